From an optimization exercise on the open Yosys and OpenROAD flow, aimed at small area; shortcuts taken in it are not production practice. The RTL was checked by simulation tests, not by an equivalence proof against the original design. The runs stand in the order in which they began. Some may have run side by side, so a run need not build on the results above it, and the first need not be the original design. The series may have gaps, and a smaller design here may also do less where the tests do not look. Power and IR drop assume default switching activity.

**flow/run.sh**
```bash
#!/bin/bash
# synth_recipe.tcl (not shown) runs the flow's synth.tcl, then flattens the netlist and writes it again
# the make line also repeats each setting of config.mk as NAME=value (left out here)
make -C /OpenROAD-flow-scripts/flow DESIGN_CONFIG=/design/flow/config.mk WORK_HOME=/design/flow/orfs CLKGATE_MAP_FILE= SYNTH_SCRIPT=/design/flow/synth_recipe.tcl finish
```
**flow/config.mk**
```make
export PLATFORM = sky130hd
export DESIGN_NAME = ex_stage
export DESIGN_NICKNAME = ex_stage
export VERILOG_FILES = /design/flow/design.v
export SDC_FILE = /design/flow/constraint.sdc
export NUM_CORES = 4
export LEC_CHECK = 0
export CAP_MARGIN = 20
export CORE_MARGIN = 2
export CORE_UTILIZATION = 30
export SLEW_MARGIN = 20
```
**flow/constraint.sdc**
```tcl
create_clock -name core_clock -period 8.0 [get_ports {CLK}]
set_input_delay 1.6000 -clock core_clock [delete_from_list [all_inputs] [get_ports {CLK}]]
set_output_delay 1.6000 -clock core_clock [all_outputs]
set_load 0.01 [all_outputs]
```
**flow/design.v**
```verilog
package ex_pkg;
    typedef logic [64-1:0] xword_t;
    typedef enum logic [3:0]
    {
        alu_idle,
        alu_add,
        alu_sub,
        alu_sll,
        alu_srl,
        alu_sra,
        alu_and,
        alu_or,
        alu_xor,
        alu_slt,
        alu_sltu,
        alu_pass
    } alu_op_t;
    typedef enum logic [3:0]
    {
        br_none,
        br_jal,
        br_jalr,
        br_eq,
        br_ne,
        br_lt,
        br_ge,
        br_ltu,
        br_geu
    } br_kind_t;
endpackage
module int_alu
(
    input  ex_pkg::alu_op_t op,
    input  logic            word,
    input  ex_pkg::xword_t  rs1,
    input  ex_pkg::xword_t  rs2,
    output ex_pkg::xword_t  result
);
    localparam int SH_W  = $clog2(64);
    localparam int WSH_W = $clog2(32);
    logic [SH_W-1:0]        shamt;
    logic [32-1:0]  a_w;
    logic [32-1:0]  b_w;
    logic [32-1:0]  add_w;
    logic [32-1:0]  sub_w;
    logic [32-1:0]  sll_w;
    logic [32-1:0]  srl_w;
    logic [32-1:0]  sra_w;
    ex_pkg::xword_t                 sra_x;
    function automatic [64-1:0] sext_word(input logic [32-1:0] v);
        sext_word = {{(64-32){v[32-1]}}, v};
    endfunction
    assign shamt = word ? SH_W'(rs2[WSH_W-1:0]) : rs2[SH_W-1:0];
    assign a_w   = rs1[32-1:0];
    assign b_w   = rs2[32-1:0];
    assign add_w = a_w + b_w;
    assign sub_w = a_w - b_w;
    assign sll_w = a_w << shamt[WSH_W-1:0];
    assign srl_w = a_w >> shamt[WSH_W-1:0];
    assign sra_w = $signed(a_w) >>> shamt[WSH_W-1:0];
    assign sra_x = $signed(rs1) >>> shamt;
    always_comb
    begin
        case (op)
            ex_pkg::alu_idle:
                result = '0;
            ex_pkg::alu_add:
                result = word ? sext_word(add_w) : rs1 + rs2;
            ex_pkg::alu_sub:
                result = word ? sext_word(sub_w) : rs1 - rs2;
            ex_pkg::alu_sll:
                result = word ? sext_word(sll_w) : rs1 << shamt;
            ex_pkg::alu_srl:
                result = word ? sext_word(srl_w) : rs1 >> shamt;
            ex_pkg::alu_sra:
                result = word ? sext_word(sra_w) : sra_x;
            ex_pkg::alu_and:
                result = rs1 & rs2;
            ex_pkg::alu_or:
                result = rs1 | rs2;
            ex_pkg::alu_xor:
                result = rs1 ^ rs2;
            ex_pkg::alu_slt:
                result = ex_pkg::xword_t'($signed(rs1) < $signed(rs2));
            ex_pkg::alu_sltu:
                result = ex_pkg::xword_t'(rs1 < rs2);
            ex_pkg::alu_pass:
                result = rs2;
            default:
                result = '0;
        endcase
    end
endmodule
module branch_resolver
(
    input  ex_pkg::br_kind_t br_kind,
    input  ex_pkg::xword_t   rs1,
    input  ex_pkg::xword_t   rs2,
    input  ex_pkg::xword_t   pc,
    input  ex_pkg::xword_t   imm,
    output logic             res_taken,
    output ex_pkg::xword_t   res_target,
    output ex_pkg::xword_t   res_link,
    output logic             res_misaligned
);
    localparam int ALIGN_W = $clog2(4);
    logic       eq;
    logic       lt;
    logic       ltu;
    logic       taken;
    ex_pkg::xword_t     base;
    ex_pkg::xword_t     target;
    assign eq  = rs1 == rs2;
    assign lt  = $signed(rs1) < $signed(rs2);
    assign ltu = rs1 < rs2;
    always_comb
    begin
        case (br_kind)
            ex_pkg::br_none:
                taken = 1'b0;
            ex_pkg::br_jal, ex_pkg::br_jalr:
                taken = 1'b1;
            ex_pkg::br_eq:
                taken = eq;
            ex_pkg::br_ne:
                taken = !eq;
            ex_pkg::br_lt:
                taken = lt;
            ex_pkg::br_ge:
                taken = !lt;
            ex_pkg::br_ltu:
                taken = ltu;
            ex_pkg::br_geu:
                taken = !ltu;
            default:
                taken = 1'b0;
        endcase
    end
    assign base   = (br_kind == ex_pkg::br_jalr) ? rs1 : pc;
    assign target = base + imm;
    assign res_taken      = taken;
    assign res_target     = target;
    assign res_link       = pc + ex_pkg::xword_t'(4);
    assign res_misaligned = taken && (|target[ALIGN_W-1:0]);
endmodule
module ex_result_reg
(
    input  logic             CLK,
    input  logic             RST,
    input  ex_pkg::br_kind_t br_kind,
    input  ex_pkg::xword_t   alu_result,
    input  logic             br_taken,
    input  ex_pkg::xword_t   br_target,
    input  ex_pkg::xword_t   br_link,
    input  logic             br_misaligned,
    input  logic             in_valid,
    output logic             in_ready,
    output logic             out_valid,
    input  logic             out_ready,
    output ex_pkg::xword_t   result,
    output logic             redirect,
    output ex_pkg::xword_t   redirect_pc,
    output logic             target_misaligned
);
    logic       accept;
    logic       is_jump;
    logic       redirect_d;
    ex_pkg::xword_t     result_d;
    assign is_jump    = (br_kind == ex_pkg::br_jal) || (br_kind == ex_pkg::br_jalr);
    assign result_d   = is_jump ? br_link : alu_result;
    assign redirect_d = br_taken && !br_misaligned;
    assign in_ready = !out_valid || out_ready;
    assign accept   = in_valid && in_ready;
    always_ff @(posedge CLK)
    begin
        if (RST)
        begin
            out_valid         <= 1'b0;
            redirect          <= 1'b0;
            target_misaligned <= 1'b0;
        end
        else if (in_ready)
        begin
            out_valid <= in_valid;
            if (accept)
            begin
                redirect          <= redirect_d;
                target_misaligned <= br_misaligned;
            end
        end
    end
    always_ff @(posedge CLK)
    begin
        if (accept)
        begin
            result      <= result_d;
            redirect_pc <= br_target;
        end
    end
endmodule
module ex_stage
(
    input  logic                CLK,
    input  logic                RST,
    input  logic                in_valid,
    output logic                in_ready,
    input  logic [3:0]          op,
    input  logic                word,
    input  logic [3:0]          br_kind,
    input  logic [63:0]         rs1,
    input  logic [63:0]         rs2,
    input  logic [63:0]         pc,
    input  logic [63:0]         imm,
    output logic                out_valid,
    input  logic                out_ready,
    output logic [63:0]         result,
    output logic                redirect,
    output logic [63:0]         redirect_pc,
    output logic                target_misaligned
);
    ex_pkg::alu_op_t    op_e;
    ex_pkg::br_kind_t   br_kind_e;
    ex_pkg::xword_t     alu_result;
    logic               br_taken;
    ex_pkg::xword_t     br_target;
    ex_pkg::xword_t     br_link;
    logic               br_misaligned;
    assign op_e      = ex_pkg::alu_op_t'(op);
    assign br_kind_e = ex_pkg::br_kind_t'(br_kind);
    int_alu u_alu
    (
        .op     (op_e),
        .word   (word),
        .rs1    (rs1),
        .rs2    (rs2),
        .result (alu_result)
    );
    branch_resolver u_branch
    (
        .br_kind        (br_kind_e),
        .rs1            (rs1),
        .rs2            (rs2),
        .pc             (pc),
        .imm            (imm),
        .res_taken      (br_taken),
        .res_target     (br_target),
        .res_link       (br_link),
        .res_misaligned (br_misaligned)
    );
    ex_result_reg u_result
    (
        .CLK               (CLK),
        .RST               (RST),
        .br_kind           (br_kind_e),
        .alu_result        (alu_result),
        .br_taken          (br_taken),
        .br_target         (br_target),
        .br_link           (br_link),
        .br_misaligned     (br_misaligned),
        .in_valid          (in_valid),
        .in_ready          (in_ready),
        .out_valid         (out_valid),
        .out_ready         (out_ready),
        .result            (result),
        .redirect          (redirect),
        .redirect_pc       (redirect_pc),
        .target_misaligned (target_misaligned)
    );
endmodule
```
==> run summary, run 1 <==
H-tree depth=4; crit path kind=in -> reg; Worst Setup EP=u_result.redirect_pc[60]; VDD IR-drop max=0.176 mV; Clock Tree Buf Depth=2; std cell rows=121; Crit path largest cell delay=630 ps; antenna violations before repair=18; Max Slew Vio Count=0; DIE AREA=0.112 mm2; WL final=208 mm; R2R Path End=u_result.result[45]; synthesis-stage register bit count=131; DRT Pass-1 Iters=7; CP required=8230 ps; vias in the first global route=37700; # DRC=0; Mapped Area=0.0328 mm2; Crit-path slowest cell=o21ai_0; global-route wire length before repair=288 mm; asr flop ratio synth=0%; dpl cells=6059; arrival time worst endpoint=7270 ps; Non-Filler Instances=6097; r2r startpoint=u_result.out_valid; RSZ-0062 raised after global routing=false; crit path max fanout=32; gr usage total=35.4%; filler instances=11400; skew final=24.4 ps; Startpoint Class=input port; Synthesis Warnings=3; FF-to-FF setup slack=5620 ps; Gate Count Post-Synth=4391; FMAX=142 MHz; Skew-Pair Late Insertion Delay=510 ps; Unique masters post-synth=88; worst r2r path cells=4; pin slew with the least headroom to its limit=1320 ps; Crit. End Element=flop; Final Hold Fails=0; placed cell area=0.0388 mm2; post-route cell area=0.0395 mm2; Post-synth EDFFs=128; Detail Placement HPWL=164 mm; ANT nets after route=0; syn_area_per_cell=7.48 um2; Layout area overhead=20.2%; DIE WIDTH=335 um; PortBufs=400; CTS Root Cell=clkbuf_16; cts bufs inserted=17; Layout Nets=5219; Iter 0 DRT Violations=6366; Final setup violation count=0; Critical Path, Cell by Cell=clkdlybuf4s50_1, inv_1, nor4_2, buf_12, mux2_2, ha_1, a21oi_1, o21ai_0, nand3_1, a31oi_1, o21ai_0, buf_4, a21oi_1, nor3_1, o31ai_1, a311oi_1, or3_1; die height=335 um; CTS tree=built; setup tns final=0 ps; I/O pins=401; Min-Delay Path Class=reg -> reg; Setup Fix Bufs, Post-CTS=0; Placer Congestion=1.13; Main synth FF type=edfxtp_1; total gr overflow=0; Tmin final=7040 ps; slew margin rel.=9.54%; P_leak=15.1 nW; fraction of layout cells with a size suffix above 1=11.5%; Critical Path Source=br_kind[1]; sequential fraction of the synthesis area=11.9%; number of max-cap violations=0; Core Box Area=0.109 mm2; # clock sinks=131; via count=40600; Vias/cell=6.66; Mapped Nets=4946; power per cell area=124 mW/mm2; hold_buf cts=0; status=finished clean; Tcrit/Tclk final=88.0%; Routed wire per std cell=34.1 um; Clock Pin Slew Worst Setup and Hold Paths=70 ps; Initial Utilization=30.2%; largest net degree at the start of global routing=104; post-cts sizing count=0
==> cell type report <==
cell class / count / area, um2 / share of cell area (%)
Multi-Input combinational cell: 3710 / 26800 / 68.0
Inverter: 228 / 865 / 2.19
Sequential cell: 131 / 3900 / 9.89
Clock buffer: 20 / 467 / 1.18
Clock inverter: 12 / 178 / 0.450
Timing Repair Buffer: 576 / 5420 / 13.7
Antenna cell: 6 / 15.0 / 0.0380
Tap cell: 1414 / 1770 / 4.48
==> flip-flops by register name (all words and copies together), names as in the netlist <==
name                        count
u_result.redirect_pc           64
u_result.result                64
u_result.target_misaligned      1
u_result.redirect               1
u_result.out_valid              1
==> cells in the mapped netlist, types with 72 or more instances <==
master | number | area [um2]
edfxtp_1 | 128 | 3840
inv_1 | 223 | 837
xnor2_1 | 98 | 858
nor2_1 | 432 | 1620
nor3_1 | 77 | 385
ha_1 | 283 | 3540
nand3_1 | 93 | 465
mux2i_1 | 96 | 961
mux4_2 | 135 | 3040
o21ai_0 | 325 | 1630
mux2_2 | 117 | 1320
nand2_1 | 426 | 1600
a21oi_1 | 435 | 2180
clkbuf_1 | 229 | 860
o211ai_1 | 72 | 541
==> logic make-up (layout without fill, tap and decap cells) <==
group	after synthesis	in the layout	synth area share [%]
DFF	131	131	11.9
adders and majority gates	286	286	11.0
AOI/OAI and AO/OA	1578	1578	31.4
other	0	6	0
buffers and inverters	550	836	6.65
and+or+nand+nor	1345	1345	18.8
muxes	348	348	16.2
xor gates and xnor gates	153	153	4.08
==> critical path, delay by kind of cell <==
kind | cells | cell delay [ps]
AO/OA/AOI/OAI | 7 | 2500
multiplexers | 1 | 370
adder cells (fa/ha/maj) | 1 | 350
buffers and inverters | 4 | 1090
AND/OR/NAND/NOR | 4 | 1300
==> worst min path at each step <==
stage	startpoint	slack (ps)	depth (start not counted)	endpoint
after floorplan	u_result.target_misaligned	500	2	u_result.target_misaligned
after global placement	u_result.redirect	490	2	u_result.redirect
after detailed placement	u_result.redirect	480	2	u_result.redirect
after CTS	u_result.target_misaligned	500	2	u_result.target_misaligned
after global routing	u_result.target_misaligned	530	2	u_result.target_misaligned
final	u_result.target_misaligned	490	2	u_result.target_misaligned
==> metal layers <==
layer | global-route usage, % | share of wire, % | vias to the layer above
met5 | 0 | 0.075 | -
met4 | 15.3 | 5.2 | 22
met1 | 46.3 | 39 | 19800
li1 | - | - | 17200
met3 | 12.7 | 14 | 580
met2 | 52.1 | 42 | 3038
==> report_power, final <==
| group | switching, W | internal, W | total, W | leakage (nW) |
|---|---|---|---|---|
| registers | 0.0000340 | 0.000876 | 0.000910 | 1.28 |
| clock network | 0.000377 | 0.000546 | 0.000924 | 0.316 |
| logic | 0.00197 | 0.00109 | 0.00306 | 13.5 |
==> placed cells by master (no fill, tap or decap), types with 67 or more instances in the layout <==
| cell | n |
|---|---|
| a211oi_1 | 67 |
| a21oi_1 | 435 |
| buf_4 | 171 |
| clkdlybuf4s50_1 | 394 |
| edfxtp_1 | 128 |
| ha_1 | 283 |
| inv_1 | 220 |
| mux2_2 | 117 |
| mux2i_1 | 96 |
| mux4_2 | 135 |
| nand2_1 | 424 |
| nand3_1 | 92 |
| nor2_1 | 426 |
| nor3_1 | 73 |
| o211ai_1 | 72 |
| o21ai_0 | 323 |
| xnor2_1 | 98 |
==> stage by stage <==
stage	utilization [%]	power [W]	setup slack (ps)	hold slack, ps
floorplan	-	0.00252	1850	499
global placement	35.7	0.00383	504	495
detailed placement	35.7	0.00381	528	479
CTS	36.3	0.00476	1030	499
global route	36.3	0.00503	745	530
finish	36.3	0.00489	961	493
==> inputs of run 2 (changes only) <==
--- a/flow/design.v
+++ b/flow/design.v
@@ -29,65 +29,80 @@
     } br_kind_t;
 endpackage
-module int_alu
+module ex_bk_carry #(parameter int N = 64)
 (
-    input  ex_pkg::alu_op_t op,
-    input  logic            word,
-    input  ex_pkg::xword_t  rs1,
-    input  ex_pkg::xword_t  rs2,
-    output ex_pkg::xword_t  result
-);
-    localparam int SH_W  = $clog2(64);
-    localparam int WSH_W = $clog2(32);
-    logic [SH_W-1:0]        shamt;
-    logic [32-1:0]  a_w;
-    logic [32-1:0]  b_w;
-    logic [32-1:0]  add_w;
-    logic [32-1:0]  sub_w;
-    logic [32-1:0]  sll_w;
-    logic [32-1:0]  srl_w;
-    logic [32-1:0]  sra_w;
-    ex_pkg::xword_t                 sra_x;
-    function automatic [64-1:0] sext_word(input logic [32-1:0] v);
-        sext_word = {{(64-32){v[32-1]}}, v};
-    endfunction
-    assign shamt = word ? SH_W'(rs2[WSH_W-1:0]) : rs2[SH_W-1:0];
-    assign a_w   = rs1[32-1:0];
-    assign b_w   = rs2[32-1:0];
-    assign add_w = a_w + b_w;
-    assign sub_w = a_w - b_w;
-    assign sll_w = a_w << shamt[WSH_W-1:0];
-    assign srl_w = a_w >> shamt[WSH_W-1:0];
-    assign sra_w = $signed(a_w) >>> shamt[WSH_W-1:0];
-    assign sra_x = $signed(rs1) >>> shamt;
-    always_comb
-    begin
-        case (op)
-            ex_pkg::alu_idle:
-                result = '0;
-            ex_pkg::alu_add:
-                result = word ? sext_word(add_w) : rs1 + rs2;
-            ex_pkg::alu_sub:
-                result = word ? sext_word(sub_w) : rs1 - rs2;
-            ex_pkg::alu_sll:
-                result = word ? sext_word(sll_w) : rs1 << shamt;
-            ex_pkg::alu_srl:
-                result = word ? sext_word(srl_w) : rs1 >> shamt;
-            ex_pkg::alu_sra:
-                result = word ? sext_word(sra_w) : sra_x;
-            ex_pkg::alu_and:
-                result = rs1 & rs2;
-            ex_pkg::alu_or:
-                result = rs1 | rs2;
-            ex_pkg::alu_xor:
-                result = rs1 ^ rs2;
-            ex_pkg::alu_slt:
-                result = ex_pkg::xword_t'($signed(rs1) < $signed(rs2));
-            ex_pkg::alu_sltu:
-                result = ex_pkg::xword_t'(rs1 < rs2);
-            ex_pkg::alu_pass:
-                result = rs2;
-            default:
-                result = '0;
-        endcase
+    input  logic [N-1:0] p,
+    input  logic [N-1:0] g,
+    input  logic         cin,
+    output logic [N-1:0] c
+);
+    localparam int D0 = 1 << ($clog2(N) - 2);
+    logic [N-1:0] G, P;
+    always_comb begin
+        G = g;
+        P = p;
+        G[0] = g[0] | (p[0] & cin);
+        for (int d = 1; d < N; d = d * 2)
+            for (int i = 2 * d - 1; i < N; i = i + 2 * d) begin
+                G[i] = G[i] | (P[i] & G[i-d]);
+                P[i] = P[i] & P[i-d];
+            end
+        for (int d = D0; d >= 1; d = d / 2)
+            for (int i = 3 * d - 1; i < N; i = i + 2 * d) begin
+                G[i] = G[i] | (P[i] & G[i-d]);
+                P[i] = P[i] & P[i-d];
+            end
+        c = {G[N-2:0], cin};
+    end
+endmodule
+module ex_bk_inc #(parameter int N = 62)
+(
+    input  logic [N-1:0] a,
+    output logic [N-1:0] s
+);
+    localparam int D0 = 1 << ($clog2(N) - 2);
+    logic [N-1:0] P;
+    always_comb begin
+        P = a;
+        for (int d = 1; d < N; d = d * 2)
+            for (int i = 2 * d - 1; i < N; i = i + 2 * d)
+                P[i] = P[i] & P[i-d];
+        for (int d = D0; d >= 1; d = d / 2)
+            for (int i = 3 * d - 1; i < N; i = i + 2 * d)
+                P[i] = P[i] & P[i-d];
+        s = a ^ {P[N-2:0], 1'b1};
+    end
+endmodule
+module ex_cmp #(parameter int N = 64)
+(
+    input  logic [N-1:0] x,
+    input  logic [N-1:0] b,
+    output logic         ne,
+    output logic         bhi
+);
+    logic [N-1:0] D, L;
+    always_comb begin
+        D = x;
+        L = b;
+        for (int d = 1; d < N; d = d * 2)
+            for (int i = 2 * d - 1; i < N; i = i + 2 * d) begin
+                L[i] = D[i] ? L[i] : L[i-d];
+                D[i] = D[i] | D[i-d];
+            end
+        ne  = D[N-1];
+        bhi = L[N-1];
+    end
+endmodule
+module ex_shr
+(
+    input  logic [63:0] x,
+    input  logic [5:0]  s,
+    input  logic        fill,
+    output logic [63:0] y
+);
+    always_comb begin
+        y = x;
+        for (int k = 0; k < 6; k++)
+            for (int i = 0; i < 64; i++)
+                y[i] = s[k] ? ((i + (1 << k) < 64) ? y[i + (1 << k)] : fill) : y[i];
     end
 endmodule
@@ -219,51 +234,114 @@
     output logic                target_misaligned
 );
-    ex_pkg::alu_op_t    op_e;
-    ex_pkg::br_kind_t   br_kind_e;
-    ex_pkg::xword_t     alu_result;
-    logic               br_taken;
-    ex_pkg::xword_t     br_target;
-    ex_pkg::xword_t     br_link;
-    logic               br_misaligned;
-    assign op_e      = ex_pkg::alu_op_t'(op);
-    assign br_kind_e = ex_pkg::br_kind_t'(br_kind);
-    int_alu u_alu
-    (
-        .op     (op_e),
-        .word   (word),
-        .rs1    (rs1),
-        .rs2    (rs2),
-        .result (alu_result)
-    );
-    branch_resolver u_branch
-    (
-        .br_kind        (br_kind_e),
-        .rs1            (rs1),
-        .rs2            (rs2),
-        .pc             (pc),
-        .imm            (imm),
-        .res_taken      (br_taken),
-        .res_target     (br_target),
-        .res_link       (br_link),
-        .res_misaligned (br_misaligned)
-    );
-    ex_result_reg u_result
-    (
-        .CLK               (CLK),
-        .RST               (RST),
-        .br_kind           (br_kind_e),
-        .alu_result        (alu_result),
-        .br_taken          (br_taken),
-        .br_target         (br_target),
-        .br_link           (br_link),
-        .br_misaligned     (br_misaligned),
-        .in_valid          (in_valid),
-        .in_ready          (in_ready),
-        .out_valid         (out_valid),
-        .out_ready         (out_ready),
-        .result            (result),
-        .redirect          (redirect),
-        .redirect_pc       (redirect_pc),
-        .target_misaligned (target_misaligned)
-    );
+    logic is_add, is_sub, is_sll, is_srl, is_sra, is_and, is_or, is_xor, is_slt, is_sltu, is_pass;
+    assign is_add  = op == 4'd1;
+    assign is_sub  = op == 4'd2;
+    assign is_sll  = op == 4'd3;
+    assign is_srl  = op == 4'd4;
+    assign is_sra  = op == 4'd5;
+    assign is_and  = op == 4'd6;
+    assign is_or   = op == 4'd7;
+    assign is_xor  = op == 4'd8;
+    assign is_slt  = op == 4'd9;
+    assign is_sltu = op == 4'd10;
+    assign is_pass = op == 4'd11;
+    logic is_jalr, is_jump;
+    assign is_jalr = br_kind == 4'd2;
+    assign is_jump = (br_kind == 4'd1) || is_jalr;
+    logic ld, hold;
+    assign in_ready = !out_valid || out_ready;
+    assign ld   = in_ready;
+    assign hold = !ld;
+    logic [63:0] x, ap, ag, ac, sum;
+    assign x  = rs1 ^ rs2;
+    assign ap = x ^ {64{is_sub}};
+    assign ag = rs1 & ~ap;
+    ex_bk_carry #(.N(64)) u_add (.p(ap), .g(ag), .cin(is_sub), .c(ac));
+    assign sum = ap ^ ac;
+    logic ne, bhi, ltu, lt;
+    ex_cmp #(.N(64)) u_cmp (.x(x), .b(rs2), .ne(ne), .bhi(bhi));
+    assign ltu = ne & bhi;
+    assign lt  = ne & (bhi ^ x[63]);
+    logic [63:0] sh_x, sh_y;
+    logic [5:0]  shamt;
+    logic        fill;
+    assign shamt = {rs2[5] & ~word, rs2[4:0]};
+    always_comb begin
+        for (int i = 0; i < 64; i++)
+            sh_x[i] = is_sll ? rs1[63-i] : rs1[i];
+        if (word & ~is_sll)
+            sh_x[63:32] = {32{is_sra & rs1[31]}};
+    end
+    assign fill = is_sra & sh_x[63];
+    ex_shr u_shr (.x(sh_x), .s(shamt), .fill(fill), .y(sh_y));
+    logic [63:0] link;
+    assign link[1:0] = pc[1:0];
+    ex_bk_inc #(.N(62)) u_inc (.a(pc[63:2]), .s(link[63:2]));
+    logic [63:0] base, tp, tg, tc, target;
+    assign base = is_jalr ? rs1 : pc;
+    assign tp = base ^ imm;
+    assign tg = base & imm;
+    ex_bk_carry #(.N(64)) u_tgt (.p(tp), .g(tg), .cin(1'b0), .c(tc));
+    assign target = tp ^ tc;
+    logic taken;
+    always_comb begin
+        case (br_kind)
+            4'd1, 4'd2: taken = 1'b1;
+            4'd3: taken = !ne;
+            4'd4: taken = ne;
+            4'd5: taken = lt;
+            4'd6: taken = !lt;
+            4'd7: taken = ltu;
+            4'd8: taken = !ltu;
+            default: taken = 1'b0;
+        endcase
+    end
+    logic k_arith, k_sr, k_sl, k_and, k_or, k_xor, k_pass, k_slt, k_sltu, k_link;
+    assign k_arith = ld & ~is_jump & (is_add | is_sub);
+    assign k_sr    = ld & ~is_jump & (is_srl | is_sra);
+    assign k_sl    = ld & ~is_jump & is_sll;
+    assign k_and   = ld & ~is_jump & is_and;
+    assign k_or    = ld & ~is_jump & is_or;
+    assign k_xor   = ld & ~is_jump & is_xor;
+    assign k_pass  = ld & ~is_jump & is_pass;
+    assign k_slt   = ld & ~is_jump & is_slt;
+    assign k_sltu  = ld & ~is_jump & is_sltu;
+    assign k_link  = ld & is_jump;
+    logic k_wa, k_wsr, k_wsl, w31;
+    assign k_wa  = k_arith & ~word;
+    assign k_wsr = k_sr & ~word;
+    assign k_wsl = k_sl & ~word;
+    assign w31   = (k_arith & sum[31]) | (k_sr & sh_y[31]) | (k_sl & sh_y[32]);
+    logic [63:0] res_d;
+    always_comb begin
+        for (int i = 0; i < 64; i++) begin
+            res_d[i] = (k_and & rs1[i] & rs2[i]) | (k_or & (rs1[i] | rs2[i]))
+                     | (k_xor & x[i]) | (k_pass & rs2[i])
+                     | (k_link & link[i]) | (hold & result[i]);
+            if (i < 32)
+                res_d[i] = res_d[i] | (k_arith & sum[i]) | (k_sr & sh_y[i]) | (k_sl & sh_y[63-i]);
+            else
+                res_d[i] = res_d[i] | (k_wa & sum[i]) | (k_wsr & sh_y[i]) | (k_wsl & sh_y[63-i])
+                         | (word & w31);
+        end
+        res_d[0] = res_d[0] | (k_slt & lt) | (k_sltu & ltu);
+    end
+    logic mis_d;
+    assign mis_d = taken & (target[1] | target[0]);
+    always_ff @(posedge CLK) begin
+        if (RST)
+            out_valid <= 1'b0;
+        else if (in_ready)
+            out_valid <= in_valid;
+    end
+    always_ff @(posedge CLK) begin
+        result <= res_d;
+    end
+    always_ff @(posedge CLK) begin
+        if (ld) begin
+            redirect_pc       <= target;
+            redirect          <= taken & ~mis_d;
+            target_misaligned <= mis_d;
+        end
+    end
 endmodule
==> run 2 against run 1 <==
Against the previous run: routed wire length shrank 42%; global-route usage is 6.1 points lower; largest power group unchanged; still clean on timing, DRC and antenna; cell area is 27% lower; clock skew decreased by 5.7 ps; combinational power fell by 25%; sequential cell count stayed put; via count down 34%; worst hold slack gained 150 ps; fmax down 7.1%; synthesized cell count down 30%.
==> run summary, run 2 <==
VDD IR-drop max=0.128 mV (-28%); R2R Path End=result[58]; Worst Setup EP=result[63]; Min-Delay Path Class=reg -> reg; hold_buf cts=0 (unchanged); Synthesis Warnings=5 (+2); asr flop ratio synth=0% (unchanged); H-tree depth=4 (unchanged); clock share of power=22.8% (+3.9 points); status=finished clean; Mapped Nets=3509 (-29%); Layout Nets=3765 (-28%); I/O pins=401 (unchanged); setup tns final=0 ps (unchanged); Largest regs=redirect_pc: 64 flops, result: 64 flops; RSZ-0062 raised after global routing=false; PortBufs=400 (unchanged); CTS tree=built; Mapped Area=0.0231 mm2 (-30%); DIE AREA=0.0793 mm2 (-29%); Switching Share=42.6% (-6.0 points); Routed wire per std cell=27.6 um (-19%); Initial Utilization=30.4% (+0.17 points); total power=0.00417 W (-15%); skew final=18.7 ps (-5.67 ps); filler instances=8062 (-30%); placed cell area=0.0282 mm2 (-27%); die height=282 um (-16%); Clock Tree Buf Depth=2 (unchanged); crit path kind=in -> reg; r2r startpoint=out_valid; FMAX=132 MHz (-7.1%); CP required=8370 ps (+140 ps); power per cell area=144 mW/mm2 (+16%); DRT Pass-1 Iters=11 (+4); post-cts sizing count=0 (unchanged); Yosys top cell by area=edfxtp_1; multi-input logic area=0.0179 mm2 (-33%); CTS Root Cell=clkbuf_16; synth top area cells=edfxtp_1 (8.6%), ha_1 (8.4%), mux2i_1 (6.6%); syn_area_per_cell=7.57 um2 (+1.3%); final core utilization=38.0% (+1.7 points); gr usage total=29.3% (-6.1 points); Gate power share=54.6% (-7.9 points); Vias/cell=6.16 (-7.5%); Iter 0 DRT Violations=3776 (-41%); Placer Congestion=1.05 (-6.8%); sequential share of power=22.6% (+4.0 points); Crit. End Element=flop; sequential fraction of the synthesis area=14.2% (+2.3 points); commonest non-fill, non-tap cells in the layout=clkdlybuf4s50_1 (398), nand2_1 (257), a21oi_1 (251); Final setup violation count=0 (unchanged); global-route wire length before repair=172 mm (-40%); dpl cells=4319 (-29%); Net Sw Power=0.00178 W (-25%); Max Slew Vio Count=0 (unchanged); Final Hold Fails=0 (unchanged); WL final=120 mm (-42%); crit path max fanout=4 (-88%); share of the synthesized area in the top cell type=8.58% (-3.1 points); slew margin rel.=18.3% (+8.8 points); ANT nets after route=0 (unchanged); Post-synth top cells=nand2_1 (257), a21oi_1 (251), inv_1 (242); Tmin final=7580 ps (+538 ps); antenna violations before repair=8 (-10); Clock Pin Slew Worst Setup and Hold Paths=90 ps (+20 ps); Unique masters post-synth=98 (+11%); Tcrit/Tclk final=94.7% (+6.7 points); Skew-Pair Late Insertion Delay=510 ps (about the same); P_leak=11.8 nW (-22%); fraction of layout cells with a size suffix above 1=9.33% (-2.1 points); total gr overflow=0 (unchanged); flip-flop and latch area=0.00328 mm2 (-16%); worst r2r path cells=10 (+6); most common cell after layout, fill and taps aside=clkdlybuf4s50_1; Core Box Area=0.0761 mm2 (-30%); Gate Count Post-Synth=3052 (-30%); # clock sinks=131 (unchanged); synthesis-stage register bit count=131 (unchanged); Worst Hold Depth=3 (+1); Post-synth EDFFs=66 (-48%); Setup Fix Bufs, Post-CTS=0 (unchanged); FF-to-FF setup slack=4050 ps (-1570 ps); DIE WIDTH=282 um (-16%); # DRC=0 (unchanged); most common cell in the netlist=nand2_1; number of max-cap violations=0 (unchanged); largest net degree at the start of global routing=63 (-39%); Layout area overhead=25.0%; post-route cell area=0.0289 mm2 (-27%); cts bufs inserted=17 (unchanged); std cell rows=101 (-17%); Non-Filler Instances=4352 (-29%); P_int=0.00239 W (-4.9%); pin slew with the least headroom to its limit=1210 ps (-107 ps); Startpoint Class=input port; Critical Path Source=pc[2]; arrival time worst endpoint=7940 ps (+670 ps); Main synth FF type=edfxtp_1; via count=26800 (-34%); Detail Placement HPWL=94.3 mm (-42%); vias in the first global route=24800 (-34%)
## run 2: area by class of cell
cell class                      instances  share of cell area [%]
Clock inverter                         11                   0.598
Inverter                              244                    3.18
Sequential cell                       131                    11.4
Timing Repair Buffer                  507                    16.8
Multi-Input combinational cell       2407                    61.9
Tap cell                             1030                    4.46
Clock buffer                           21                    1.67
Antenna cell                            1                 0.00866
## run 2: cells by family after synthesis
| family | count (synthesis) | synth area share (%) |
|---|---|---|
| multiplexers | 272 | 14.4 |
| adder cells (fa/ha/maj) | 188 | 11.2 |
| AND/OR/NAND/NOR | 811 | 16.3 |
| XOR/XNOR | 150 | 5.69 |
| buffers and inverters | 514 | 8.77 |
| AO/OA/AOI/OAI | 986 | 29.4 |
| flip-flops | 131 | 14.2 |
## run 2: layer usage
layer	vias to the layer above	track usage (%)	share of wire, %
li1	11900	-	-
met4	10	13.7	5.1
met3	287	7.95	11
met2	1712	45.4	44
met5	-	0	0.043
met1	12800	37.7	40
## run 2: worst min path at each step
stage	start	end	slack, ps
floorplan	result[28]	result[28]	620
global placement	result[31]	result[31]	630
detailed placement	result[31]	result[31]	620
CTS	result[31]	result[31]	640
global route	result[31]	result[31]	700
finish	result[31]	result[31]	640
## run 2: power groups by stage
stage                     logic [W]  registers (W)  clock network [W]
after floorplan             0.00117       0.000997                  0
after global routing        0.00242       0.000952           0.000986
after global placement      0.00222       0.000951                  0
final                       0.00228       0.000940           0.000950
after detailed placement    0.00221       0.000950                  0
after CTS                   0.00223       0.000939           0.000966
## run 2: worst max-delay path, stage by stage
cell	delay [ps]
clkdlybuf4s50_1	560
ha_1	210
nand3_1	140
nor3_1	450
nand3_1	460
inv_1	190
nand4_1	190
nor4_1	500
nand3_1	310
nor4_1	490
and3_1	250
and3_1	190
and3_1	190
and3_1	190
and3_1	190
and3_1	220
and3_1	190
ha_1	160
xor2_1	60
a222oi_1	310
o221ai_1	200
a2111oi_0	560
nand3_1	130
## run 2: through the flow
step	hold WS [ps]	setup slack [ps]
finish	639	423
global placement	627	404
floorplan	616	1010
global route	696	288
CTS	639	659
detailed placement	616	162
==> inputs of run 3 (changes only) <==
==> flow/flow/run.sh (new file) <==
#!/bin/bash
# Own layout flow: the standard synthesis for reference, then the same
# ORFS synthesis with an area-oriented ABC script (registers unchanged, checked
# below), then the standard layout with one small buffer cell per port.
set -euo pipefail
W=$PWD
F=$W/flow
R=$W/orfs/results/$FLOW_PLATFORM/ex_stage/base

bash standard.sh synth > $W/log_std_synth.txt 2>&1
cp $R/1_2_yosys.v $W/std_1_2_yosys.v

regs() {
  grep -E '^\s*sky130_fd_sc_hd__(e?dfxtp|dfrtp|dfstp|dfxbp|edfxbp|dfbbp|dfrbp|dfsbp)_[0-9]+ ' "$1" \
    | sed -E 's/_[0-9]+ / /; s/\(.*//' | awk '{print $1, $2}' | sort
}

# 2. Area-oriented synthesis: same script, ABC with an area script, no adder-cell extraction
rm -f $R/1_2_yosys.v $R/1_2_yosys.sdc $R/1_synth.odb $R/1_synth.sdc
export MY_ABC_SCRIPT=$F/area.abc
make -C $FLOW_HOME DESIGN_CONFIG=$W/config.mk WORK_HOME=$W/orfs CLKGATE_MAP_FILE= \
  SYNTH_SCRIPT=$F/own_synth.tcl ADDER_MAP_FILE= MY_ABC_SCRIPT=$F/area.abc synth \
  > $W/log_own_synth.txt 2>&1 || true

if [[ -f $R/1_synth.odb ]] && diff <(regs $W/std_1_2_yosys.v) <(regs $R/1_2_yosys.v) > $W/log_reg_diff.txt \
   && [[ $(regs $R/1_2_yosys.v | wc -l) -gt 0 ]]; then
  echo "own synthesis kept: $(regs $R/1_2_yosys.v | wc -l) registers match" > $W/log_choice.txt
else
  echo "own synthesis dropped: registers differ or it failed" > $W/log_choice.txt
  rm -f $R/1_2_yosys.v $R/1_2_yosys.sdc $R/1_synth.odb $R/1_synth.sdc
  bash standard.sh synth > $W/log_std_synth2.txt 2>&1
fi

# 3. Standard layout from the synthesized netlist
export BUFFER_PORTS_ARGS="-buffer_cell sky130_fd_sc_hd__buf_1"
bash standard.sh > $W/log_layout.txt 2>&1
==> flow/flow/area.abc (new file) <==
strash; dc2; dc2; dch -f; amap; topo; stime -c
==> flow/flow/own_synth.tcl (new file) <==
proc synth {args} { yosys synth -nofsm -noshare {*}$args }
proc abc {args} {
  set i [lsearch -exact $args -script]
  if { $i >= 0 && [info exists ::env(MY_ABC_SCRIPT)] } {
    lset args [expr { $i + 1 }] $::env(MY_ABC_SCRIPT)
  }
  yosys abc {*}$args
}
source $::env(SCRIPTS_DIR)/synth.tcl
# left out here: clear keep_hierarchy, flatten, clean up, hide names made inside functions, write 1_2_yosys.v
==> flow/standard.sh (new file) <==
#!/bin/bash
# synth_recipe.tcl (not shown) runs the flow's synth.tcl, then flattens the netlist and writes it again
# the make line also repeats each setting of config.mk as NAME=value (left out here)
make -C /OpenROAD-flow-scripts/flow DESIGN_CONFIG=/design/flow/config.mk WORK_HOME=/design/flow/orfs CLKGATE_MAP_FILE= SYNTH_SCRIPT=/design/flow/synth_recipe.tcl "${@:-finish}"
removed: flow/run.sh
==> run 3 against run 2 <==
Against the previous run: core utilization increased by 8.6 points; worst hold slack got worse by 150 ps; largest power group unchanged; now fails the layout checks on setup timing; cell area decreased by 15%; sequential cell count unchanged; area after synthesis decreased by 30%; total power decreased by 19%; global-route usage increased by 3.5 points; first-iteration DRC count decreased by 26%; sequential share of layout area increased by 2.0 points; critical path type unchanged; clock power decreased by about 20%.
==> run summary, run 3 <==
DRT Pass-1 Iters=7 (-4); setup ws final=-5560 ps (-5980 ps); filler instances=5564 (-31%); PortBufs=400 (unchanged); P_int=0.00195 W (-19%); post-route cell area=0.0246 mm2 (-15%); # clock sinks=131 (unchanged); Yosys top cell by area=edfxtp_1; sequential fraction of the synthesis area=20.4% (+6.2 points); Vias/cell=5.99 (-2.7%); RSZ-0062 raised after global routing=true; Startpoint Class=input port; CTS Root Cell=clkbuf_16; pin slew with the least headroom to its limit=1080 ps (-131 ps); Compound-Gate Fraction of Synth Area=54.5% (+25 points); Main synth FF type=edfxtp_1; R2R Path End=result[47]; FF-to-FF setup slack=3750 ps (-300 ps); top cell family by delay on the critical path=simple AND/OR/NAND/NOR gates; synth top area cells=edfxtp_1 (12%), nor2_1 (9.5%), o21ai_0 (9.3%); fraction of layout cells with a size suffix above 1=24.2% (+15 points); Switching Share=42.2% (-0.37 points); worst r2r path cells=11 (+1); # DRC=0 (unchanged); Net Sw Power=0.00142 W (-20%); gr usage total=32.8% (+3.5 points); Hold Crit Start=result[31]; Mapped Nets=2730 (-22%); Gate Count Post-Synth=2461 (-19%); sequential share of power=26.1% (+3.5 points); Non-Filler Instances=4198 (-3.5%); multi-input logic area=0.0128 mm2 (-29%); Tmin final=13560 ps (+5980 ps); DIE WIDTH=236 um (-16%); crit path kind=in -> reg; syn_area_per_cell=6.54 um2 (-14%); Routed wire per std cell=22.4 um (-19%); status=finished with violations; largest family of logic cells by synthesized area=compound AO/OA/AOI/OAI gates; Crit path top cell by count=o21ai_2; share of the synthesized area in the top cell type=12.3% (+3.7 points); flip-flop and latch area=0.00328 mm2 (unchanged); FMAX=73.8 MHz (-44%); Mapped Area=0.0161 mm2 (-30%); antenna violations before repair=12 (+4); Max Slew Vio Count=0 (unchanged); H-tree depth=4 (unchanged); post-synthesis mux area share=0% (-14 points); WL final=93.9 mm (-22%); Unique masters post-synth=48 (-51%); global-route wire length before repair=140 mm (-18%); Clock Tree Buf Depth=2 (unchanged); P_leak=9.11 nW (-23%); synthesis-stage register bit count=131 (unchanged); Crit-path slowest cell=or2_4; ANT nets after route=0 (unchanged); hold endpoint=result[31]; I/O pins=401 (unchanged); cts bufs inserted=17 (unchanged); Detail Placement HPWL=69.1 mm (-27%); power per cell area=137 mW/mm2 (-5.1%); Crit. End Element=flop; placed cell area=0.0225 mm2 (-20%); Fin Hold WS=485 ps (-154 ps); Crit path largest cell delay=260 ps (-300 ps); Simple-Gate Fraction of Synth Area=19.5% (+3.2 points); Skew-Pair Late Insertion Delay=510 ps (about the same); Clock Pin Slew Worst Setup and Hold Paths=60 ps (-30 ps); Tcrit/Tclk final=169% (+75 points); slew margin rel.=27.7% (+9.3 points); most common cell in the netlist=nor2_1; Post-synth EDFFs=66 (unchanged); Largest regs=redirect_pc: 64 flops, result: 64 flops; Layout area overhead=53.0%; Min-Delay Path Class=reg -> reg; DIE AREA=0.0555 mm2 (-30%); Initial Utilization=30.5% (+0.092 points); Gate power share=51.5% (-3.1 points); vias in the first global route=23400 (-5.8%); Placer Congestion=1.00 (-4.7%); Worst Hold Depth=2 (-1); most common cell after layout, fill and taps aside=buf_4; CP required=8420 ps (+50 ps); layout check fault list=setup timing; Final setup violation count=64 (+64); std cell rows=84 (-17%); die height=236 um (-16%); fraction of the mapped netlist area in adder cells=0% (-11 points); r2r startpoint=out_valid; XOR/XNOR Fraction of Synth Area=0% (-5.7 points); Iter 0 DRT Violations=2782 (-26%); asr flop ratio synth=0% (unchanged); Layout Nets=3759 (-0.16%); WP buf/inv=2 (unchanged); total gr overflow=0 (unchanged); Synthesis Warnings=5 (unchanged); Post-synth top cells=nor2_1 (408), o21ai_0 (298), a21oi_1 (253); largest net degree at the start of global routing=76 (+21%); commonest non-fill, non-tap cells in the layout=buf_4 (576), buf_1 (394), nor2_1 (375); skew final=11.4 ps (-7.29 ps); clock share of power=22.4% (-0.4 points); Core Box Area=0.0529 mm2 (-31%); Final Hold Fails=0 (unchanged); CTS tree=built; VDD IR-drop max=0.111 mV (-13%); crit path max fanout=3 (-1); arrival time worst endpoint=13980 ps (+6040 ps); number of max-cap violations=0 (unchanged); via count=25100 (-6.2%); dpl cells=4052 (-6.2%)
## run 3: how the worst max path moves through the flow
stage,cells past startpoint,slack [ps],startpoint,end
floorplan,119,-6090,op[3],result[63]
global placement,117,-6770,op[3],result[63]
detailed placement,117,-6990,op[3],result[63]
CTS,120,-5640,op[3],result[63]
global route,120,-6610,op[2],result[63]
finish,120,-5560,op[2],result[63]
## run 3: per-stage QoR
| step | TNS (ps) | power (W) | util [%] | setup WS, ps |
|---|---|---|---|---|
| after detailed placement | -263960 | 0.00238 | 42.6 | -6990 |
| after global routing | -225230 | 0.00353 | 46.6 | -6610 |
| after floorplan | -260960 | 0.00167 | - | -6090 |
| after CTS | -172770 | 0.00330 | 46.2 | -5640 |
| after global placement | -250770 | 0.00237 | 42.6 | -6770 |
| final | -173560 | 0.00337 | 46.6 | -5560 |
## run 3: kinds of logic (layout without fill, tap and decap cells)
| kind of cell | after synthesis | count (layout) |
|---|---|---|
| compound gates | 1319 | 1319 |
| buf+inv | 243 | 1285 |
| flops | 131 | 131 |
| other cells | 0 | 7 |
| simple gates | 768 | 768 |
## run 3: layout make-up
| class | instances | share of cell area, % |
|---|---|---|
| multi-input cells | 2087 | 51.9 |
| repair buffers | 1010 | 25.4 |
| flip-flops and latches | 131 | 13.3 |
| inverters | 243 | 3.84 |
| well taps | 688 | 3.49 |
| clock buffers | 24 | 1.87 |
| clock inverters | 8 | 0.157 |
| diodes | 7 | 0.0711 |
## run 3: metal layers
metal  track usage (%)  vias to the layer above  part of all wire (%)
met5                 0                        -                 0.070
li1                  -                    11800                     -
met1              41.7                    11600                    41
met4              17.3                       10                   5.1
met2              51.4                     1438                    44
met3              7.81                      291                    10
## run 3: what timing repair did
action | in CTS | in global routing
cloned | 0 | 0
gates resized for setup | 86 | 140
setup buffers | 143 | 82
pin swaps | 40 | 64
endpoints found under the setup margin | 67 | 70
hold buffers | 0 | 0
## run 3: power groups by stage
stage	logic, W	registers, W	clock network, W
2_1_floorplan	0.000731	0.000941	0
3_3_place_gp	0.00148	0.000889	0
3_5_place_dp	0.00149	0.000889	0
4_1_cts	0.00166	0.000877	0.000768
5_1_grt	0.00186	0.000888	0.000784
6_report	0.00174	0.000879	0.000757
## run 3: worst register-to-register path, stage by stage (launching register included)
cell and delay, ps:
dfxtp_1 320, nor2b_4 160, clkinv_2 450, nand2_1 560, or3_1 790, or2_1 690, buf_4 450, nor2_1 130
a221oi_1 230, nand3_1 130, nor3_1 160, o21ai_1 80
==> inputs of run 4 (changes only) <==
--- a/flow/design.v
+++ b/flow/design.v
@@ -253,10 +253,16 @@
     assign ld   = in_ready;
     assign hold = !ld;
-    logic [63:0] x, ap, ag, ac, sum;
+    logic [63:0] x, ap, ag, jp, jg, ac, sum;
     assign x  = rs1 ^ rs2;
     assign ap = x ^ {64{is_sub}};
     assign ag = rs1 & ~ap;
-    ex_bk_carry #(.N(64)) u_add (.p(ap), .g(ag), .cin(is_sub), .c(ac));
-    assign sum = ap ^ ac;
+    always_comb begin
+        for (int i = 0; i < 64; i++) begin
+            jp[i] = is_jump ? (pc[i] ^ (i == 2)) : ap[i];
+            jg[i] = is_jump ? (pc[i] & (i == 2)) : ag[i];
+        end
+    end
+    ex_bk_carry #(.N(64)) u_add (.p(jp), .g(jg), .cin(is_sub & ~is_jump), .c(ac));
+    assign sum = jp ^ ac;
     logic ne, bhi, ltu, lt;
     ex_cmp #(.N(64)) u_cmp (.x(x), .b(rs2), .ne(ne), .bhi(bhi));
@@ -275,7 +281,4 @@
     assign fill = is_sra & sh_x[63];
     ex_shr u_shr (.x(sh_x), .s(shamt), .fill(fill), .y(sh_y));
-    logic [63:0] link;
-    assign link[1:0] = pc[1:0];
-    ex_bk_inc #(.N(62)) u_inc (.a(pc[63:2]), .s(link[63:2]));
     logic [63:0] base, tp, tg, tc, target;
     assign base = is_jalr ? rs1 : pc;
@@ -308,6 +311,11 @@
     assign k_sltu  = ld & ~is_jump & is_sltu;
     assign k_link  = ld & is_jump;
+    logic k_ab, k_x;
+    assign k_ab    = k_and | k_or | k_pass;
+    assign k_x     = k_xor | k_or;
+    logic k_sum;
+    assign k_sum   = k_arith | k_link;
     logic k_wa, k_wsr, k_wsl, w31;
-    assign k_wa  = k_arith & ~word;
+    assign k_wa  = k_arith & ~word | k_link;
     assign k_wsr = k_sr & ~word;
     assign k_wsl = k_sl & ~word;
@@ -316,9 +324,8 @@
     always_comb begin
         for (int i = 0; i < 64; i++) begin
-            res_d[i] = (k_and & rs1[i] & rs2[i]) | (k_or & (rs1[i] | rs2[i]))
-                     | (k_xor & x[i]) | (k_pass & rs2[i])
-                     | (k_link & link[i]) | (hold & result[i]);
+            res_d[i] = (k_ab & ag[i]) | (x[i] & (k_x | (k_pass & rs2[i])))
+                     | (hold & result[i]);
             if (i < 32)
-                res_d[i] = res_d[i] | (k_arith & sum[i]) | (k_sr & sh_y[i]) | (k_sl & sh_y[63-i]);
+                res_d[i] = res_d[i] | (k_sum & sum[i]) | (k_sr & sh_y[i]) | (k_sl & sh_y[63-i]);
             else
                 res_d[i] = res_d[i] | (k_wa & sum[i]) | (k_wsr & sh_y[i]) | (k_wsl & sh_y[63-i])
@@ -327,6 +334,8 @@
         res_d[0] = res_d[0] | (k_slt & lt) | (k_sltu & ltu);
     end
-    logic mis_d;
-    assign mis_d = taken & (target[1] | target[0]);
+    logic taken_q, tmis;
+    assign tmis              = redirect_pc[1] | redirect_pc[0];
+    assign target_misaligned = taken_q & tmis;
+    assign redirect          = taken_q & ~tmis;
     always_ff @(posedge CLK) begin
         if (RST)
@@ -340,7 +349,6 @@
     always_ff @(posedge CLK) begin
         if (ld) begin
-            redirect_pc       <= target;
-            redirect          <= taken & ~mis_d;
-            target_misaligned <= mis_d;
+            redirect_pc <= target;
+            taken_q     <= taken;
         end
     end
--- a/flow/flow/run.sh
+++ b/flow/flow/run.sh
@@ -34,3 +34,4 @@
 # 3. Standard layout from the synthesized netlist
 export BUFFER_PORTS_ARGS="-buffer_cell sky130_fd_sc_hd__buf_1"
+export CTS_ARGS="-sink_clustering_enable -repair_clock_nets -buf_list sky130_fd_sc_hd__clkbuf_8 -sink_clustering_size 10 -dont_use_dummy_load"
 bash standard.sh > $W/log_layout.txt 2>&1
==> flow/flow/area.abc (replaced) <==
strash; dch -f; amap; topo
--- a/flow/config.mk
+++ b/flow/config.mk
@@ -8,4 +8,5 @@
 export CAP_MARGIN = 20
 export CORE_MARGIN = 2
-export CORE_UTILIZATION = 30
+export CORE_UTILIZATION = 50
+export GPL_TIMING_DRIVEN = 0
 export SLEW_MARGIN = 20
==> run 4 against run 3 <==
Against the previous run: the run now finishes clean; sequential cell count down 1; die area down 38%; cell count down 17%; clock power down 38%; clock-buffer cell count down 7; sequential power up 1%; critical path depth down 86; clock skew up 9.1 ps; first-iteration DRC count up 18%; largest cell class unchanged.
==> run summary, run 4 <==
fraction of layout cells with a size suffix above 1=4.30% (-20 points); post-synthesis mux area share=0% (unchanged); arrival time worst endpoint=8080 ps (-5900 ps); XOR/XNOR Fraction of Synth Area=0% (unchanged); std cell rows=66 (-21%); Core Box Area=0.0324 mm2 (-39%); Fin Hold WS=514 ps (+28.7 ps); Placer Congestion=1.03 (+2.4%); placed cell area=0.0194 mm2 (-14%); Initial Utilization=50.5% (+20 points); I/O pins=401 (unchanged); DIE WIDTH=185 um (-22%); Main synth FF type=edfxtp_1; Final Hold Fails=0 (unchanged); Gate Count Post-Synth=2553 (+3.7%); setup tns final=0 ps (+173560 ps); Simple-Gate Fraction of Synth Area=22.3% (+2.8 points); Unique masters post-synth=42 (-13%); Routed wire per std cell=23.2 um (+4.0%); Gate power share=53.1% (+1.6 points); Skew-Pair Late Insertion Delay=520 ps (about the same); pin slew with the least headroom to its limit=1160 ps (+75.7 ps); Worst Hold Depth=2 (unchanged); Crit-path slowest cell=o31ai_4; CP required=8350 ps (-70 ps); die height=185 um (-22%); total gr overflow=0 (unchanged); via count=24000 (-4.4%); largest net degree at the start of global routing=122 (+61%); synth top area cells=edfxtp_1 (12%), o21ai_0 (11%), o22ai_1 (9.5%); Yosys top cell by area=edfxtp_1; skew final=20.5 ps (+9.07 ps); gr usage total=45.1% (+12 points); WP buf/inv=11 (+9); Switching Share=46.9% (+4.7 points); Final setup violation count=0 (-100%); slew margin rel.=20.9% (-6.8 points); FMAX=129 MHz (+75%); CTS tree=built; Mapped Nets=2822 (+3.4%); synthesis-stage register bit count=130 (-0.76%); share of the synthesized area in the top cell type=11.9% (-0.37 points); commonest non-fill, non-tap cells in the layout=buf_1 (394), o21ai_0 (350), nand2_1 (347); DRT Pass-1 Iters=6 (-1); # DRC=0 (unchanged); asr flop ratio synth=0% (unchanged); Crit. End Element=flop; post-route cell area=0.0200 mm2 (-19%); Largest regs=redirect_pc: 64 flops, result: 64 flops; syn_area_per_cell=6.41 um2 (-2.1%); CTS Root Cell=clkbuf_8; Mapped Area=0.0164 mm2 (+1.6%); ANT nets after route=0 (unchanged); sequential share of power=30.7% (+4.6 points); P_int=0.00154 W (-21%); crit path kind=in -> reg; Net Sw Power=0.00136 W (-4.7%); vias in the first global route=21700 (-7.3%); sequential fraction of the synthesis area=19.9% (-0.50 points); PortBufs=400 (unchanged); most common cell in the netlist=o21ai_0; Vias/cell=6.94 (+16%); antenna violations before repair=0 (-12); number of max-cap violations=0 (unchanged); top cell family by delay on the critical path=compound AO/OA/AOI/OAI gates; DIE AREA=0.0342 mm2 (-38%); crit path max fanout=121 (+118); Max Slew Vio Count=0 (unchanged); Crit path largest cell delay=440 ps (+180 ps); Worst path depth=34 (-72%); Detail Placement HPWL=59.8 mm (-13%); largest family of logic cells by synthesized area=compound AO/OA/AOI/OAI gates; Post-synth top cells=o21ai_0 (358), nand2_1 (349), nor2_1 (336); Tmin final=7730 ps (-5830 ps); Layout area overhead=22.1%; Compound-Gate Fraction of Synth Area=52.6% (-1.9 points); VDD IR-drop max=0.111 mV (+0.30%); Startpoint Class=input port; Layout Nets=3293 (-12%); power per cell area=145 mW/mm2 (+5.8%); H-tree depth=4 (unchanged); Crit path top cell by count=nor2_1; Tcrit/Tclk final=96.6% (-73 points); worst r2r path cells=12 (+1); Iter 0 DRT Violations=3274 (+18%); most common cell after layout, fill and taps aside=buf_1; status=finished clean; clock share of power=16.2% (-6.2 points); cts bufs inserted=17 (unchanged); Clock Tree Buf Depth=2 (unchanged); Post-synth EDFFs=65 (-1.5%); Synthesis Warnings=4 (-1); P_leak=6.46 nW (-29%); Min-Delay Path Class=reg -> reg; # clock sinks=130 (-0.76%); Clock Pin Slew Worst Setup and Hold Paths=70 ps (about the same); RSZ-0062 raised after global routing=false; WL final=80.6 mm (-14%); global-route wire length before repair=119 mm (-15%); fraction of the mapped netlist area in adder cells=0% (unchanged)
run 4: cell count changes after synthesis, sizes merged, moves of 31 or more:
| cell | delta |
|---|---|
| nand2 | +124 |
| nor2 | -72 |
| o21ai | +60 |
| o221ai | -33 |
| o22ai | +34 |
| o311ai | +31 |
| or2 | +44 |
run 4: metal layers:
layer / up-vias / global-route usage [%] / wire length [um] / part of all wire (%)
li1: 11000 / - / - / -
met1: 10900 / 57.4 / 30600 / 38
met2: 1817 / 67.8 / 33600 / 42
met3: 387 / 12.7 / 11300 / 14
met4: 0 / 26.6 / 5030 / 6.2
met5: - / 0 / 0 / 0
run 4: area by class of cell:
cell class	count	area [um2]
inverters	228	916
clock buffers	17	234
diodes	1	2.50
fillers	3201	12400
flip-flops and latches	130	3250
well taps	442	553
multi-input cells	2197	12600
repair buffers	450	2430
run 4: path summary, 6_finish.rpt:
| check | start | endpoint | slack, ps |
|---|---|---|---|
| min reg2reg | result[6] | result[6] | 510 |
| min | result[6] | result[6] | 510 |
| max | br_kind[2] | result[58] | 270 |
| max reg2reg | out_valid | result[40] | 3580 |
run 4: kinds of logic after synthesis:
kind of cell,Yosys count
flip-flops,130
AND/OR/NAND/NOR,870
buffers and inverters,228
AO/OA/AOI/OAI,1325
run 4: power by group through the flow:
stage | registers, W | logic (W) | clock network [W]
3_5_place_dp | 0.000899 | 0.00143 | 0
6_report | 0.000889 | 0.00154 | 0.000467
4_1_cts | 0.000886 | 0.00146 | 0.000463
3_3_place_gp | 0.000900 | 0.00137 | 0
2_1_floorplan | 0.000954 | 0.000832 | 0
5_1_grt | 0.000900 | 0.00164 | 0.000480
run 4: worst register-to-register path: stages (launching register included):
cell and delay [ps]:
dfxtp_1 340, nor2b_4 520, buf_12 290, nor2_1 200, clkinv_1 150, nor3_2 110
a31oi_4 660, buf_16 260, clkinv_1 660, a222oi_1 660, o221ai_1 250, a21oi_1 160
nand2_1 70
run 4: what timing repair did:
action | in CTS | in global routing
gates cloned | 2 | 0
hold buffers | 0 | 0
pin swaps | 4 | 5
resized for setup | 17 | 14
setup buffers | 8 | 5
endpoints found under the setup margin | 78 | 38
run 4: per-stage QoR:
stage,utilization (%),total power [W],setup WS [ps],std cells
6_report,61.7,0.00289,274,3465
5_1_grt,61.7,0.00302,52.7,3464
4_1_cts,61.3,0.00281,8.76,3459
3_5_place_dp,59.8,0.00233,-2650,3432
3_3_place_gp,57.1,0.00227,-9100,3395
2_1_floorplan,-,0.00179,-1030,2553
==> inputs of run 5 (changes only) <==
--- a/flow/config.mk
+++ b/flow/config.mk
@@ -6,7 +6,7 @@
 export NUM_CORES = 4
 export LEC_CHECK = 0
-export CAP_MARGIN = 20
+export CAP_MARGIN = 10
 export CORE_MARGIN = 2
-export CORE_UTILIZATION = 50
+export CORE_UTILIZATION = 45
 export GPL_TIMING_DRIVEN = 0
-export SLEW_MARGIN = 20
+export SLEW_MARGIN = 10
==> run 5 against run 4 <==
Against the previous run: die area up 11%; combinational power about the same; still clean; total power up 0.19%; register-to-register slack about the same; non-clock buffer count down 2; cell area down 0.55%; largest power group unchanged; clock-buffer cell count unchanged; synthesized cell count unchanged; cell count up 0.52%; critical path type unchanged; sequential share of layout area up 0.089 points; core utilization down 6.0 points.
==> run summary, run 5 <==
status=finished clean; FF-to-FF setup slack=3570 ps (about the same); VDD IR-drop max=0.127 mV (+14%); Critical Path Source=op[3]; hold_buf cts=0 (unchanged); Largest regs=redirect_pc: 64 flops, result: 64 flops; Layout Nets=3292 (-0.030%); via count=23900 (-0.67%); Mapped Nets=2822 (unchanged); Core Box Area=0.0357 mm2 (+10%); Crit-path slowest cell=a31oi_2; arrival time worst endpoint=8080 ps (about the same); Min-Delay Path Class=reg -> reg; Mapped Area=0.0164 mm2 (unchanged); syn_area_per_cell=6.41 um2 (unchanged); worst r2r path cells=12 (unchanged); sequential fraction of the synthesis area=19.9% (unchanged); cts bufs inserted=17 (unchanged); fraction of layout cells with a size suffix above 1=4.20% (-0.098 points); Gate Count Post-Synth=2553 (unchanged); Startpoint Class=input port; Final Hold Fails=0 (unchanged); Tmin final=7680 ps (-42.3 ps); # clock sinks=130 (unchanged); std cell rows=69 (+4.5%); die height=195 um (+5.3%); share of the synthesized area in the top cell type=11.9% (unchanged); vias in the first global route=21300 (-1.8%); power per cell area=146 mW/mm2 (+0.74%); CTS tree=built; most common cell after layout, fill and taps aside=buf_1; DIE AREA=0.0379 mm2 (+11%); ANT nets after route=0 (unchanged); crit path max fanout=35 (-71%); CP required=8390 ps (+40 ps); Crit path top cell by count=nor2_1; synthesis-stage register bit count=130 (unchanged); Max Slew Vio Count=0 (unchanged); Fin Hold WS=516 ps (+2.01 ps); slew margin rel.=12.9% (-8.0 points); Yosys top cell by area=edfxtp_1; r2r startpoint=out_valid; global-route wire length before repair=122 mm (+2.9%); Unique masters post-synth=42 (unchanged); Clock Pin Slew Worst Setup and Hold Paths=90 ps (+20 ps); Initial Utilization=45.9% (-4.7 points); Vias/cell=6.85 (-1.2%); Skew-Pair Late Insertion Delay=530 ps (about the same); gr usage total=41.4% (-3.7 points); GRT busiest layer=met2; DRT Pass-1 Iters=9 (+3); CTS Root Cell=clkbuf_8; P_leak=6.39 nW (-1.0%); Final setup violation count=0 (unchanged); Clock Tree Buf Depth=2 (unchanged); H-tree depth=4 (unchanged); commonest non-fill, non-tap cells in the layout=buf_1 (394), o21ai_0 (350), nand2_1 (348); Main synth FF type=edfxtp_1; Post-synth top cells=o21ai_0 (358), nand2_1 (349), nor2_1 (336); Detail Placement HPWL=61.4 mm (+2.6%); R2R Path End=result[40]; Crit. End Element=flop; asr flop ratio synth=0% (unchanged); synth top area cells=edfxtp_1 (12%), o21ai_0 (11%), o22ai_1 (9.5%); pin slew with the least headroom to its limit=1290 ps (+138 ps); Synthesis Warnings=4 (unchanged); # DRC=0 (unchanged); number of max-cap violations=0 (unchanged); Worst Setup EP=result[63]; Layout area overhead=21.4%; largest net degree at the start of global routing=121 (-0.82%); RSZ-0062 raised after global routing=false; met1 usage=54.8% (-2.6 points); FMAX=130 MHz (+0.55%); total gr overflow=0 (unchanged); WL final=82.6 mm (+2.5%); most common cell in the netlist=o21ai_0; Tcrit/Tclk final=96.0% (-0.53 points); setup tns final=0 ps (unchanged); Crit path largest cell delay=420 ps (-20 ps); Post-synth EDFFs=65 (unchanged); Placer Congestion=0.976 (-4.8%); I/O pins=401 (unchanged); GRT met2 Usage=62.6% (-5.2 points); PortBufs=400 (unchanged); crit path kind=in -> reg; Iter 0 DRT Violations=3022 (-7.7%); global-route track usage on met3=10.9% (-1.8 points); DIE WIDTH=195 um (+5.3%); antenna violations before repair=2 (+2); Routed wire per std cell=23.7 um (+2.0%); skew final=16.9 ps (-3.56 ps)
==> run 5: metrics by stage <==
step / cells / util [%] / setup slack (ps) / area, um2 / power, W
final: 3483 / 55.7 / 316 / 19900 / 0.00290
after global routing: 3482 / 55.7 / 12.5 / 19900 / 0.00304
after CTS: 3466 / 55.0 / 6.79 / 19600 / 0.00281
after detailed placement: 3443 / 53.8 / -2770 / 19200 / 0.00233
after global placement: 3414 / 51.9 / -9330 / 18500 / 0.00229
after floorplan: 2553 / - / -1030 / 16400 / 0.00179
==> run 5: what timing repair did <==
item | in CTS | in global routing
gates resized for setup | 20 | 19
endpoints found under the setup margin | 74 | 37
endpoints found under the hold margin | 0 | 0
cloned | 1 | 2
setup buffers | 5 | 12
pin swaps | 3 | 7
==> run 5: logic make-up (layout without fill, tap and decap cells) <==
| logic type | after synthesis | in the layout | share of synthesized area, % |
|---|---|---|---|
| compound gates | 1325 | 1328 | 52.6 |
| buf+inv | 228 | 693 | 5.23 |
| flops | 130 | 130 | 19.9 |
| other cells | 0 | 1 | 0 |
| simple gates | 870 | 870 | 22.3 |
==> run 5: area by class of cell <==
| class | count | area (um2) |
|---|---|---|
| Antenna cell | 1 | 2.50 |
| Multi-Input combinational cell | 2198 | 12600 |
| Inverter | 228 | 931 |
| Fill cell | 3608 | 15800 |
| Sequential cell | 130 | 3250 |
| Clock buffer | 17 | 234 |
| Timing Repair Buffer | 448 | 2260 |
| Tap cell | 461 | 577 |
==> run 5: how the worst min path moves through the flow <==
stage,startpoint,endpoint,slack [ps],depth (start not counted)
floorplan,result[31],result[31],520,2
global placement,result[6],result[6],490,2
detailed placement,result[31],result[31],480,2
CTS,result[6],result[6],510,2
global route,result[6],result[6],540,2
finish,result[31],result[31],520,2
==> run 5: power by group <==
part | internal, W | leakage, nW | total (W) | switching, W
sequential | 0.000834 | 1.21 | 0.000893 | 0.0000594
combinational | 0.000507 | 5.06 | 0.00153 | 0.00102
clock | 0.000187 | 0.122 | 0.000479 | 0.000292
total | 0.00153 | 6.39 | 0.00290 | 0.00137
==> run 5: layer usage <==
| layer | up-vias | share of wire [%] |
|---|---|---|
| li1 | 11000 | - |
| met1 | 10900 | 40 |
| met2 | 1739 | 42 |
| met3 | 287 | 13 |
| met4 | 2 | 5.1 |
| met5 | - | 0.017 |
==> run 5: critical path: cells and delay by family <==
| family | cells | cell delay [ps] |
|---|---|---|
| simple gates | 14 | 2540 |
| compound gates | 11 | 2260 |
| buf+inv | 8 | 1580 |
==> inputs of run 6 (changes only) <==
--- a/flow/design.v
+++ b/flow/design.v
@@ -260,5 +260,5 @@
         for (int i = 0; i < 64; i++) begin
             jp[i] = is_jump ? (pc[i] ^ (i == 2)) : ap[i];
-            jg[i] = is_jump ? (pc[i] & (i == 2)) : ag[i];
+            jg[i] = is_jump ? (pc[i] & (i == 2)) : (ag[i] & ~(is_xor | is_or));
         end
     end
@@ -324,10 +324,10 @@
     always_comb begin
         for (int i = 0; i < 64; i++) begin
-            res_d[i] = (k_ab & ag[i]) | (x[i] & (k_x | (k_pass & rs2[i])))
+            res_d[i] = (k_ab & ag[i]) | (k_pass & x[i] & rs2[i])
                      | (hold & result[i]);
             if (i < 32)
-                res_d[i] = res_d[i] | (k_sum & sum[i]) | (k_sr & sh_y[i]) | (k_sl & sh_y[63-i]);
+                res_d[i] = res_d[i] | ((k_sum | k_x) & sum[i]) | (k_sr & sh_y[i]) | (k_sl & sh_y[63-i]);
             else
-                res_d[i] = res_d[i] | (k_wa & sum[i]) | (k_wsr & sh_y[i]) | (k_wsl & sh_y[63-i])
+                res_d[i] = res_d[i] | ((k_wa | k_x) & sum[i]) | (k_wsr & sh_y[i]) | (k_wsl & sh_y[63-i])
                          | (word & w31);
         end
--- a/flow/flow/run.sh
+++ b/flow/flow/run.sh
@@ -33,4 +33,5 @@
 
 # 3. Standard layout from the synthesized netlist
+export PRE_RESIZE_TCL=$F/small_bufs.tcl
 export BUFFER_PORTS_ARGS="-buffer_cell sky130_fd_sc_hd__buf_1"
 export CTS_ARGS="-sink_clustering_enable -repair_clock_nets -buf_list sky130_fd_sc_hd__clkbuf_8 -sink_clustering_size 10 -dont_use_dummy_load"
==> flow/flow/small_bufs.tcl (new file) <==
set_dont_use {sky130_fd_sc_hd__buf_4 sky130_fd_sc_hd__buf_6 sky130_fd_sc_hd__buf_8 sky130_fd_sc_hd__buf_12 sky130_fd_sc_hd__buf_16 sky130_fd_sc_hd__bufbuf_* sky130_fd_sc_hd__bufinv_* sky130_fd_sc_hd__inv_4 sky130_fd_sc_hd__inv_6 sky130_fd_sc_hd__inv_8 sky130_fd_sc_hd__inv_12 sky130_fd_sc_hd__inv_16 sky130_fd_sc_hd__clkbuf_4 sky130_fd_sc_hd__clkbuf_8 sky130_fd_sc_hd__clkbuf_16 sky130_fd_sc_hd__clkinv_4 sky130_fd_sc_hd__clkinv_8 sky130_fd_sc_hd__clkinv_16}
--- a/flow/config.mk
+++ b/flow/config.mk
@@ -8,5 +8,5 @@
 export CAP_MARGIN = 10
 export CORE_MARGIN = 2
-export CORE_UTILIZATION = 45
+export CORE_UTILIZATION = 50
 export GPL_TIMING_DRIVEN = 0
 export SLEW_MARGIN = 10
==> run 6 against run 5 <==
Against the previous run: still clean; cell count decreased by 3.5%; synthesized cell count decreased by 2.3%; die area decreased by 11%; sequential power increased by 0.8%; global-route usage increased by 3.0 points; non-clock buffer count decreased by 8; first-iteration DRC count increased by 1.8%; core utilization increased by 4.6 points; clock-buffer cell count unchanged; routed wire length decreased by 4.1%; critical path type unchanged.
==> run summary, run 6 <==
status=finished clean; Crit-path slowest cell=or2_1; Iter 0 DRT Violations=3075 (+1.8%); Initial Utilization=51.0% (+5.1 points); share of the synthesized area in the top cell type=12.1% (+0.17 points); filler instances=3117 (-14%); WL final=79.2 mm (-4.1%); synth top area cells=edfxtp_1 (12%), o21ai_0 (11%), o22ai_1 (9.5%); Routed wire per std cell=23.6 um (-0.59%); synthesis-stage register bit count=130 (unchanged); arrival time worst endpoint=8200 ps (+120 ps); Yosys top cell by area=edfxtp_1; multi-input logic area=0.0123 mm2 (-2.2%); Post-synth top cells=o21ai_0 (351), nor2_1 (341), nand2_1 (338); power per cell area=150 mW/mm2 (+3.0%); most common cell in the netlist=o21ai_0; Layout area overhead=18.2%; # DRC=0 (unchanged); worst r2r path cells=10 (-2); CTS tree=built; Max Slew Vio Count=0 (unchanged); final core utilization=60.2% (+4.6 points); crit path kind=in -> reg; DIE WIDTH=184 um (-5.7%); H-tree depth=4 (unchanged); Vias/cell=7.00 (+2.1%); Crit. End Element=flop; via count=23500 (-1.5%); Synthesis Warnings=4 (unchanged); Min-Delay Path Class=reg -> reg; Placer Congestion=1.07 (+9.5%); Tcrit/Tclk final=97.3% (+1.2 points); most common cell after layout, fill and taps aside=buf_1; pin slew with the least headroom to its limit=1170 ps (-126 ps); largest net degree at the start of global routing=67 (-45%); Layout Nets=3227 (-2.0%); Tmin final=7780 ps (+98.4 ps); sequential fraction of the synthesis area=20.2% (+0.28 points); syn_area_per_cell=6.47 um2 (+0.93%); Final setup violation count=0 (unchanged); Largest regs=redirect_pc: 64 flops, result: 64 flops; slew margin rel.=22.1% (+9.2 points); dpl cells=3325 (-3.4%); std cell rows=65 (-5.8%); P_leak=6.08 nW (-4.9%); crit path max fanout=53 (+51%); Skew-Pair Late Insertion Delay=520 ps (about the same); number of max-cap violations=0 (unchanged); global-route wire length before repair=116 mm (-5.1%); ANT nets after route=0 (unchanged); hold_buf cts=0 (unchanged); Clock Tree Buf Depth=2 (unchanged); Gate Count Post-Synth=2494 (-2.3%); Detail Placement HPWL=58.6 mm (-4.5%); skew final=17.2 ps (+0.328 ps); cts bufs inserted=17 (unchanged); asr flop ratio synth=0% (unchanged); DRT Pass-1 Iters=9 (unchanged); Main synth FF type=edfxtp_1; CTS Root Cell=clkbuf_8; flip-flop and latch area=0.00325 mm2 (unchanged); antenna violations before repair=1 (-1); # clock sinks=130 (unchanged); Post-synth EDFFs=65 (unchanged); total power=0.00286 W (-1.1%); Core Box Area=0.0316 mm2 (-11%); Mapped Area=0.0161 mm2 (-1.4%); total gr overflow=0 (unchanged); VDD IR-drop max=0.110 mV (-14%); vias in the first global route=20900 (-1.8%); gr usage total=44.5% (+3.0 points); Startpoint Class=input port; DIE AREA=0.0337 mm2 (-11%); Mapped Nets=2763 (-2.1%); FMAX=129 MHz (-1.3%); commonest non-fill, non-tap cells in the layout=buf_1 (393), o21ai_0 (342), nand2_1 (337); Unique masters post-synth=45 (+7.1%); CP required=8420 ps (+30 ps); fraction of layout cells with a size suffix above 1=3.79% (-0.42 points); Worst Hold Depth=2 (unchanged); Clock Pin Slew Worst Setup and Hold Paths=100 ps (about the same); Non-Filler Instances=3360 (-3.5%); I/O pins=401 (unchanged); Final Hold Fails=0 (unchanged); die height=184 um (-5.7%); Fin Hold WS=496 ps (-20.2 ps); Crit path largest cell delay=420 ps (about the same); PortBufs=400 (unchanged)
==> run 6: cell count changes after synthesis, sizes merged, moves of 9 or more <==
cell     change
a21oi       -26
a22oi       -23
nor3        -20
a21boi      +13
o221ai      +13
a2111oi     -11
a32oi       +11
nand2       -11
a221o        -9
a311oi       +9
==> run 6: metrics by stage <==
stage	area, um2	TNS [ps]	worst slack [ps]
2_1_floorplan	16200	0	44.5
3_5_place_dp	18400	-109180	-2860
3_3_place_gp	18200	-444750	-5610
6_report	19100	0	218
4_1_cts	18900	0	34.2
5_1_grt	19100	-5.63	-5.63
==> run 6: logic make-up (layout without fill, tap and decap cells) <==
kind of cell,after synthesis,in the layout,share of synthesized area [%]
AO/OA/AOI/OAI,1297,1299,52.7
XOR/XNOR,1,1,0.0543
buffers and inverters,223,681,5.19
flip-flops,130,130,20.2
other,0,2,0
AND/OR/NAND/NOR,843,845,21.8
==> run 6: critical path: cells and delay by family <==
| kind | cells | cell delay, ps |
|---|---|---|
| buffers and inverters | 9 | 1580 |
| and+or+nand+nor | 10 | 2000 |
| AOI/OAI and AO/OA | 13 | 2980 |
==> run 6: what timing repair did <==
item / in CTS / in global routing
setup buffers: 7 / 6
resized for setup: 25 / 26
setup endpoints to repair: 67 / 20
pin swaps: 3 / 5
cloned: 4 / 2
==> run 6: layout make-up <==
type,count,share of cell area (%)
timing repair buffer,440,9.54
tap,402,2.64
sequential,130,17.1
clock buffer,17,1.23
timing repair inverter,1,0.0460
antenna,2,0.0263
multi-input combinational,2145,64.6
inverter,223,4.83
==> run 6: final timing paths <==
path         startpoint         end  slack [ps]
max          br_kind[2]  result[63]         220
min          result[31]  result[31]         500
max reg2reg   out_valid  result[19]        3940
min reg2reg  result[31]  result[31]         500
==> run 6: routing by layer <==
| layer | vias to the layer above | routed length, um | global-route usage, % |
|---|---|---|---|
| met5 | - | 0 | 0 |
| met4 | 0 | 6150 | 29.6 |
| met3 | 384 | 9250 | 9.39 |
| met2 | 1694 | 33700 | 69.4 |
| met1 | 10700 | 30100 | 55.3 |
| li1 | 10700 | - | - |
==> run 6: power breakdown <==
| part | switching [W] | total [W] | leakage (nW) | internal, W |
|---|---|---|---|---|
| clock network | 0.000279 | 0.000465 | 0.122 | 0.000187 |
| logic | 0.00101 | 0.00150 | 4.74 | 0.000487 |
| registers | 0.0000637 | 0.000900 | 1.21 | 0.000836 |
| total | 0.00135 | 0.00286 | 6.08 | 0.00151 |
==> inputs of run 7 (changes only) <==
--- a/flow/flow/run.sh
+++ b/flow/flow/run.sh
@@ -33,5 +33,4 @@
 
 # 3. Standard layout from the synthesized netlist
-export PRE_RESIZE_TCL=$F/small_bufs.tcl
 export BUFFER_PORTS_ARGS="-buffer_cell sky130_fd_sc_hd__buf_1"
 export CTS_ARGS="-sink_clustering_enable -repair_clock_nets -buf_list sky130_fd_sc_hd__clkbuf_8 -sink_clustering_size 10 -dont_use_dummy_load"
--- a/flow/config.mk
+++ b/flow/config.mk
@@ -8,5 +8,6 @@
 export CAP_MARGIN = 10
 export CORE_MARGIN = 2
-export CORE_UTILIZATION = 50
+export CORE_UTILIZATION = 45
 export GPL_TIMING_DRIVEN = 0
+export SETUP_SLACK_MARGIN = 0.25
 export SLEW_MARGIN = 10
removed: flow/flow/small_bufs.tcl
==> run 7 against run 6 <==
Against the previous run: sequential share of layout area shrank 0.47 points; clock skew is 8.8 ps higher; routed wire length grew 2.3%; combinational power hardly changed; clock power about the same; critical endpoint unchanged; highest routed layer is now met5.
==> run summary, run 7 <==
fraction of the mapped netlist area in adder cells=0% (unchanged); Crit. End Element=flop; Iter 0 DRT Violations=2483 (-19%); Unique masters post-synth=45 (unchanged); antenna violations before repair=1 (unchanged); Crit path largest cell delay=420 ps (about the same); Net Sw Power=0.00136 W (+0.54%); Clock Pin Slew Worst Setup and Hold Paths=80 ps (-20 ps); ANT nets after route=0 (unchanged); cts bufs inserted=17 (unchanged); Main synth FF type=edfxtp_1; crit path max fanout=58 (+9.4%); syn_area_per_cell=6.47 um2 (unchanged); Simple-Gate Fraction of Synth Area=21.8% (unchanged); multi-input logic area=0.0124 mm2 (+0.53%); I/O pins=401 (unchanged); power per cell area=148 mW/mm2 (-1.8%); flip-flop and latch area=0.00325 mm2 (unchanged); H-tree depth=4 (unchanged); RSZ-0062 raised after global routing=true; post-synthesis mux area share=0% (unchanged); largest net degree at the start of global routing=67 (unchanged); VDD IR-drop max=0.116 mV (+6.3%); Detail Placement HPWL=60.7 mm (+3.6%); DIE WIDTH=193 um (+5.3%); share of the synthesized area in the top cell type=12.1% (unchanged); Tcrit/Tclk final=92.7% (-4.6 points); number of max-cap violations=0 (unchanged); Post-synth EDFFs=65 (unchanged); # DRC=0 (unchanged); Post-synth top cells=o21ai_0 (351), nor2_1 (341), nand2_1 (338); final core utilization=55.4% (-4.9 points); FMAX=135 MHz (+5.0%); Max Slew Vio Count=0 (unchanged); Final setup violation count=0 (unchanged); Yosys top cell by area=edfxtp_1; clock share of power=16.1% (about the same); Synthesis Warnings=4 (unchanged); Tmin final=7410 ps (-368 ps); global-route wire length before repair=120 mm (+3.6%); Min-Delay Path Class=reg -> reg; Largest regs=redirect_pc: 64 flops, result: 64 flops; synth top area cells=edfxtp_1 (12%), o21ai_0 (11%), o22ai_1 (9.5%); slew margin rel.=27.2% (+5.1 points); gr usage total=40.8% (-3.6 points); via count=23200 (-1.5%); Layout area overhead=21.5%; fraction of layout cells with a size suffix above 1=4.28% (+0.49 points); PortBufs=400 (unchanged); Mapped Nets=2763 (unchanged); DIE AREA=0.0374 mm2 (+11%); Compound-Gate Fraction of Synth Area=52.7% (unchanged); filler instances=3654 (+17%); P_int=0.00153 W (+1.5%); Gate Count Post-Synth=2494 (unchanged); sequential share of power=31.2% (-0.2 points); largest family of logic cells by synthesized area=compound AO/OA/AOI/OAI gates; setup ws final=585 ps (+368 ps); most common cell in the netlist=o21ai_0; Mapped Area=0.0161 mm2 (unchanged); Switching Share=47.1% (-0.23 points); vias in the first global route=21000 (+0.46%); Routed wire per std cell=23.6 um (+0.35%); Core Box Area=0.0354 mm2 (+12%); Crit-path slowest cell=clkinv_4; WL final=81.0 mm (+2.3%); arrival time worst endpoint=7810 ps (-390 ps); CTS Root Cell=clkbuf_8; CTS tree=built; pin slew with the least headroom to its limit=1090 ps (-83.0 ps); std cell rows=69 (+6.2%); XOR/XNOR Fraction of Synth Area=0.0543% (unchanged); asr flop ratio synth=0% (unchanged); Final Hold Fails=0 (unchanged); Skew-Pair Late Insertion Delay=510 ps (about the same); total power=0.00289 W (+1.0%); Place WS=-2580 ps (+281 ps); Gate power share=52.7% (+0.4 points); total gr overflow=0 (unchanged); skew final=26.0 ps (+8.78 ps); most common cell after layout, fill and taps aside=buf_1; synthesis-stage register bit count=130 (unchanged); Clock Tree Buf Depth=2 (unchanged); CP required=8390 ps (-30 ps); sequential fraction of the synthesis area=20.2% (unchanged); Vias/cell=6.76 (-3.4%); DRT Pass-1 Iters=9 (unchanged); Fin Hold WS=514 ps (+18.0 ps); Initial Utilization=45.6% (-5.4 points); status=finished clean; crit path kind=in -> reg; Layout Nets=3236 (+0.28%); # clock sinks=130 (unchanged); die height=193 um (+5.3%); commonest non-fill, non-tap cells in the layout=buf_1 (393), o21ai_0 (341), nand2_1 (336); P_leak=6.27 nW (+3.2%); Startpoint Class=input port; Placer Congestion=1.02 (-4.3%)
run 7: cell types whose count changed in the layout (fill, tap and decap cells not counted), moves of 3 or more:
cell,change
buf_12,+13
buf_16,+3
buf_2,-23
buf_4,+9
buf_8,+5
o22ai_1,-4
o22ai_2,+4
run 7: area by class of cell:
cell class,count,share of cell area (%)
Antenna cell,1,0.0128
Clock buffer,17,1.19
Inverter,223,4.72
Multi-Input combinational cell,2144,63.2
Sequential cell,130,16.6
Tap cell,461,2.94
Timing Repair Buffer,448,11.2
Timing Repair inverter,3,0.147
run 7: worst max-delay path: cells and delay by family:
family | cells | cell delay, ps
AO/OA/AOI/OAI | 14 | 2960
AND/OR/NAND/NOR | 9 | 1820
buffers and inverters | 7 | 1380
run 7: timing repair:
action	in CTS	in global routing
hold buffers	0	0
endpoints found under the setup margin	70	34
resized for setup	22	27
pin swaps	4	7
setup buffers	6	14
cloned	4	3
run 7: kinds of logic (layout without fill, tap and decap cells):
kind of cell | Yosys count | count (layout)
buffers and inverters | 223 | 691
AOI/OAI and AO/OA | 1297 | 1299
DFF | 130 | 130
xor gates and xnor gates | 1 | 1
other | 0 | 1
and+or+nand+nor | 843 | 844
run 7: final timing paths:
kind / start / end / slack [ps] / cells past startpoint
max: br_kind[2] / result[63] / 590 / 30
min: result[48] / result[48] / 510 / 2
max reg2reg: out_valid / result[3] / 4340 / 9
min reg2reg: result[48] / result[48] / 510 / 2
run 7: per-stage QoR:
stage	instance area, um2	TNS, ps	cells
floorplan	16200	0	2494
global placement	18300	-269360	3355
detailed placement	18900	-90070	3382
CTS	19300	0	3409
global route	19600	0	3426
finish	19600	0	3427
run 7: metal layers:
metal / global-route usage, % / share of wire, % / vias up
met5: 0 / 0.0074 / -
li1: - / - / 10800
met3: 7.71 / 11 / 297
met1: 52.6 / 39 / 10600
met4: 28.2 / 7.6 / 2
met2: 61.7 / 43 / 1487
run 7: power groups by stage:
stage	sequential (W)	clock, W	combinational (W)
detailed placement	0.000913	0	0.00143
floorplan	0.000959	0	0.000834
global placement	0.000911	0	0.00138
global route	0.000911	0.000491	0.00165
finish	0.000902	0.000467	0.00153
CTS	0.000899	0.000465	0.00145
==> inputs of run 8 (changes only) <==
--- a/flow/flow/run.sh
+++ b/flow/flow/run.sh
@@ -33,4 +33,5 @@
 
 # 3. Standard layout from the synthesized netlist
+export PRE_RESIZE_TCL=$F/small_bufs.tcl
 export BUFFER_PORTS_ARGS="-buffer_cell sky130_fd_sc_hd__buf_1"
 export CTS_ARGS="-sink_clustering_enable -repair_clock_nets -buf_list sky130_fd_sc_hd__clkbuf_8 -sink_clustering_size 10 -dont_use_dummy_load"
==> flow/flow/area.abc (replaced) <==
strash; dch -f; amap; topo; stime -c; upsize -c; dnsize -c; stime -c
==> flow/flow/small_bufs.tcl (new file) <==
set_dont_use {sky130_fd_sc_hd__buf_4 sky130_fd_sc_hd__buf_6 sky130_fd_sc_hd__buf_8 sky130_fd_sc_hd__buf_12 sky130_fd_sc_hd__buf_16 sky130_fd_sc_hd__bufbuf_* sky130_fd_sc_hd__bufinv_* sky130_fd_sc_hd__inv_4 sky130_fd_sc_hd__inv_6 sky130_fd_sc_hd__inv_8 sky130_fd_sc_hd__inv_12 sky130_fd_sc_hd__inv_16 sky130_fd_sc_hd__clkbuf_4 sky130_fd_sc_hd__clkbuf_8 sky130_fd_sc_hd__clkbuf_16 sky130_fd_sc_hd__clkinv_4 sky130_fd_sc_hd__clkinv_8 sky130_fd_sc_hd__clkinv_16}
--- a/flow/config.mk
+++ b/flow/config.mk
@@ -8,6 +8,5 @@
 export CAP_MARGIN = 10
 export CORE_MARGIN = 2
-export CORE_UTILIZATION = 45
+export CORE_UTILIZATION = 50
 export GPL_TIMING_DRIVEN = 0
-export SETUP_SLACK_MARGIN = 0.25
 export SLEW_MARGIN = 10
==> run 8 against run 7 <==
Against the previous run: total power is 0.57% lower; sequential cell count stayed put; cell area is 2.4% lower; still clean; via count is 0.26% higher; fmax is 4.0% lower; largest cell class unchanged; area after synthesis is 1.9% higher; die area is 8.1% lower; sequential share of layout area is 0.41 points higher; register-to-register slack worse by 510 ps.
==> run summary, run 8 <==
status=finished clean; # clock sinks=130 (unchanged); Placer Congestion=1.01 (-1.0%); Initial Utilization=50.6% (+5.1 points); Mapped Area=0.0164 mm2 (+1.9%); Mapped Nets=2763 (unchanged); Skew-Pair Late Insertion Delay=530 ps (+20 ps); fraction of layout cells with a size suffix above 1=4.14% (-0.14 points); Unique masters post-synth=67 (+49%); commonest non-fill, non-tap cells in the layout=buf_1 (394), nand2_1 (337), o21ai_0 (336); Core Box Area=0.0325 mm2 (-8.3%); Final Hold Fails=0 (unchanged); Non-Filler Instances=3392 (-1.0%); Startpoint Class=input port; VDD IR-drop max=0.102 mV (-12%); arrival time worst endpoint=8180 ps (+370 ps); power per cell area=150 mW/mm2 (+1.9%); std cell rows=66 (-4.3%); Min-Delay Path Class=reg -> reg; slew margin rel.=22.1% (-5.1 points); Post-synth top cells=o21ai_0 (339), nand2_1 (338), nor2_1 (332); synth top area cells=edfxtp_1 (12%), o21ai_0 (10%), o22ai_1 (9.3%); asr flop ratio synth=0% (unchanged); crit path kind=in -> reg; R2R Path End=result[28]; number of max-cap violations=0 (unchanged); sequential fraction of the synthesis area=19.8% (-0.38 points); CTS tree=built; Hold Crit Start=result[31]; ANT nets after route=0 (unchanged); global-route wire length before repair=115 mm (-4.3%); WL final=80.1 mm (-1.2%); dpl cells=3359 (-0.68%); most common cell in the netlist=o21ai_0; Post-synth EDFFs=65 (unchanged); pin slew with the least headroom to its limit=1170 ps (+80.3 ps); DIE WIDTH=185 um (-4.1%); skew final=44.1 ps (+18.1 ps); PortBufs=400 (unchanged); clock share of power=16.2% (about the same); cts bufs inserted=17 (unchanged); Crit path largest cell delay=710 ps (+290 ps); Net Sw Power=0.00137 W (+0.25%); Tcrit/Tclk final=96.5% (+3.8 points); CTS Root Cell=clkbuf_8; FF-to-FF setup slack=3830 ps (-510 ps); Yosys top cell by area=edfxtp_1; Final setup violation count=0 (unchanged); # DRC=0 (unchanged); synthesis-stage register bit count=130 (unchanged); FMAX=130 MHz (-4.0%); largest net degree at the start of global routing=105 (+57%); gr usage total=43.8% (+3.0 points); Clock Tree Buf Depth=2 (unchanged); Layout Nets=3218 (-0.56%); sequential share of power=31.1% (about the same); share of the synthesized area in the top cell type=11.9% (-0.23 points); die height=185 um (-4.1%); Layout area overhead=16.4%; vias in the first global route=20300 (-3.3%); Iter 0 DRT Violations=3130 (+26%); DRT Pass-1 Iters=7 (-2); I/O pins=401 (unchanged); Clock Pin Slew Worst Setup and Hold Paths=70 ps (about the same); crit path max fanout=50 (-14%); Tmin final=7720 ps (+306 ps); Gate power share=52.7% (about the same); placed cell area=0.0187 mm2 (-1.2%); Detail Placement HPWL=59.9 mm (-1.4%); antenna violations before repair=1 (unchanged); final core utilization=58.9% (+3.6 points); H-tree depth=4 (unchanged); via count=23200 (+0.26%); P_leak=6.09 nW (-2.8%); r2r startpoint=out_valid; CP required=8460 ps (+70 ps); total power=0.00288 W (-0.57%); total gr overflow=0 (unchanged); Routed wire per std cell=23.6 um (-0.14%); Gate Count Post-Synth=2494 (unchanged); Critical Path, Cell by Cell=buf_1, nor2_1, clkinv_1, nor2_4, clkbuf_4, inv_4, o211ai_1, buf_2, o311ai_1, o21ai_1, o21ai_0, a21boi_0, o22ai_1, o22ai_1, o21ai_4, inv_2, or3_1; Crit-path slowest cell=o21ai_1; Switching Share=47.5% (+0.39 points); P_int=0.00151 W (-1.3%); syn_area_per_cell=6.59 um2 (+1.9%); post-route cell area=0.0191 mm2 (-2.4%); Largest regs=redirect_pc: 64 flops, result: 64 flops; Crit path top cell by count=o22ai_1; Max Slew Vio Count=0 (unchanged); most common cell after layout, fill and taps aside=buf_1; Vias/cell=6.85 (+1.3%); DIE AREA=0.0343 mm2 (-8.1%); Main synth FF type=edfxtp_1; Synthesis Warnings=4 (unchanged); Worst Hold Depth=2 (unchanged); Crit. End Element=flop; worst r2r path cells=9 (unchanged); hold endpoint=result[31]
-- run 8: changes by cell type after synthesis, sizes merged --
| cell | previous run | this run |
|---|---|---|
| bufinv | 0 | 2 |
| clkinv | 223 | 204 |
| inv | 0 | 17 |
-- run 8: metrics by stage --
step / hold slack [ps] / setup TNS [ps] / worst slack (ps)
6_report: 490 / 0 / 280
5_1_grt: 537 / -1.49 / -1.49
4_1_cts: 494 / 0 / 31.6
3_5_place_dp: 480 / -39570 / -1730
3_3_place_gp: 479 / -323150 / -3690
2_1_floorplan: 532 / 0 / 183
-- run 8: area by class of cell --
| type | instances | area (um2) |
|---|---|---|
| timing repair buffer | 431 | 1710 |
| multi-input combinational | 2146 | 12400 |
| sequential | 130 | 3250 |
| inverter | 223 | 932 |
| tap | 442 | 553 |
| clock buffer | 17 | 234 |
| fill | 3236 | 13300 |
| antenna | 3 | 7.51 |
-- run 8: worst max-delay path, delay by kind of cell --
family	cells	cell delay (ps)
AND/OR/NAND/NOR	3	1010
buffers and inverters	6	2090
AO/OA/AOI/OAI	8	3440
-- run 8: worst max-delay path by stage --
stage / to / cells after the start / start / slack, ps
4_1_cts: redirect_pc[63] / 33 / br_kind[2] / 30
3_5_place_dp: redirect_pc[63] / 34 / br_kind[2] / -1730
5_1_grt: redirect_pc[63] / 36 / br_kind[0] / -1
6_report: result[61] / 17 / op[3] / 280
2_1_floorplan: in_ready / 2 / out_ready / 180
3_3_place_gp: in_ready / 4 / out_ready / -3690
-- run 8: what timing repair did --
| item | 4_1_cts | 5_1_grt |
|---|---|---|
| resized for setup | 4 | 17 |
| gates cloned | 1 | 4 |
| hold buffers | 0 | 0 |
| setup endpoints to repair | 42 | 38 |
| setup buffers | 1 | 7 |
| pin swaps | 1 | 5 |
-- run 8: layer usage --
metal	track usage, %	vias up	routed length (um)
met4	33.9	0	7240
li1	-	10700	-
met5	0	-	0
met2	65.1	1645	33200
met1	55.2	10500	30500
met3	9.02	360	9180
-- run 8: power by group through the flow --
stage / clock, W / combinational [W] / sequential, W
floorplan: 0 / 0.000857 / 0.000959
global placement: 0 / 0.00140 / 0.000907
detailed placement: 0 / 0.00143 / 0.000907
CTS: 0.000458 / 0.00144 / 0.000893
global route: 0.000484 / 0.00162 / 0.000907
finish: 0.000467 / 0.00152 / 0.000896
-- run 8: cells by family (layout without fill, tap and decap cells) --
family / count (synthesis) / in the layout / share of synthesized area, %
compound gates: 1297 / 1298 / 52.8
other cells: 0 / 3 / 0
buf+inv: 223 / 671 / 5.52
flops: 130 / 130 / 19.8
xor+xnor: 1 / 1 / 0.0533
simple gates: 843 / 847 / 21.9
==> inputs of run 9 (changes only) <==
--- a/flow/design.v
+++ b/flow/design.v
@@ -312,5 +312,5 @@
     assign k_link  = ld & is_jump;
     logic k_ab, k_x;
-    assign k_ab    = k_and | k_or | k_pass;
+    assign k_ab    = k_and | k_or;
     assign k_x     = k_xor | k_or;
     logic k_sum;
@@ -324,5 +324,5 @@
     always_comb begin
         for (int i = 0; i < 64; i++) begin
-            res_d[i] = (k_ab & ag[i]) | (k_pass & x[i] & rs2[i])
+            res_d[i] = (k_ab & ag[i]) | (k_pass & rs2[i])
                      | (hold & result[i]);
             if (i < 32)
==> flow/flow/area.abc (replaced) <==
strash; dch -f; amap; topo
--- a/flow/config.mk
+++ b/flow/config.mk
@@ -10,3 +10,4 @@
 export CORE_UTILIZATION = 50
 export GPL_TIMING_DRIVEN = 0
+export SETUP_SLACK_MARGIN = 0.1
 export SLEW_MARGIN = 10
==> run 9 against run 8 <==
Against the previous run: still clean on timing, DRC and antenna; sequential power about the same; cell area down 0.83%; sequential share of layout area up 0.14 points; routed wire length down 2.5%; total power down 1.4%; worst setup slack better by 110 ps.
==> run summary, run 9 <==
status=finished clean; CP required=8380 ps (-80 ps); Final Hold Fails=0 (unchanged); DIE WIDTH=184 um (-0.91%); Max Slew Vio Count=0 (unchanged); # DRC=0 (unchanged); met2 WL post-DR=33.2 mm (about the same); DRT Pass-1 Iters=9 (+2); vias in the first global route=20600 (+1.3%); Synthesis Warnings=4 (unchanged); R2R Path End=result[63]; total power=0.00284 W (-1.4%); Core Box Area=0.0316 mm2 (-2.5%); flip-flop and latch area=0.00325 mm2 (unchanged); H-tree depth=4 (unchanged); I/O pins=401 (unchanged); met3 WL=9.72 mm (+5.9%); filler instances=3193 (-1.3%); ANT nets after route=0 (unchanged); PortBufs=400 (unchanged); Tcrit/Tclk final=95.1% (-1.4 points); P_leak=6.02 nW (-1.1%); Hold Crit Start=result[36]; CTS Root Cell=clkbuf_8; most common cell after layout, fill and taps aside=buf_1; Tmin final=7610 ps (-113 ps); Skew-Pair Late Insertion Delay=520 ps (about the same); Main synth FF type=edfxtp_1; Startpoint Class=input port; arrival time worst endpoint=7980 ps (-200 ps); FMAX=131 MHz (+1.5%); std cell rows=65 (-1.5%); Detail Placement HPWL=58.5 mm (-2.4%); setup ws final=393 ps (+113 ps); Crit path top cell by count=nor2_1; worst r2r path cells=13 (+4); antenna violations before repair=4 (+3); Gate Count Post-Synth=2484 (-0.40%); Crit-path slowest cell=or4_1; DIE AREA=0.0337 mm2 (-1.8%); number of max-cap violations=0 (unchanged); synth top area cells=edfxtp_1 (12%), o22ai_1 (11%), o21ai_0 (9.8%); gr usage total=44.1% (+0.24 points); Crit. End Element=flop; global-route wire length before repair=115 mm (-0.23%); Layout Nets=3218 (unchanged); Placer Congestion=1.06 (+5.0%); cts bufs inserted=17 (unchanged); asr flop ratio synth=0% (unchanged); Unique masters post-synth=46 (-31%); total gr overflow=0 (unchanged); VDD IR-drop max=0.117 mV (+15%); Min-Delay Path Class=reg -> reg; Max Used Layer=met5; slew margin rel.=10.3% (-12 points); syn_area_per_cell=6.49 um2 (-1.5%); crit path kind=in -> reg; pin slew with the least headroom to its limit=1330 ps (+163 ps); CTS tree=built; Largest regs=redirect_pc: 64 flops, result: 64 flops; Post-synth top cells=nor2_1 (336), o21ai_0 (316), nand2_1 (299); Iter 0 DRT Violations=3051 (-2.5%); Crit path largest cell delay=520 ps (-190 ps); Clock Pin Slew Worst Setup and Hold Paths=70 ps (about the same); FF-to-FF setup slack=1460 ps (-2370 ps); via count=23200 (+0.078%); multi-input logic area=0.0122 mm2 (-1.8%); Mapped Area=0.0161 mm2 (-1.9%); Mapped Nets=2753 (-0.36%); Final setup violation count=0 (unchanged); sequential fraction of the synthesis area=20.2% (+0.37 points); WL final=78.1 mm (-2.5%); die height=184 um (-0.91%); Worst Hold Depth=2 (unchanged); # clock sinks=130 (unchanged); RSZ-0062 raised after global routing=true; Routed met1 length=29.3 mm (-3.8%); Layout area overhead=17.6%; share of the synthesized area in the top cell type=12.1% (+0.22 points); synthesis-stage register bit count=130 (unchanged); r2r startpoint=out_valid; most common cell in the netlist=nor2_1; power per cell area=150 mW/mm2 (-0.59%); fraction of layout cells with a size suffix above 1=3.66% (-0.48 points); commonest non-fill, non-tap cells in the layout=buf_1 (395), nor2_1 (330), o21ai_0 (307); crit path max fanout=114 (+130%); hold endpoint=result[36]; Yosys top cell by area=edfxtp_1; Place WS=-3130 ps (-1400 ps); Initial Utilization=51.0% (+0.34 points); Routed wire per std cell=23.3 um (-1.3%); largest net degree at the start of global routing=115 (+9.5%); Clock Tree Buf Depth=2 (unchanged); Post-synth EDFFs=65 (unchanged); skew final=24.9 ps (-19.2 ps); Vias/cell=6.93 (+1.3%)
==> run 9: changes by cell type after synthesis, sizes merged, moves of 16 or more <==
cell | before | now
nand2 | 338 | 299
a21oi | 212 | 234
o21ai | 351 | 316
inv | 17 | 0
o221ai | 56 | 40
clkinv | 204 | 240
o22ai | 246 | 277
==> run 9: cell families after synthesis <==
kind of cell           synth area share, %
AO/OA/AOI/OAI                         53.3
buffers and inverters                 5.59
flip-flops                            20.2
AND/OR/NAND/NOR                       20.9
==> run 9: area by class of cell <==
type / instances / share of cell area (%)
multi-input combinational: 2118 / 64.4
inverter: 240 / 5.19
clock buffer: 17 / 1.23
sequential: 130 / 17.2
antenna: 3 / 0.0396
timing repair inverter: 2 / 0.0726
timing repair buffer: 440 / 9.26
tap: 402 / 2.65
==> run 9: critical path, delay by kind of cell <==
family,cells,cell delay (ps)
AO/OA/AOI/OAI,10,2490
AND/OR/NAND/NOR,11,2370
buffers and inverters,8,1460
==> run 9: power by group <==
group,internal [W],switching [W],total [W],leakage [nW]
Clock,0.000186,0.000266,0.000452,0.122
Combinational,0.000486,0.00100,0.00149,4.69
Sequential,0.000835,0.0000598,0.000895,1.21
==> run 9: what timing repair did <==
action                                 4_1_cts  5_1_grt
setup buffers                                5        5
pin swaps                                    4        3
resized for setup                           13       21
hold buffers                                 0        0
gates cloned                                 2        4
endpoints found under the hold margin        0        0
setup endpoints to repair                   70       51
==> run 9: per-layer routing <==
| metal | track usage [%] | vias up |
|---|---|---|
| met1 | 54.8 | 10500 |
| met5 | 0 | - |
| met2 | 68.3 | 1688 |
| met3 | 10.4 | 353 |
| met4 | 28.4 | 2 |
| li1 | - | 10700 |
==> run 9: per-stage QoR <==
stage / setup TNS, ps / instance area (um2) / cells / hold WS (ps) / util (%)
final: 0 / 19000 / 3352 / 494 / 59.9
after global routing: 0 / 19000 / 3349 / 539 / 59.9
after floorplan: 0 / 16200 / 2484 / 536 / -
after global placement: -280680 / 18200 / 3286 / 484 / 57.5
after CTS: 0 / 18800 / 3341 / 500 / 59.4
after detailed placement: -117970 / 18400 / 3317 / 488 / 58.2
==> run 9: worst max path at each step <==
stage / end / from / cells after the start / slack, ps
final: result[47] / br_kind[2] / 29 / 390
after global routing: result[34] / br_kind[2] / 28 / 30
after CTS: result[63] / br_kind[2] / 28 / 120
after detailed placement: result[47] / br_kind[2] / 28 / -3130
after global placement: result[47] / rs2[2] / 25 / -4440
after floorplan: result[47] / op[0] / 13 / 200
==> inputs of run 10 (changes only) <==
--- a/flow/design.v
+++ b/flow/design.v
@@ -55,20 +55,16 @@
     end
 endmodule
-module ex_bk_inc #(parameter int N = 62)
-(
-    input  logic [N-1:0] a,
-    output logic [N-1:0] s
-);
-    localparam int D0 = 1 << ($clog2(N) - 2);
-    logic [N-1:0] P;
-    always_comb begin
-        P = a;
-        for (int d = 1; d < N; d = d * 2)
-            for (int i = 2 * d - 1; i < N; i = i + 2 * d)
-                P[i] = P[i] & P[i-d];
-        for (int d = D0; d >= 1; d = d / 2)
-            for (int i = 3 * d - 1; i < N; i = i + 2 * d)
-                P[i] = P[i] & P[i-d];
-        s = a ^ {P[N-2:0], 1'b1};
+module ex_shr
+(
+    input  logic [63:0] x,
+    input  logic [5:0]  s,
+    input  logic        fill,
+    output logic [63:0] y
+);
+    always_comb begin
+        y = x;
+        for (int k = 0; k < 6; k++)
+            for (int i = 0; i < 64; i++)
+                y[i] = s[k] ? ((i + (1 << k) < 64) ? y[i + (1 << k)] : fill) : y[i];
     end
 endmodule
@@ -91,125 +87,4 @@
         ne  = D[N-1];
         bhi = L[N-1];
-    end
-endmodule
-module ex_shr
-(
-    input  logic [63:0] x,
-    input  logic [5:0]  s,
-    input  logic        fill,
-    output logic [63:0] y
-);
-    always_comb begin
-        y = x;
-        for (int k = 0; k < 6; k++)
-            for (int i = 0; i < 64; i++)
-                y[i] = s[k] ? ((i + (1 << k) < 64) ? y[i + (1 << k)] : fill) : y[i];
-    end
-endmodule
-module branch_resolver
-(
-    input  ex_pkg::br_kind_t br_kind,
-    input  ex_pkg::xword_t   rs1,
-    input  ex_pkg::xword_t   rs2,
-    input  ex_pkg::xword_t   pc,
-    input  ex_pkg::xword_t   imm,
-    output logic             res_taken,
-    output ex_pkg::xword_t   res_target,
-    output ex_pkg::xword_t   res_link,
-    output logic             res_misaligned
-);
-    localparam int ALIGN_W = $clog2(4);
-    logic       eq;
-    logic       lt;
-    logic       ltu;
-    logic       taken;
-    ex_pkg::xword_t     base;
-    ex_pkg::xword_t     target;
-    assign eq  = rs1 == rs2;
-    assign lt  = $signed(rs1) < $signed(rs2);
-    assign ltu = rs1 < rs2;
-    always_comb
-    begin
-        case (br_kind)
-            ex_pkg::br_none:
-                taken = 1'b0;
-            ex_pkg::br_jal, ex_pkg::br_jalr:
-                taken = 1'b1;
-            ex_pkg::br_eq:
-                taken = eq;
-            ex_pkg::br_ne:
-                taken = !eq;
-            ex_pkg::br_lt:
-                taken = lt;
-            ex_pkg::br_ge:
-                taken = !lt;
-            ex_pkg::br_ltu:
-                taken = ltu;
-            ex_pkg::br_geu:
-                taken = !ltu;
-            default:
-                taken = 1'b0;
-        endcase
-    end
-    assign base   = (br_kind == ex_pkg::br_jalr) ? rs1 : pc;
-    assign target = base + imm;
-    assign res_taken      = taken;
-    assign res_target     = target;
-    assign res_link       = pc + ex_pkg::xword_t'(4);
-    assign res_misaligned = taken && (|target[ALIGN_W-1:0]);
-endmodule
-module ex_result_reg
-(
-    input  logic             CLK,
-    input  logic             RST,
-    input  ex_pkg::br_kind_t br_kind,
-    input  ex_pkg::xword_t   alu_result,
-    input  logic             br_taken,
-    input  ex_pkg::xword_t   br_target,
-    input  ex_pkg::xword_t   br_link,
-    input  logic             br_misaligned,
-    input  logic             in_valid,
-    output logic             in_ready,
-    output logic             out_valid,
-    input  logic             out_ready,
-    output ex_pkg::xword_t   result,
-    output logic             redirect,
-    output ex_pkg::xword_t   redirect_pc,
-    output logic             target_misaligned
-);
-    logic       accept;
-    logic       is_jump;
-    logic       redirect_d;
-    ex_pkg::xword_t     result_d;
-    assign is_jump    = (br_kind == ex_pkg::br_jal) || (br_kind == ex_pkg::br_jalr);
-    assign result_d   = is_jump ? br_link : alu_result;
-    assign redirect_d = br_taken && !br_misaligned;
-    assign in_ready = !out_valid || out_ready;
-    assign accept   = in_valid && in_ready;
-    always_ff @(posedge CLK)
-    begin
-        if (RST)
-        begin
-            out_valid         <= 1'b0;
-            redirect          <= 1'b0;
-            target_misaligned <= 1'b0;
-        end
-        else if (in_ready)
-        begin
-            out_valid <= in_valid;
-            if (accept)
-            begin
-                redirect          <= redirect_d;
-                target_misaligned <= br_misaligned;
-            end
-        end
-    end
-    always_ff @(posedge CLK)
-    begin
-        if (accept)
-        begin
-            result      <= result_d;
-            redirect_pc <= br_target;
-        end
     end
 endmodule
--- a/flow/config.mk
+++ b/flow/config.mk
@@ -8,5 +8,5 @@
 export CAP_MARGIN = 10
 export CORE_MARGIN = 2
-export CORE_UTILIZATION = 50
+export CORE_UTILIZATION = 55
 export GPL_TIMING_DRIVEN = 0
 export SETUP_SLACK_MARGIN = 0.1
==> run 10 against run 9 <==
Against the previous run: register-to-register slack lost 350 ps; synthesized cell count stayed put; largest cell class unchanged; first-iteration DRC count rose by 15%; critical endpoint is now result[63]; area after synthesis did not move; clock skew is 8.7 ps higher; still clean on timing, DRC and antenna.
==> run summary, run 10 <==
sequential fraction of the synthesis area=20.2% (unchanged); arrival time worst endpoint=8090 ps (+110 ps); synth top area cells=edfxtp_1 (12%), o22ai_1 (11%), o21ai_0 (9.8%); Layout area overhead=17.2%; Unique masters post-synth=46 (unchanged); std cell rows=62 (-4.6%); sequential share of power=31.5% (about the same); Crit. End Element=flop; Post-synth EDFFs=65 (unchanged); flip-flop and latch area=0.00325 mm2 (unchanged); worst r2r path cells=13 (unchanged); clock share of power=16.1% (+0.2 points); Skew-Pair Late Insertion Delay=490 ps (-30 ps); Crit path largest cell delay=880 ps (+360 ps); # DRC=0 (unchanged); PortBufs=400 (unchanged); global-route wire length before repair=114 mm (-0.95%); Gate Count Post-Synth=2484 (unchanged); FF-to-FF setup slack=1110 ps (-350 ps); largest net degree at the start of global routing=73 (-37%); Placer Congestion=1.07 (+0.30%); Largest regs=redirect_pc: 64 flops, result: 64 flops; gr usage total=47.3% (+3.2 points); Tmin final=7730 ps (+124 ps); total gr overflow=0 (unchanged); H-tree depth=4 (unchanged); Clock Tree Buf Depth=2 (unchanged); crit path kind=in -> reg; RSZ-0062 raised after global routing=true; syn_area_per_cell=6.49 um2 (unchanged); Max Slew Vio Count=0 (unchanged); Vias/cell=7.11 (+2.5%); Mapped Nets=2753 (unchanged); Gate power share=52.4% (about the same); Fin Hold WS=514 ps (+19.3 ps); FMAX=129 MHz (-1.6%); placed cell area=0.0184 mm2 (-0.15%); I/O pins=401 (unchanged); r2r startpoint=out_valid; DIE WIDTH=175 um (-4.6%); # clock sinks=130 (unchanged); Min-Delay Path Class=reg -> reg; ANT nets after route=0 (unchanged); VDD IR-drop max=0.0935 mV (-20%); number of max-cap violations=0 (unchanged); vias in the first global route=20900 (+1.9%); Crit-path slowest cell=nor2_1; P_int=0.00151 W (about the same); Clock Pin Slew Worst Setup and Hold Paths=70 ps (about the same); commonest non-fill, non-tap cells in the layout=buf_1 (395), nor2_1 (330), o21ai_0 (306); Initial Utilization=56.0% (+5.1 points); CP required=8360 ps (-20 ps); Critical Path, Cell by Cell=buf_1, nor2b_4, buf_2, clkinv_2, nand2_1, a2111oi_1, nor2_1, clkinv_2, o21ai_1, buf_2, clkinv_1, a221oi_1, o21ai_0, or3_1; skew final=33.6 ps (+8.69 ps); share of the synthesized area in the top cell type=12.1% (unchanged); total power=0.00285 W (+0.39%); Yosys top cell by area=edfxtp_1; P_leak=6.01 nW (-0.24%); DRT Pass-1 Iters=8 (-1); post-route cell area=0.0189 mm2 (-0.31%); Iter 0 DRT Violations=3519 (+15%); slew margin rel.=26.8% (+17 points); Startpoint Class=input port; Synthesis Warnings=4 (unchanged); synthesis-stage register bit count=130 (unchanged); power per cell area=151 mW/mm2 (+0.70%); Layout Nets=3215 (-0.093%); Detail Placement HPWL=57.9 mm (-0.94%); die height=175 um (-4.6%); hold_buf cts=0 (unchanged); Post-synth top cells=nor2_1 (336), o21ai_0 (316), nand2_1 (299); CTS tree=built; Routed wire per std cell=23.4 um (+0.20%); Hold Crit Start=result[48]; fraction of layout cells with a size suffix above 1=3.53% (-0.13 points); Worst Hold Depth=2 (unchanged); Core Box Area=0.0288 mm2 (-9.0%); multi-input logic area=0.0122 mm2 (-0.17%); via count=23700 (+1.9%); Net Sw Power=0.00134 W (+0.74%); Final Hold Fails=0 (unchanged); R2R Path End=result[63]; Worst Setup EP=result[63]; status=finished clean; most common cell after layout, fill and taps aside=buf_1; DIE AREA=0.0307 mm2 (-8.9%); filler instances=2698 (-16%); antenna violations before repair=0 (-4); WL final=77.8 mm (-0.40%); Switching Share=47.0% (+0.16 points); Main synth FF type=edfxtp_1; Tcrit/Tclk final=96.6% (+1.6 points); most common cell in the netlist=nor2_1; Final setup violation count=0 (unchanged); Mapped Area=0.0161 mm2 (unchanged); pin slew with the least headroom to its limit=1090 ps (-236 ps); Critical Path Source=out_ready; asr flop ratio synth=0% (unchanged); CTS Root Cell=clkbuf_8; cts bufs inserted=17 (unchanged); crit path max fanout=29 (-75%)
## run 10: cell counts after synthesis
No cell type changed its count.
## run 10: cell families (layout without fill, tap and decap cells)
| family | Yosys count | in the layout | share of synthesized area (%) |
|---|---|---|---|
| simple gates | 799 | 801 | 20.9 |
| buf+inv | 240 | 697 | 5.59 |
| compound gates | 1315 | 1316 | 53.3 |
| other cells | 0 | 4 | 0 |
| flops | 130 | 130 | 20.2 |
## run 10: worst min-delay path by stage
| stage | endpoint | slack, ps |
|---|---|---|
| after floorplan | result[30] | 540 |
| after global placement | result[13] | 480 |
| after detailed placement | result[49] | 500 |
| after CTS | result[49] | 510 |
| after global routing | result[49] | 530 |
| final | result[48] | 510 |
## run 10: routing by layer
layer / global-route usage, % / wire length, um / up-vias
met4: 36.4 / 7600 / 0
met5: 0 / 0 / -
li1: - / - / 10700
met2: 71.9 / 32300 / 1983
met1: 57.8 / 27600 / 10500
met3: 11.0 / 10300 / 503
## run 10: critical path: cells and delay by family
kind | cells | cell delay (ps)
AO/OA/AOI/OAI | 4 | 1180
buffers and inverters | 6 | 3290
AND/OR/NAND/NOR | 4 | 1940
## run 10: final cells by class
type | count | area share (%)
multi-input cells | 2117 | 64.5
flip-flops and latches | 130 | 17.2
repair buffers | 438 | 9.26
inverters | 240 | 5.12
well taps | 384 | 2.54
clock buffers | 17 | 1.24
repair inverters | 2 | 0.0926
diodes | 4 | 0.0529
## run 10: power groups by stage
stage | clock network [W] | logic (W) | registers [W]
global route | 0.000476 | 0.00159 | 0.000904
CTS | 0.000451 | 0.00141 | 0.000893
global placement | 0 | 0.00135 | 0.000904
detailed placement | 0 | 0.00139 | 0.000907
finish | 0.000457 | 0.00149 | 0.000898
floorplan | 0 | 0.000832 | 0.000957
## run 10: stage by stage
step,cells,setup TNS [ps],utilization [%],setup WS [ps]
3_5_place_dp,3299,-106100,63.9,-3110
2_1_floorplan,2484,0,-,204
3_3_place_gp,3268,-270800,63.2,-4470
5_1_grt,3328,0,65.7,71.0
4_1_cts,3324,0,65.2,121
6_report,3332,0,65.7,269
## run 10: timing repair
item	4_1_cts	5_1_grt
gates resized for setup	16	24
cloned	3	2
setup endpoints to repair	64	47
pin swaps	4	3
endpoints found under the hold margin	0	0
setup buffers	5	2
==> inputs of run 11 (changes only) <==
--- a/flow/config.mk
+++ b/flow/config.mk
@@ -8,5 +8,5 @@
 export CAP_MARGIN = 10
 export CORE_MARGIN = 2
-export CORE_UTILIZATION = 55
+export CORE_UTILIZATION = 45
 export GPL_TIMING_DRIVEN = 0
 export SETUP_SLACK_MARGIN = 0.1
==> run 11 against run 10 <==
Against the previous run: critical path depth grew 12; cell count grew 2.2%; largest power group unchanged; total power grew 0.51%; register-to-register slack gained 660 ps; still clean; die area grew 22%; routed wire length grew 3.5%; clock-buffer cell count is the same; sequential power is essentially flat; combinational power is essentially flat; clock skew shrank 7.9 ps; via count shrank 3.7%; cell area grew 0.71%.
==> run summary, run 11 <==
arrival time worst endpoint=7840 ps (-250 ps); setup tns final=0 ps (unchanged); syn_area_per_cell=6.49 um2 (unchanged); PortBufs=400 (unchanged); Max Slew Vio Count=0 (unchanged); # DRC=0 (unchanged); Tmin final=7420 ps (-314 ps); DIE WIDTH=193 um (+10%); number of max-cap violations=0 (unchanged); most common cell in the netlist=nor2_1; most common cell after layout, fill and taps aside=buf_1; Min-Delay Path Class=reg -> reg; vias in the first global route=20800 (-0.49%); P_leak=6.03 nW (+0.35%); Post-synth EDFFs=65 (unchanged); ANT nets after route=0 (unchanged); synth top area cells=edfxtp_1 (12%), o22ai_1 (11%), o21ai_0 (9.8%); Crit-path slowest cell=buf_4; Crit. End Element=flop; global-route track usage on met3=8.65% (-2.4 points); FMAX=135 MHz (+4.2%); Hold Crit Start=result[21]; Crit path largest cell delay=430 ps (-450 ps); fraction of layout cells with a size suffix above 1=3.84% (+0.31 points); setup ws final=582 ps (+314 ps); top cell family by delay on the critical path=simple AND/OR/NAND/NOR gates; Final setup violation count=0 (unchanged); skew final=25.7 ps (-7.93 ps); Final Hold Fails=0 (unchanged); Place WS=-3330 ps (-217 ps); via count=22800 (-3.7%); Vias/cell=6.71 (-5.7%); Gate Count Post-Synth=2484 (unchanged); cts bufs inserted=17 (unchanged); total power=0.00286 W (+0.51%); synthesis-stage register bit count=130 (unchanged); gr usage total=41.0% (-6.3 points); Routed wire per std cell=23.7 um (+1.3%); sequential fraction of the synthesis area=20.2% (unchanged); Initial Utilization=45.6% (-10 points); CTS tree=built; Yosys top cell by area=edfxtp_1; die height=193 um (+10%); Placer Congestion=1.05 (-1.3%); Skew-Pair Late Insertion Delay=520 ps (+30 ps); asr flop ratio synth=0% (unchanged); Mapped Nets=2753 (unchanged); RSZ-0062 raised after global routing=false; I/O pins=401 (unchanged); Largest regs=redirect_pc: 64 flops, result: 64 flops; Startpoint Class=input port; slew margin rel.=23.9% (-2.9 points); pin slew with the least headroom to its limit=1140 ps (+47.9 ps); Layout Nets=3213 (-0.062%); Core Box Area=0.0354 mm2 (+23%); GRT busiest layer=met2; largest family of logic cells by synthesized area=compound AO/OA/AOI/OAI gates; Detail Placement HPWL=61.6 mm (+6.3%); crit path kind=in -> reg; status=finished clean; Layout area overhead=18.1%; share of the synthesized area in the top cell type=12.1% (unchanged); CTS Root Cell=clkbuf_8; total gr overflow=0 (unchanged); Main synth FF type=edfxtp_1; H-tree depth=4 (unchanged); commonest non-fill, non-tap cells in the layout=buf_1 (394), nor2_1 (329), o21ai_0 (306); DRT Pass-1 Iters=10 (+2); global-route wire length before repair=120 mm (+5.9%); Post-synth top cells=nor2_1 (336), o21ai_0 (316), nand2_1 (299); fraction of the mapped netlist area in adder cells=0% (unchanged); Iter 0 DRT Violations=2414 (-31%); GRT met2 Usage=62.0% (-9.9 points); DIE AREA=0.0374 mm2 (+22%); met1 usage=52.1% (-5.6 points); r2r startpoint=out_valid; VDD IR-drop max=0.117 mV (+25%); Clock Pin Slew Worst Setup and Hold Paths=100 ps (+30 ps); final core utilization=53.8% (-12 points); antenna violations before repair=2 (+2); post-synthesis mux area share=0% (unchanged); WP buf/inv=5 (-1); Clock Tree Buf Depth=2 (unchanged); # clock sinks=130 (unchanged); Simple-Gate Fraction of Synth Area=20.9% (unchanged); Synthesis Warnings=4 (unchanged); Critical Path Source=br_kind[2]; power per cell area=150 mW/mm2 (-0.20%); largest net degree at the start of global routing=115 (+58%); Mapped Area=0.0161 mm2 (unchanged); WL final=80.5 mm (+3.5%); XOR/XNOR Fraction of Synth Area=0% (unchanged); Unique masters post-synth=46 (unchanged); crit path max fanout=115 (+300%); std cell rows=69 (+11%); CP required=8420 ps (+60 ps); Compound-Gate Fraction of Synth Area=53.3% (unchanged); Tcrit/Tclk final=92.7% (-3.9 points)
==> run 11: kinds of logic after synthesis <==
family          count (synthesis)
simple gates                  799
flops                         130
buf+inv                       240
compound gates               1315
==> run 11: path summary, 6_finish.rpt <==
path | endpoint | cells past startpoint | slack (ps)
max | result[63] | 26 | 580
min | result[21] | 2 | 510
max reg2reg | result[63] | 14 | 1770
min reg2reg | result[21] | 2 | 510
==> run 11: through the flow <==
stage,instances,hold slack [ps],instance area (um2)
3_5_place_dp,3376,491,18500
5_1_grt,3403,525,19000
2_1_floorplan,2484,536,16200
4_1_cts,3401,509,18900
6_report,3404,513,19000
3_3_place_gp,3345,482,18300
==> run 11: final cells by class <==
cell class                 count  area [um2]
timing repair buffer         437        1740
tap                          461         577
inverter                     240         977
sequential                   130        3250
fill                        3692       16400
antenna                        1        2.50
multi-input combinational   2118       12300
clock buffer                  17         234
==> run 11: power breakdown <==
part	internal (W)	switching, W
Combinational	0.000488	0.00101
Clock	0.000187	0.000282
Sequential	0.000835	0.0000642
Total	0.00151	0.00135
==> run 11: timing repair <==
action	in CTS	in global routing
setup buffers	6	0
gates resized for setup	23	24
cloned	2	2
hold buffers	0	0
endpoints found under the setup margin	89	42
pin swaps	4	1
==> run 11: metal layers <==
| layer | share of wire (%) | wire, um |
|---|---|---|
| met5 | 0 | 0 |
| met4 | 8.0 | 6410 |
| met1 | 39 | 31600 |
| met3 | 10 | 8290 |
| met2 | 43 | 34300 |
==> run 11: worst reg2reg max path, delay by kind of cell (launching register included) <==
family	cells	cell delay, ps
DFF	1	340
buffers and inverters	6	2970
AOI/OAI and AO/OA	4	1130
and+or+nand+nor	4	1680

-- separate check: timing with driven ports --
In the flow no input, the clock included, has a driving cell. The finished layouts below were timed again as built, in two steps.
Step 1 (the two cells are an assumption about what drives the block):
set clk [get_ports {CLK}]
set_driving_cell -lib_cell sky130_fd_sc_hd__clkbuf_16 $clk
set_driving_cell -lib_cell sky130_fd_sc_hd__buf_2 [delete_from_list [all_inputs] $clk]
Step 2, shift: input delay + t, output delay - t, t = (earliest + latest rising clock arrival at the registers) / 2. This alone moves slack from input paths to output paths.
Slacks: ideal / step 1 / step 2; pairs: ideal / step 1.
run	shift t [ns]	setup WS [ns]	worst data-port slew with drivers (ns)
run 1	0.551	0.961 / 0.989 / 0.437	0.13
run 2	0.562	0.423 / 0.457 / -0.105	0.12
run 3	0.561	-5.558 / -5.534 / -6.095	0.11
run 4	0.561	0.274 / 0.304 / -0.258	0.07
run 5	0.578	0.316 / 0.347 / -0.231	0.06
run 6	0.569	0.218 / 0.248 / -0.321	0.08
run 7	0.555	0.585 / 0.618 / 0.063	0.07
run 8	0.567	0.280 / 0.306 / -0.260	0.08
run 9	0.560	0.393 / 0.421 / -0.139	0.09
run 10	0.524	0.269 / 0.293 / -0.231	0.09
run 11	0.567	0.582 / 0.612 / 0.045	0.07
With both steps, setup timing fails in 7 of these runs, where it was met with ideal ports. For run 5, which loses most, drivers alone change the setup slack by +0.031 ns; drivers and shift together by -0.547 ns.
